Source: an optimization exercise on an open RTL-to-GDS flow (aim: small area and a short achievable clock period). Production flows keep margins and buffers that such runs may drop.
Where RTL was checked, it was by simulation tests only, not by an equivalence proof against the original.
The runs stand in the order in which they began. Some may have run side by side, so a run need not build on the results above it, and the first need not be the original design.
The series may have gaps, and a smaller design here may also do less where the tests do not look.
Function not checked in runs 2 to 4, 12 and 17: the RTL went through the layout flow alone.
Power figures rest on the tool's default switching activity, not on a simulated workload.

===== flow/run.sh =====
#!/bin/bash
# synth_recipe.tcl (not shown) runs the flow's synth.tcl, then flattens the netlist and writes it again
# the make line also repeats each setting of config.mk as NAME=value (left out here)
make -C /OpenROAD-flow-scripts/flow DESIGN_CONFIG=/design/flow/config.mk WORK_HOME=/design/flow/orfs CLKGATE_MAP_FILE= SYNTH_SCRIPT=/design/flow/synth_recipe.tcl finish

===== flow/config.mk =====
export PLATFORM = sky130hd
export DESIGN_NAME = vxe_fma_top
export DESIGN_NICKNAME = vxe_fma_top
export VERILOG_FILES = /design/flow/design.v
export SDC_FILE = /design/flow/constraint.sdc
export NUM_CORES = 4
export LEC_CHECK = 0
export CAP_MARGIN = 20
export CORE_MARGIN = 2
export CORE_UTILIZATION = 40
export SLEW_MARGIN = 20

===== flow/constraint.sdc =====
create_clock -name core_clock -period 10.0 [get_ports {clk}]
set_input_delay 2.0000 -clock core_clock [delete_from_list [all_inputs] [get_ports {clk}]]
set_output_delay 2.0000 -clock core_clock [all_outputs]
set_load 0.01 [all_outputs]

===== flow/design.v =====
`default_nettype none
package vxe_pkg;
  localparam int FRAC_BITS = 16;
  localparam int MUL_LAT = 2;
  localparam int FMA_LAT = 5;
  typedef logic signed [31:0] fix_t;
  typedef logic signed [63:0] prod_t;
  typedef logic signed [48:0] wide_t;
  typedef logic [3:0] tag_t;
  localparam fix_t FIX_MAX = {1'b0, {31{1'b1}}};
  localparam fix_t FIX_MIN = {1'b1, {31{1'b0}}};
endpackage
`default_nettype wire
`timescale 1ns/1ps
`default_nettype none
module vxe_pipe #(
  parameter int DATA_WIDTH = 32,
  parameter int NSTAGES    = 1
) (
  input  wire logic                  clk,
  input  wire logic                  nrst,
  output      logic                  o_busy,
  input  wire logic [DATA_WIDTH-1:0] i_data,
  input  wire logic                  i_vld,
  output      logic [DATA_WIDTH-1:0] o_data,
  output      logic                  o_vld
);
  logic [DATA_WIDTH-1:0] stages [NSTAGES];
  logic [NSTAGES-1:0]    vld;
  logic                  pipe_en;
  logic                  shift;
  logic                  en_next;
  assign shift = pipe_en | i_vld;
  always_comb
  begin
    en_next = i_vld;
    for (int s = 1; s < NSTAGES; s++)
    begin
      en_next = en_next | vld[s];
    end
  end
  always_ff @(posedge clk or negedge nrst)
  begin
    if (!nrst)
    begin
      vld     <= '0;
      pipe_en <= 1'b0;
    end
    else if (shift)
    begin
      vld[NSTAGES-1] <= i_vld;
      for (int s = 1; s < NSTAGES; s++)
      begin
        vld[s-1] <= vld[s];
      end
      pipe_en <= en_next;
    end
  end
  always_ff @(posedge clk)
  begin
    if (shift)
    begin
      stages[NSTAGES-1] <= i_data;
      for (int s = 1; s < NSTAGES; s++)
      begin
        stages[s-1] <= stages[s];
      end
    end
  end
  assign o_data = stages[0];
  assign o_vld  = vld[0];
  assign o_busy = pipe_en;
endmodule
`default_nettype wire
`timescale 1ns/1ps
`default_nettype none
module vxe_mul_pipe (
  input  wire logic          clk,
  input  wire logic          nrst,
  input  wire logic          i_vld,
  input  wire vxe_pkg::fix_t i_a,
  input  wire vxe_pkg::fix_t i_x,
  output      logic          o_vld,
  output vxe_pkg::prod_t     o_prod,
  output      logic          o_busy
);
  vxe_pkg::fix_t  a_q;
  vxe_pkg::fix_t  x_q;
  logic           in_vld;
  vxe_pkg::prod_t prod;
  logic           pipe_busy;
  always_ff @(posedge clk or negedge nrst)
  begin
    if (!nrst)
    begin
      in_vld <= 1'b0;
    end
    else
    begin
      in_vld <= i_vld;
    end
  end
  always_ff @(posedge clk)
  begin
    if (i_vld)
    begin
      a_q <= i_a;
      x_q <= i_x;
    end
  end
  assign prod = vxe_pkg::prod_t'(a_q) * vxe_pkg::prod_t'(x_q);
  vxe_pipe #(
    .DATA_WIDTH (64),
    .NSTAGES    (vxe_pkg::MUL_LAT)
  ) u_prod_pipe (
    .clk    (clk),
    .nrst   (nrst),
    .o_busy (pipe_busy),
    .i_data (prod),
    .i_vld  (in_vld),
    .o_data (o_prod),
    .o_vld  (o_vld)
  );
  assign o_busy = in_vld | pipe_busy;
endmodule
`default_nettype wire
`timescale 1ns/1ps
`default_nettype none
module vxe_fma_datapath (
  input  wire logic          clk,
  input  wire logic          nrst,
  input  wire logic          i_vld,
  input  wire vxe_pkg::fix_t i_a,
  input  wire vxe_pkg::fix_t i_x,
  input  wire vxe_pkg::fix_t i_b,
  input  wire vxe_pkg::tag_t i_tag,
  output      logic          o_res_vld,
  output vxe_pkg::wide_t     o_res_sum,
  output vxe_pkg::tag_t      o_res_tag,
  output      logic          o_res_busy
);
  localparam int ADD_W = 4 + 32;
  logic             mul_vld;
  vxe_pkg::prod_t   mul_prod;
  logic             mul_busy;
  logic [ADD_W-1:0] add_data;
  logic             add_vld;
  logic             add_busy;
  vxe_pkg::fix_t    add_b;
  vxe_pkg::tag_t    add_tag;
  vxe_pkg::prod_t   prod_sh;
  vxe_pkg::wide_t   sum_d;
  vxe_pkg::wide_t   sum_q;
  vxe_pkg::tag_t    tag_q;
  logic             sum_vld;
  vxe_mul_pipe u_mul (
    .clk    (clk),
    .nrst   (nrst),
    .i_vld  (i_vld),
    .i_a    (i_a),
    .i_x    (i_x),
    .o_vld  (mul_vld),
    .o_prod (mul_prod),
    .o_busy (mul_busy)
  );
  vxe_pipe #(
    .DATA_WIDTH (ADD_W),
    .NSTAGES    (3)
  ) u_add_pipe (
    .clk    (clk),
    .nrst   (nrst),
    .o_busy (add_busy),
    .i_data ({i_tag, i_b}),
    .i_vld  (i_vld),
    .o_data (add_data),
    .o_vld  (add_vld)
  );
  assign add_tag = add_data[ADD_W-1 -: 4];
  assign add_b   = add_data[32-1:0];
  assign prod_sh = mul_prod >>> vxe_pkg::FRAC_BITS;
  assign sum_d = vxe_pkg::wide_t'(prod_sh) + vxe_pkg::wide_t'(add_b);
  always_ff @(posedge clk or negedge nrst)
  begin
    if (!nrst)
    begin
      sum_vld <= 1'b0;
    end
    else
    begin
      sum_vld <= mul_vld & add_vld;
    end
  end
  always_ff @(posedge clk)
  begin
    if (mul_vld)
    begin
      sum_q <= sum_d;
      tag_q <= add_tag;
    end
  end
  assign o_res_vld  = sum_vld;
  assign o_res_sum  = sum_q;
  assign o_res_tag  = tag_q;
  assign o_res_busy = mul_busy | add_busy | sum_vld;
endmodule
`default_nettype wire
`timescale 1ns/1ps
`default_nettype none
module vxe_result_sat (
  input  wire logic      clk,
  input  wire logic      nrst,
  input  wire logic      i_res_vld,
  input  wire vxe_pkg::wide_t i_res_sum,
  input  wire vxe_pkg::tag_t  i_res_tag,
  input  wire logic      i_res_busy,
  output      logic      o_vld,
  output vxe_pkg::fix_t  o_res,
  output      logic      o_ovf,
  output vxe_pkg::tag_t  o_tag,
  output      logic      o_busy
);
  logic          over_hi;
  logic          over_lo;
  vxe_pkg::fix_t sat_res;
  assign over_hi = i_res_sum > vxe_pkg::wide_t'(vxe_pkg::FIX_MAX);
  assign over_lo = i_res_sum < vxe_pkg::wide_t'(vxe_pkg::FIX_MIN);
  always_comb
  begin
    if (over_hi)
    begin
      sat_res = vxe_pkg::FIX_MAX;
    end
    else if (over_lo)
    begin
      sat_res = vxe_pkg::FIX_MIN;
    end
    else
    begin
      sat_res = vxe_pkg::fix_t'(i_res_sum);
    end
  end
  always_ff @(posedge clk or negedge nrst)
  begin
    if (!nrst)
    begin
      o_vld <= 1'b0;
    end
    else
    begin
      o_vld <= i_res_vld;
    end
  end
  always_ff @(posedge clk)
  begin
    if (i_res_vld)
    begin
      o_res <= sat_res;
      o_ovf <= over_hi | over_lo;
      o_tag <= i_res_tag;
    end
  end
  assign o_busy = i_res_busy | o_vld;
endmodule
`default_nettype wire
`timescale 1ns/1ps
`default_nettype none
module vxe_fma_top (
  input  wire logic          clk,
  input  wire logic          nrst,
  input  wire logic          i_vld,
  input  wire vxe_pkg::fix_t i_a,
  input  wire vxe_pkg::fix_t i_x,
  input  wire vxe_pkg::fix_t i_b,
  input  wire vxe_pkg::tag_t i_tag,
  output      logic          o_vld,
  output vxe_pkg::fix_t      o_res,
  output      logic          o_ovf,
  output vxe_pkg::tag_t      o_tag,
  output      logic          o_busy
);
  logic           res_vld;
  vxe_pkg::wide_t res_sum;
  vxe_pkg::tag_t  res_tag;
  logic           res_busy;
  vxe_fma_datapath u_datapath (
    .clk   (clk),
    .nrst  (nrst),
    .i_vld (i_vld),
    .i_a   (i_a),
    .i_x   (i_x),
    .i_b   (i_b),
    .i_tag (i_tag),
    .o_res_vld  (res_vld),
    .o_res_sum  (res_sum),
    .o_res_tag  (res_tag),
    .o_res_busy (res_busy)
  );
  vxe_result_sat u_sat (
    .clk    (clk),
    .nrst   (nrst),
    .i_res_vld  (res_vld),
    .i_res_sum  (res_sum),
    .i_res_tag  (res_tag),
    .i_res_busy (res_busy),
    .o_vld  (o_vld),
    .o_res  (o_res),
    .o_ovf  (o_ovf),
    .o_tag  (o_tag),
    .o_busy (o_busy)
  );
endmodule
`default_nettype wire

==> results of run 1 <==
-- registers in the layout, indices dropped and copies added, names as in the netlist, 2 cells and up --
signal                               cells
u_datapath.sum_q                        49
u_datapath.tag_q                         4
u_datapath.u_add_pipe.stages           108
u_datapath.u_add_pipe.vld                3
u_datapath.u_mul.a_q                    32
u_datapath.u_mul.u_prod_pipe.stages     96
u_datapath.u_mul.u_prod_pipe.vld         2
u_datapath.u_mul.x_q                    32
u_sat.o_res                             32
u_sat.o_tag                              4
-- worst max-delay path by stage --
stage | from | endpoint | slack, ns | depth (start not counted)
2_1_floorplan | u_datapath.u_mul.x_q[2]$_DFFE_PP_ | u_datapath.u_mul.u_prod_pipe.stages[1][63]$_DFFE_PP_ | 1.94 | 27
3_3_place_gp | u_datapath.u_mul.x_q[7]$_DFFE_PP_ | u_datapath.u_mul.u_prod_pipe.stages[1][63]$_DFFE_PP_ | 1.04 | 26
3_5_place_dp | u_datapath.u_mul.x_q[7]$_DFFE_PP_ | u_datapath.u_mul.u_prod_pipe.stages[1][63]$_DFFE_PP_ | 0.99 | 26
4_1_cts | u_datapath.u_mul.x_q[7]$_DFFE_PP_ | u_datapath.u_mul.u_prod_pipe.stages[1][63]$_DFFE_PP_ | 0.95 | 26
5_1_grt | u_datapath.u_mul.x_q[9]$_DFFE_PP_ | u_datapath.u_mul.u_prod_pipe.stages[1][63]$_DFFE_PP_ | 0.74 | 25
6_report | u_datapath.u_mul.x_q[9]$_DFFE_PP_ | u_datapath.u_mul.u_prod_pipe.stages[1][63]$_DFFE_PP_ | 1.20 | 25
-- kinds of logic after synthesis --
family	after synthesis	synth area share, %
DFF	368	22.20
adders and majority gates	1310	49.48
muxes	3	0.06818
buffers and inverters	1184	8.973
AOI/OAI and AO/OA	299	4.086
and+or+nand+nor	1331	13.33
xor gates and xnor gates	105	1.856
-- routing by layer --
layer / wire length (microns) / up-vias
li1: - / 13960
met5: 57 / -
met2: 54550 / 980
met3: 10360 / 159
met4: 3189 / 10
met1: 53450 / 16120
-- through the flow --
step / util, % / instance area [sq um]
2_1_floorplan: - / 49540
3_3_place_gp: 42.84 / 52820
3_5_place_dp: 42.84 / 52820
4_1_cts: 44.14 / 54440
5_1_grt: 44.18 / 54480
6_report: 44.18 / 54480
-- layout make-up --
type                            count  area share [%]
Clock buffer                       53           2.257
Timing Repair Buffer              226           3.815
Multi-Input combinational cell   3048           62.61
Tap cell                         1637           3.759
Antenna cell                        2        0.009186
Inverter                          965           6.653
Sequential cell                   368           20.19
Clock inverter                     32          0.7050
-- synth_stat cells, types with 8 or more instances --
master,number,area (sq um)
inv_1,965,3622
and2_1,515,3222
a21oi_1,83,415.4
o21a_1,10,75.07
dfrtp_1,10,250.2
a31oi_1,8,50.05
clkbuf_1,218,818.3
xor2_1,30,262.8
o21ai_0,43,215.2
xnor2_1,75,656.9
nand4_1,23,143.9
fa_1,1082,21660
nand2b_1,16,100.1
and3_1,9,56.30
nor2b_1,12,75.07
o21bai_1,18,135.1
ha_1,228,2853
nand2_1,543,2038
nand3_1,28,140.1
nor3_1,12,60.06
nor2_1,140,525.5
edfxtp_1,358,10750
a21o_1,58,435.4
a211oi_1,10,75.07
==> metrics.csv, run 1 <==
metric,value,unit
Final TNS setup,0,ns
register area,11000,sq um
worst hold stages,0,
Pre-Repair DR Iteration Count,6,
insertion delay to the later sink of the worst-skew pair,0.67,ns
Synth async-reset ratio,2.717,%
pre-CTS WS,0.9892,ns
share of post-route cells with drive strength above 1,4.199,%
Critical R2R Capture,u_datapath.u_mul.u_prod_pipe.stages[1][63]$_DFFE_PP_,
DRC Markers,0,
Cells after DPL,6241,
H-Tree Depth,2,
status,finished clean,
CP max-delay cell,edfxtp_1,
via count,31230,
max-cap viol count,0,
Critical Path Sink Type,register,
final worst-path cycle share,88.01,%
final hold slack,0.3809,ns
largest net degree at the start of global routing,62,
Die Height,355.9,microns
GR Layer Usage met1,27.58,%
max frequency,0.1136,GHz
core box area,123300,sq um
RSZ-0062 raised after global routing,false,
register area share after synthesis,22.20,%
Avg Inst Size Synth,10.77,sq um
register clock-pin slew on the reported worst setup and hold paths,0.08,ns
Max Clock Skew,0.06661,ns
"most common cell after layout, fill and taps aside",fa_1,
Final nets,6068,
startpoint class of the critical path,register,
Die Span X,355.9,microns
Boundary Pins,142,
P&R area growth vs syn,9.968,%
Final min period,8.801,ns
number of buffers and inverters on the critical path,5,
Final Max Tran Viols,0,
worst hold start,u_datapath.u_add_pipe.stages[2][4]$_DFFE_PP_,
Main synth FF type,edfxtp_1,
Root Buffer,clkbuf_16,
Initial Utilization,40.18,%
multi-input logic area,34110,sq um
DRT iter0 DRCs,1775,
Mapped Cells,4600,
"non-filler cells, final",6331,
Worst-Margin Slew,1.075,ns
Hold WC Path Type,register to register,
DIE AREA,126700,sq um
global route overflow,0,
total setup buffers inserted after CTS,0,
Post-CTS Hold Fix Bufs,0,
synthesized flop and latch total,368,
setup ws final,1.199,ns
Hold Path Sink,u_datapath.u_add_pipe.stages[1][4]$_DFFE_PP_,
Setup Viol. Count Final,0,
Via density,4.932,
final wirelength,121.6,mm
Critical Path RT,10.37,ns
CP most frequent cell,fa_1,
RR Startpoint,u_datapath.u_mul.x_q[9]$_DFFE_PP_,
CTS buffer count,46,
Clock Tree Buf Depth,3,
R2R Setup Slk,1.20,ns
first-pass GRT wire length,195.3,mm
"Hold Vio Cnt, Final",0,
Worst Reg-to-Reg Cells,25,
initial antenna violation count,8,
Rel. slew slack,28.31,%
Total GRT Usage,19.98,%
PortBufs,141,
Filler cells,11640,
"EDFF count, synth",358,
GPL Wtd Cong,0.8775,
row count,129,
post-CTS sizing,0,
wire per inst,19.21,microns
Crit Path Class,register to register,
vias in the first global route,34110,
YS warnings,7,
GR peak layer,met2,
crit-path max FO,24,
met2 Resource Use GR,31.10,%
post-DP HPWL,100.0,mm
CTS Sinks,368,
most frequent cells in the layout,"fa_1 (1082), inv_1 (964), nand2_1 (543)",
ANT nets after route,0,
synthesized area,49540,sq um
CTS tree,done,
met3 Usage GRT,5.373,%
CP top delay family,adder cells,
max incr delay on CP,1.07,ns
library cells used by synthesis,72,
Crit path arrival time,9.18,ns
Power of run 1 is not shown: default switching activity piles up to over one toggle a cycle in this logic, so the estimate is an artifact.
==> run 2: too many edits to list; what changed since run 1 <==
flow/design.v: 312 -> 3651 lines; modules unchanged: 0
  vxe_fma_top: edited, 45 -> 3648 lines, shown in part
  removed: vxe_pipe, vxe_mul_pipe, vxe_fma_datapath, vxe_result_sat
  code outside the modules changed too, not shown
==> module vxe_fma_top, changes in run 2, first 64 of 3691 lines <==
@@ -1,45 +1,3648 @@
 module vxe_fma_top (
-  input  wire logic          clk,
-  input  wire logic          nrst,
-  input  wire logic          i_vld,
-  input  wire vxe_pkg::fix_t i_a,
-  input  wire vxe_pkg::fix_t i_x,
-  input  wire vxe_pkg::fix_t i_b,
-  input  wire vxe_pkg::tag_t i_tag,
-  output      logic          o_vld,
-  output vxe_pkg::fix_t      o_res,
-  output      logic          o_ovf,
-  output vxe_pkg::tag_t      o_tag,
-  output      logic          o_busy
+  input  wire logic        clk,
+  input  wire logic        nrst,
+  input  wire logic        i_vld,
+  input  wire logic [31:0] i_a,
+  input  wire logic [31:0] i_x,
+  input  wire logic [31:0] i_b,
+  input  wire logic [3:0]  i_tag,
+  output      logic        o_vld,
+  output      logic [31:0] o_res,
+  output      logic        o_ovf,
+  output      logic [3:0]  o_tag,
+  output      logic        o_busy
 );
-  logic           res_vld;
-  vxe_pkg::wide_t res_sum;
-  vxe_pkg::tag_t  res_tag;
-  logic           res_busy;
-  vxe_fma_datapath u_datapath (
-    .clk   (clk),
-    .nrst  (nrst),
-    .i_vld (i_vld),
-    .i_a   (i_a),
-    .i_x   (i_x),
-    .i_b   (i_b),
-    .i_tag (i_tag),
-    .o_res_vld  (res_vld),
-    .o_res_sum  (res_sum),
-    .o_res_tag  (res_tag),
-    .o_res_busy (res_busy)
-  );
-  vxe_result_sat u_sat (
-    .clk    (clk),
-    .nrst   (nrst),
-    .i_res_vld  (res_vld),
-    .i_res_sum  (res_sum),
-    .i_res_tag  (res_tag),
-    .i_res_busy (res_busy),
-    .o_vld  (o_vld),
-    .o_res  (o_res),
-    .o_ovf  (o_ovf),
-    .o_tag  (o_tag),
-    .o_busy (o_busy)
-  );
+  logic v1, v2, v3, v4;
+  always_ff @(posedge clk or negedge nrst)
+  begin
+    if (!nrst)
+    begin
+      v1 <= 1'b0; v2 <= 1'b0; v3 <= 1'b0; v4 <= 1'b0; o_vld <= 1'b0; o_busy <= 1'b0;
+    end
==> run 2 against run 1 <==
Compared with the run above: die area decreased by 29%; fmax increased by 94%; worst setup slack improved by 4.3 ns; flip-flop and latch count increased by 116; register-to-register slack improved by 4.3 ns; clock skew decreased by 0.037 ns; critical path depth decreased by 10; cell count decreased by 27%; core utilization increased by 0.95 points; critical endpoint is now sum_q[44]$_DFF_P_; highest routed layer is now met4.
==> metrics.csv, run 2 <==
metric,value,unit,change
DRT iter0 DRCs,2274,,+28%
synthesized area,34830,sq um,-30%
post-CTS sizing,0,,unchanged
Crit path arrival time,5.11,ns,-4.07 ns
Clock Tree Buf Depth,3,,unchanged
DIE AREA,89450,sq um,-29%
final core occ,45.14,%,+0.95 points
Final TNS setup,0,ns,unchanged
vias in the first global route,25610,,-25%
max-cap viol count,0,,unchanged
share of post-route cells with drive strength above 1,6.230,%,+2.0 points
synthesized flop and latch total,484,,+32%
via count,24280,,-22%
Boundary Pins,142,,unchanged
Filler cells,8239,,-29%
Worst Reg-to-Reg Cells,15,,-40%
Hold WC Path Type,register to register,,
Crit Path Class,register to register,,
"most common cell after layout, fill and taps aside",inv_1,,
RSZ-0062 raised after global routing,false,,
Die Height,299.1,microns,-16%
"EDFF count, synth",0,,-100%
most frequent cells in the layout,"inv_1 (648), a22oi_1 (496), fa_1 (445)",,
max incr delay on CP,0.54,ns,-0.53 ns
insertion delay to the later sink of the worst-skew pair,0.65,ns,-0.02 ns
ant diodes,0,,-2
crit-path max FO,4,,-83%
GPL Wtd Cong,0.8471,,-3.5%
wire per inst,21.88,microns,+14%
worst hold stages,0,,unchanged
largest net degree at the start of global routing,35,,-44%
first-pass GRT wire length,157.4,mm,-19%
Largest register FFs,48,,-56%
top cell type's share of synthesized area,27.48,%,-16 points
startpoint class of the critical path,register,,
status,finished clean,,
Rel. slew slack,28.23,%,-0.080 points
final wirelength,101.5,mm,-17%
Main synth FF type,dfxtp_1,,
Pre-Repair DR Iteration Count,6,,unchanged
Max Clock Skew,0.02955,ns,-0.03706 ns
"top cells by count, synth","inv_1 (648), a22oi_1 (496), dfxtp_1 (478)",,
DRC Markers,0,,unchanged
Avg Inst Size Synth,10.02,sq um,-6.9%
Critical Path RT,10.58,ns,+0.21 ns
YS warnings,1,,-6
CTS Sinks,484,,+32%
global route overflow,0,,unchanged
CTS buffer count,54,,+17%
library cells used by synthesis,52,,-28%
Post-CTS Hold Fix Bufs,0,,unchanged
Die Span X,299.1,microns,-16%
most common cell in the netlist,inv_1,,
CP max-delay cell,fa_1,,
Synth async-reset ratio,1.240,%,-1.5 points
Final nets,4096,,-32%
initial antenna violation count,0,,-8
H-Tree Depth,2,,unchanged
total setup buffers inserted after CTS,0,,unchanged
Total GRT Usage,22.83,%,+2.8 points
largest register by flop count,sum_q,,
PortBufs,141,,unchanged
Final min period,4.537,ns,-4.264 ns
ANT nets after route,0,,unchanged
register area share after synthesis,27.91,%,+5.7 points
Worst-Margin Slew,1.065,ns,-0.01006 ns
Via density,5.235,,+6.1%
Critical Path Sink Type,register,,
row count,108,,-16%
register clock-pin slew on the reported worst setup and hold paths,0.06,ns,-0.02 ns
Final Max Tran Viols,0,,unchanged
final worst-path cycle share,45.37,%,-43 points
post-DP HPWL,67.34,mm,-33%
R2R Setup Slk,5.46,ns,+4.26 ns
ranking of synthesized cells by area,"dfxtp_1 (27%), fa_1 (26%), a22oi_1 (11%)",,
max frequency,0.2204,GHz,+94%
core box area,86480,sq um,-30%
post-synth top area cell,dfxtp_1,,
"Hold Vio Cnt, Final",0,,unchanged
critical-path cell list,inv_1 > fa_1 > inv_1 > fa_1 > ha_1 > a221oi_1 > o211ai_1 > a2111o_1 > a31oi_2 > a31oi_1 > and4_4 > o31ai_2 > nand4b_1 > a41oi_2 > xnor2_1,,
Root Buffer,clkbuf_16,,
Setup Viol. Count Final,0,,unchanged
Mapped Cells,3475,,-24%
Initial Utilization,40.27,%,+0.095 points
CTS tree,done,,
P&R area growth vs syn,12.08,%,
## run 2: stage by stage
step,setup slack (ns),std cells,hold WS [ns],instance area [sq um]
floorplan,6.161,3475,0.3096,34830
global placement,5.516,4538,0.3103,37080
detailed placement,5.444,4538,0.3121,37080
CTS,5.462,4638,0.3231,39030
global route,5.258,4638,0.3272,39030
finish,5.463,4638,0.3251,39030
## run 2: final timing paths
kind	start	to
worst max-delay path	r2_13_0$_DFF_P_	sum_q[44]$_DFF_P_
worst min-delay path	res4[12]$_DFF_P_	o_res[12]$_DFF_P_
worst max register to register	r2_13_0$_DFF_P_	sum_q[44]$_DFF_P_
worst min register to register	res4[12]$_DFF_P_	o_res[12]$_DFF_P_
max in group asynchronous	nrst	v3$_DFF_PN0_
min in group asynchronous	nrst	o_vld$_DFF_PN0_
## run 2: area by class of cell
type,instances,area (sq um),area share [%]
multi-input combinational,2054,21610,55.36
timing repair buffer,195,1817,4.654
clock buffer,65,1473,3.773
sequential,484,9773,25.04
tap,1155,1445,3.702
inverter,650,2440,6.250
clock inverter,35,479.2,1.228
## run 2: worst max-delay path: cells and delay by family (launching register included)
kind | cells | cell delay (ns)
fa+ha+maj | 3 | 1.33
flops | 1 | 0.30
xor+xnor | 1 | 0.13
compound gates | 7 | 2.05
buf+inv | 2 | 0.10
simple gates | 2 | 0.56
## run 2: kinds of logic after synthesis
group / synth area share (%)
flip-flops: 27.91
multiplexers: 0.2658
XOR/XNOR: 14.81
buffers and inverters: 10.10
AND/OR/NAND/NOR: 2.439
AO/OA/AOI/OAI: 14.98
adder cells (fa/ha/maj): 29.49
## run 2: per-layer routing
metal / wire [microns] / part of all wire (%) / up-vias / global-route usage (%)
met3: 9526 / 9.4 / 216 / 5.849
li1: - / - / 10980 / -
met2: 44590 / 44 / 1167 / 35.22
met4: 2820 / 2.8 / 0 / 6.821
met5: 0 / 0 / - / 0
met1: 44530 / 44 / 11920 / 31.56
Power of run 2 is not shown: the default activity estimate is doubtful for this run.
--- run 3: outline of the changes from run 2 ---
flow/design.v: 3651 -> 3180 lines; modules unchanged: 0
  vxe_fma_top: edited, 3648 -> 3158 lines, shown in part
  vxe_fa: new, 10 lines
  vxe_ha: new, 9 lines
==> module vxe_fma_top as of run 3, first 88 of 3158 lines <==
module vxe_fma_top (
  input  wire logic        clk,
  input  wire logic        nrst,
  input  wire logic        i_vld,
  input  wire logic [31:0] i_a,
  input  wire logic [31:0] i_x,
  input  wire logic [31:0] i_b,
  input  wire logic [3:0]  i_tag,
  output      logic        o_vld,
  output      logic [31:0] o_res,
  output      logic        o_ovf,
  output      logic [3:0]  o_tag,
  output      logic        o_busy
);
  logic v1, v2, v3, v4;
  always_ff @(posedge clk or negedge nrst)
  begin
    if (!nrst)
    begin
      v1 <= 1'b0; v2 <= 1'b0; v3 <= 1'b0; v4 <= 1'b0; o_vld <= 1'b0; o_busy <= 1'b0;
    end
    else
    begin
      v1 <= i_vld; v2 <= v1; v3 <= v2; v4 <= v3; o_vld <= v4;
      o_busy <= i_vld | v1 | v2 | v3 | v4;
    end
  end
  logic [31:0] a_q, b_q;
  logic [15:0] neg_q, one_q, two_q;
  logic [3:0]  tag1, tag2, tag3, tag4;
  logic [32:0] xe;
  assign xe = {i_x, 1'b0};
  always_ff @(posedge clk)
  begin
    a_q  <= i_a;
    b_q  <= i_b;
    tag1 <= i_tag;
    for (int j = 0; j < 16; j++)
    begin
      neg_q[j] <= xe[2*j+2];
      one_q[j] <= xe[2*j+1] ^ xe[2*j];
      two_q[j] <= (xe[2*j+2] ^ xe[2*j+1]) & ~(xe[2*j+1] ^ xe[2*j]);
    end
  end
  logic pp1;
  logic pp2;
  logic pp3;
  logic pp4;
  logic pp5;
  logic pp6;
  logic pp7;
  logic pp8;
  logic pp9;
  logic pp10;
  logic pp11;
  logic pp12;
  logic pp13;
  logic pp14;
  logic pp15;
  logic pp16;
  logic pp17;
  logic pp18;
  logic pp19;
  logic pp20;
  logic pp21;
  logic pp22;
  logic pp23;
  logic pp24;
  logic pp25;
  logic pp26;
  logic pp27;
  logic pp28;
  logic pp29;
  logic pp30;
  logic pp31;
  logic pp32;
  logic pp33;
  logic ps34;
  logic pp35;
  logic pp36;
  logic pp37;
  logic pp38;
  logic pp39;
  logic pp40;
  logic pp41;
  logic pp42;
  logic pp43;
  logic pp44;
==> module vxe_fa as of run 3 <==
module vxe_fa (
  input  wire logic a,
  input  wire logic b,
  input  wire logic c,
  output      logic s,
  output      logic co
);
  assign s  = a ^ b ^ c;
  assign co = (a & b) | (c & (a ^ b));
endmodule
==> module vxe_ha as of run 3 <==
module vxe_ha (
  input  wire logic a,
  input  wire logic b,
  output      logic s,
  output      logic co
);
  assign s  = a ^ b;
  assign co = a & b;
endmodule
--- a/flow/config.mk
+++ b/flow/config.mk
@@ -9,3 +9,5 @@
 export CORE_MARGIN = 2
 export CORE_UTILIZATION = 40
 export SLEW_MARGIN = 20
+export SYNTH_HIERARCHICAL = 1
+export SYNTH_MINIMUM_KEEP_SIZE = 0
==> run 3 against run 2 <==
Compared with the run above: fmax increased by 3.8%; clock skew decreased by 0.0048 ns; non-clock buffer count increased by 26; via count decreased by 1.0%; clock-buffer cell count increased by 9; wire length increased by 2.3%; synthesized cell count decreased by 14%; area after synthesis decreased by 4.3%; still clean; die area decreased by 4.3%; critical path depth decreased by 3.
==> metrics.csv, run 3 <==
metric,value,unit,change
status,finished clean,,
"Hold Vio Cnt, Final",0,,unchanged
max frequency,0.2288,GHz,+3.8%
Avg Inst Size Synth,11.14,sq um,+11%
largest net degree at the start of global routing,35,,unchanged
RSZ-0062 raised after global routing,false,,
PortBufs,141,,unchanged
DRC Markers,0,,unchanged
Total GRT Usage,24.27,%,+1.4 points
max incr delay on CP,0.58,ns,+0.04 ns
largest register by flop count,sum_q,,
top cell type's share of synthesized area,28.72,%,+1.2 points
Clock Tree Buf Depth,3,,unchanged
register clock-pin slew on the reported worst setup and hold paths,0.06,ns,about the same
wire per inst,25.43,microns,+16%
Final Max Tran Viols,0,,unchanged
Filler cells,7537,,-8.5%
CTS Sinks,484,,unchanged
synthesized area,33320,sq um,-4.3%
Worst-Margin Slew,0.9512,ns,-0.1141 ns
max-cap viol count,0,,unchanged
RR Startpoint,r2_12_0$_DFF_P_,,
synthesized flop and latch total,484,,unchanged
Largest register FFs,48,,unchanged
critical-path cell list,fa_1 > fa_1 > ha_1 > nand4_1 > o221a_2 > o21ai_0 > o21ai_0 > a21oi_1 > a31oi_1 > o21ai_1 > a41oi_1 > xnor2_1,,
worst hold stages,0,,unchanged
Root Buffer,clkbuf_16,,
Hold WC Path Type,register to register,,
Die Height,292.6,microns,-2.2%
Critical R2R Capture,sum_q[46]$_DFF_P_,,
placed inst area,35530,sq um,-4.2%
final worst-path cycle share,43.70,%,-1.7 points
Hold Path Sink,o_tag[1]$_DFF_P_,,
insertion delay to the later sink of the worst-skew pair,0.63,ns,-0.02 ns
Final min period,4.370,ns,-0.1669 ns
Main synth FF type,dfxtp_1,,
Mapped Cells,2991,,-14%
library cells used by synthesis,71,,+37%
"most common cell after layout, fill and taps aside",xnor2_1,,
Crit path arrival time,4.86,ns,-0.25 ns
Rel. slew slack,36.59,%,+8.4 points
row count,105,,-2.8%
ANT nets after route,0,,unchanged
Critical Path RT,10.49,ns,-0.09 ns
Die Span X,292.6,microns,-2.2%
"EDFF count, synth",0,,unchanged
YS warnings,7,,+6
via count,24040,,-1.0%
Initial Utilization,40.52,%,+0.25 points
CP max-delay cell,a21oi_1,,
ranking of synthesized cells by area,"dfxtp_1 (29%), fa_1 (27%), xnor2_1 (14%)",,
DRT iter0 DRCs,2615,,+15%
most frequent cells in the layout,"xnor2_1 (530), a22oi_1 (496), dfxtp_1 (456)",,
post-DP HPWL,70.99,mm,+5.4%
Final nets,3635,,-11%
Post-CTS Hold Fix Bufs,0,,unchanged
R2R Setup Slk,5.63,ns,+0.17 ns
first-pass GRT wire length,159.6,mm,+1.4%
Setup Viol. Count Final,0,,unchanged
Worst Reg-to-Reg Cells,12,,-3
core box area,82240,sq um,-4.9%
fin area,37470,sq um,-4.0%
final core occ,45.56,%,+0.42 points
Crit Path Class,register to register,,
CTS buffer count,56,,+3.7%
Boundary Pins,142,,unchanged
DIE AREA,85630,sq um,-4.3%
share of post-route cells with drive strength above 1,7.501,%,+1.3 points
total setup buffers inserted after CTS,0,,unchanged
Critical Path Sink Type,register,,
register area share after synthesis,29.17,%,+1.3 points
global route overflow,0,,unchanged
post-CTS sizing,0,,unchanged
initial antenna violation count,6,,+6
worst hold start,tag4[1]$_DFF_P_,,
P&R area growth vs syn,12.44,%,
Pre-Repair DR Iteration Count,7,,+1
final wirelength,103.8,mm,+2.3%
vias in the first global route,25790,,+0.69%
startpoint class of the critical path,register,,
GPL Wtd Cong,0.8962,,+5.8%
Max Clock Skew,0.02479,ns,-0.004762 ns
Final TNS setup,0,ns,unchanged
"top cells by count, synth","xnor2_1 (530), a22oi_1 (496), dfxtp_1 (478)",,
CTS tree,done,,
Synth async-reset ratio,1.240,%,unchanged
H-Tree Depth,2,,unchanged
crit-path max FO,4,,unchanged
post-synth top area cell,dfxtp_1,,
Via density,5.886,,+12%
most common cell in the netlist,xnor2_1,,
run 3: kinds of logic after synthesis:
logic type                 Yosys count  synth area share (%)
AOI/OAI and AO/OA                  773                 16.67
xor gates and xnor gates           586                 15.40
adders and majority gates          563                 31.37
DFF                                484                 29.17
buffers and inverters              358                 4.213
and+or+nand+nor                    227                 3.184
run 3: routing by layer:
layer	vias up	track usage, %	part of all wire (%)	routed length, microns
met5	-	0	0.064	66
met3	225	5.827	10	10500
met1	12200	33.09	42	43820
met2	1397	38.43	45	46860
li1	10200	-	-	-
met4	10	6.917	2.5	2595
run 3: layout make-up:
class	count	area (sq um)	share of cell area, %
Sequential cell	484	9747	26.01
Multi-Input combinational cell	2149	22220	59.31
Tap cell	1070	1339	3.573
Antenna cell	1	2.502	0.006679
Inverter	57	214.0	0.5710
Clock inverter	28	311.5	0.8315
Clock buffer	74	1620	4.324
Timing Repair Buffer	221	2012	5.370
run 3: through the flow:
step                hold WS [ns]  instances  worst slack [ns]
floorplan                 0.3096       2991             6.657
global placement          0.3096       3981             5.782
detailed placement        0.3121       3981             5.689
CTS                       0.3241       4083             5.667
global route              0.3289       4083             5.462
finish                    0.3247       4084             5.630
run 3: worst max-delay path by stage:
stage                     from  slack, ns                 to  cells after the start
2_1_floorplan  r2_21_0$_DFF_P_       6.66  sum_q[43]$_DFF_P_                     13
3_3_place_gp   r2_15_0$_DFF_P_       5.78  sum_q[46]$_DFF_P_                     12
3_5_place_dp   r2_12_0$_DFF_P_       5.69  sum_q[46]$_DFF_P_                     12
4_1_cts        r2_12_0$_DFF_P_       5.67  sum_q[46]$_DFF_P_                     12
5_1_grt        r2_12_0$_DFF_P_       5.46  sum_q[46]$_DFF_P_                     12
6_report       r2_12_0$_DFF_P_       5.63  sum_q[46]$_DFF_P_                     12
run 3: critical path, delay by kind of cell (launching register included):
family          cells  cell delay, ns
fa+ha+maj           3            1.33
flops               1            0.32
compound gates      7            2.20
xor+xnor            1            0.19
simple gates        1            0.17
run 3: modules after synthesis, one instance, submodules excluded:
module | copies in the design | cells | cell area (sq um) | flops+latches
vxe_ha | 36 | 1 | 12.51 | 0
vxe_fa | 454 | 1 | 20.02 | 0
vxe_fma_top | 1 | 2501 | 23780 | 484
Power of run 3 is not shown: default switching activity piles up to over one toggle a cycle in this logic, so the estimate is an artifact.
==> run 4: changes to the inputs <==
--- a/flow/config.mk
+++ b/flow/config.mk
@@ -5,9 +5,9 @@
 export SDC_FILE = /design/flow/constraint.sdc
 export NUM_CORES = 4
 export LEC_CHECK = 0
-export CAP_MARGIN = 20
+export CAP_MARGIN = 50
 export CORE_MARGIN = 2
 export CORE_UTILIZATION = 40
-export SLEW_MARGIN = 20
+export SLEW_MARGIN = 70
 export SYNTH_HIERARCHICAL = 1
 export SYNTH_MINIMUM_KEEP_SIZE = 0
==> run 4 against run 3 <==
Compared with the run above: register-to-register slack improved by 0.34 ns; largest cell class unchanged; highest routed layer unchanged; worst setup slack improved by 0.34 ns; global-route usage fell by 0.15 points; critical endpoint unchanged; flip-flop and latch count did not move; synthesized cell count did not move; worst hold slack got worse by 0.0020 ns; clock skew rose by 0.0012 ns; die area did not move; clock-buffer cell count rose by 1.
==> metrics.csv, run 4 <==
metric,value,unit,change
ranking of synthesized cells by area,"dfxtp_1 (29%), fa_1 (27%), xnor2_1 (14%)",,
Initial Utilization,40.52,%,unchanged
CP top delay family,compound AO/OA/AOI/OAI gates,,
Worst-Margin Slew,0.4504,ns,-0.5008 ns
Via density,5.872,,-0.24%
most frequent cells in the layout,"xnor2_1 (530), a22oi_1 (496), dfxtp_1 (456)",,
Final nets,3646,,+0.30%
total setup buffers inserted after CTS,0,,unchanged
post-DP HPWL,71.51,mm,+0.74%
library cells used by synthesis,71,,unchanged
Critical R2R Capture,sum_q[46]$_DFF_P_,,
GPL Wtd Cong,0.8962,,unchanged
critical-path cell list,fa_1 > fa_1 > ha_1 > nand4_1 > o221a_2 > o21ai_0 > o21ai_0 > a21oi_2 > a31oi_2 > o21ai_1 > a41oi_1 > xnor2_1,,
RSZ-0062 raised after global routing,false,,
"most common cell after layout, fill and taps aside",xnor2_1,,
largest register by flop count,sum_q,,
CTS buffer count,55,,-1.8%
first-pass GRT wire length,158.8,mm,-0.48%
initial antenna violation count,8,,+2
Die Span X,292.6,microns,unchanged
worst hold stages,0,,unchanged
top cell type's share of synthesized area,28.72,%,unchanged
crit-path max FO,4,,unchanged
startpoint class of the critical path,register,,
ant diodes,0,,-1
max incr delay on CP,0.57,ns,about the same
fin area,38030,sq um,+1.5%
Worst Reg-to-Reg Cells,12,,unchanged
most common cell in the netlist,xnor2_1,,
Hold Path Sink,o_res[11]$_DFF_P_,,
Max Clock Skew,0.02598,ns,+0.001188 ns
Root Buffer,clkbuf_16,,
post-synth top area cell,dfxtp_1,,
max frequency,0.2480,GHz,+8.4%
max-cap viol count,0,,unchanged
synthesized area,33320,sq um,unchanged
Crit path arrival time,4.52,ns,-0.34 ns
Largest register FFs,48,,unchanged
PortBufs,141,,unchanged
YS warnings,7,,unchanged
CTS Sinks,484,,unchanged
Mapped Cells,2991,,unchanged
H-Tree Depth,2,,unchanged
CP max-delay cell,fa_1,,
pre-CTS WS,5.904,ns,+0.2144 ns
via count,24030,,-0.046%
Clock Tree Buf Depth,3,,unchanged
"EDFF count, synth",0,,unchanged
register area share after synthesis,29.17,%,unchanged
Critical Path Sink Type,register,,
placed inst area,35980,sq um,+1.3%
number of buffers and inverters on the critical path,0,,unchanged
P&R area growth vs syn,14.13,%,
DIE AREA,85630,sq um,unchanged
Post-CTS Hold Fix Bufs,0,,unchanged
"Hold Vio Cnt, Final",0,,unchanged
wire per inst,25.34,microns,-0.35%
post-CTS sizing,0,,unchanged
Final TNS setup,0,ns,unchanged
insertion delay to the later sink of the worst-skew pair,0.62,ns,about the same
Final min period,4.032,ns,-0.3384 ns
DRT iter0 DRCs,2353,,-10%
Critical Path RT,10.49,ns,about the same
largest net degree at the start of global routing,35,,unchanged
final wirelength,103.7,mm,-0.15%
Hold WC Path Type,register to register,,
Pre-Repair DR Iteration Count,6,,-1
Die Height,292.6,microns,unchanged
R2R Setup Slk,5.97,ns,+0.34 ns
Final Max Tran Viols,0,,unchanged
share of post-route cells with drive strength above 1,7.776,%,+0.28 points
global route overflow,0,,unchanged
"top cells by count, synth","xnor2_1 (530), a22oi_1 (496), dfxtp_1 (478)",,
Setup Viol. Count Final,0,,unchanged
status,finished clean,,
register clock-pin slew on the reported worst setup and hold paths,0.06,ns,about the same
final worst-path cycle share,40.32,%,-3.4 points
Boundary Pins,142,,unchanged
Synth async-reset ratio,1.240,%,unchanged
Crit Path Class,register to register,,
DRC Markers,0,,unchanged
ANT nets after route,0,,unchanged
synthesized flop and latch total,484,,unchanged
row count,105,,unchanged
setup ws final,5.969,ns,+0.3384 ns
CTS tree,done,,
worst hold start,res4[11]$_DFF_P_,,
Total GRT Usage,24.12,%,-0.15 points
Avg Inst Size Synth,11.14,sq um,unchanged
Rel. slew slack,69.97,%,+33 points
RR Startpoint,r2_12_0$_DFF_P_,,
vias in the first global route,25750,,-0.14%
core box area,82240,sq um,unchanged
Main synth FF type,dfxtp_1,,
-- run 4: worst max-delay path by stage --
stage / start / to / slack [ns] / cells after the start
floorplan: r2_21_0$_DFF_P_ / sum_q[43]$_DFF_P_ / 6.66 / 13
global placement: r2_15_0$_DFF_P_ / sum_q[46]$_DFF_P_ / 5.78 / 12
detailed placement: r2_9_0$_DFF_P_ / sum_q[46]$_DFF_P_ / 5.90 / 12
CTS: r2_9_0$_DFF_P_ / sum_q[46]$_DFF_P_ / 5.87 / 12
global route: r2_12_0$_DFF_P_ / sum_q[46]$_DFF_P_ / 5.69 / 12
finish: r2_12_0$_DFF_P_ / sum_q[46]$_DFF_P_ / 5.97 / 12
-- run 4: final cells by class --
type,count,area [sq um]
clock inverter,24,292.8
inverter,57,214.0
clock buffer,75,1584
timing repair buffer,233,2580
multi-input combinational,2149,22270
sequential,484,9754
fill,7465,44210
tap,1070,1339
-- run 4: logic make-up (layout without fill, tap and decap cells) --
kind of cell / Yosys count / count (layout) / synth area share (%)
buffers and inverters: 358 / 389 / 4.213
XOR/XNOR: 586 / 586 / 15.40
AND/OR/NAND/NOR: 227 / 227 / 3.184
flip-flops: 484 / 484 / 29.17
adder cells (fa/ha/maj): 563 / 563 / 31.37
AO/OA/AOI/OAI: 773 / 773 / 16.67
-- run 4: worst reg2reg max path: cells and delay by family (launching register included) --
kind	cells	cell delay [ns]
AOI/OAI and AO/OA	7	1.89
and+or+nand+nor	1	0.17
adders and majority gates	3	1.35
DFF	1	0.32
xor gates and xnor gates	1	0.17
-- run 4: per-layer routing --
layer,vias to the layer above,global-route usage (%),wire length [microns]
met5,-,0,99
met1,12160,32.49,42810
li1,10230,-,-
met4,16,8.493,3425
met2,1380,37.58,46550
met3,240,6.214,10800
-- run 4: metrics by stage --
stage | hold WS, ns | utilization [%] | instances
floorplan | 0.3096 | - | 2991
finish | 0.3226 | 46.24 | 4092
global route | 0.3280 | 46.24 | 4092
CTS | 0.3252 | 46.03 | 4088
detailed placement | 0.3121 | 43.75 | 3989
global placement | 0.3096 | 43.20 | 3981
-- run 4: Yosys stat by module, one instance, submodules excluded --
module | flops+latches | cells | copies in the design
vxe_ha | 0 | 1 | 36
vxe_fa | 0 | 1 | 454
vxe_fma_top | 484 | 2501 | 1
Power of run 4 is left out for the same reason.
--- run 5: outline of the changes from run 4 ---
flow/design.v: 3180 -> 4169 lines; modules unchanged: 2
  vxe_fma_top: edited, 3158 -> 4125 lines, shown in part
  vxe_gpi: new, 11 lines
  vxe_gpn: new, 11 lines
==> module vxe_fma_top, changes in run 5, first 106 of 2974 lines <==
@@ -42,6 +42,8 @@
       two_q[j] <= (xe[2*j+2] ^ xe[2*j+1]) & ~(xe[2*j+1] ^ xe[2*j]);
     end
   end
+  logic [19:0] slo_q;
+  logic        cin_q;
   logic pp1;
   logic pp2;
   logic pp3;
@@ -1365,105 +1367,127 @@
   logic c1321;
   logic s1322;
   logic c1323;
+  logic s1324;
+  logic c1325;
+  logic s1326;
+  logic c1327;
+  logic s1328;
+  logic c1329;
+  logic s1330;
+  logic c1331;
+  logic s1332;
+  logic c1333;
+  logic s1334;
+  logic c1335;
+  logic s1336;
+  logic c1337;
+  logic s1338;
+  logic c1339;
+  logic s1340;
+  logic c1341;
+  logic s1342;
+  logic c1343;
+  logic s1344;
+  logic c1345;
+  logic s1346;
+  logic c1347;
+  logic s1348;
+  logic c1349;
+  logic s1350;
+  logic c1351;
+  logic s1352;
+  logic c1353;
+  logic s1354;
+  logic c1355;
+  logic s1356;
+  logic c1357;
+  logic s1358;
+  logic c1359;
+  logic s1360;
+  logic c1361;
+  logic s1362;
+  logic c1363;
+  logic s1364;
+  logic c1365;
+  logic s1366;
+  logic c1367;
+  logic s1368;
+  logic c1369;
+  logic s1370;
+  logic c1371;
+  logic s1372;
+  logic c1373;
+  logic s1374;
+  logic c1375;
+  logic s1376;
+  logic c1377;
+  logic s1378;
+  logic c1379;
+  logic s1380;
+  logic c1381;
   logic r2_0_0;
   logic r2_0_1;
   logic r2_1_0;
   logic r2_2_0;
-  logic r2_2_1;
-  logic r2_2_2;
   logic r2_3_0;
-  logic r2_3_1;
   logic r2_4_0;
-  logic r2_4_1;
-  logic r2_4_2;
-  logic r2_4_3;
   logic r2_5_0;
-  logic r2_5_1;
-  logic r2_5_2;
   logic r2_6_0;
   logic r2_6_1;
   logic r2_6_2;
-  logic r2_6_3;
   logic r2_7_0;
   logic r2_7_1;
-  logic r2_7_2;
-  logic r2_7_3;
   logic r2_8_0;
   logic r2_8_1;
-  logic r2_8_2;
-  logic r2_8_3;
   logic r2_9_0;
   logic r2_9_1;
-  logic r2_9_2;
-  logic r2_9_3;
   logic r2_10_0;
   logic r2_10_1;
-  logic r2_10_2;
-  logic r2_10_3;
==> module vxe_gpi as of run 5 <==
module vxe_gpi (
  input  wire logic gh,
  input  wire logic ph,
  input  wire logic gl,
  input  wire logic pl,
  output      logic gn,
  output      logic pn
);
  assign gn = ~(gh | (ph & gl));
  assign pn = ~(ph & pl);
endmodule
==> module vxe_gpn as of run 5 <==
module vxe_gpn (
  input  wire logic ghn,
  input  wire logic phn,
  input  wire logic gln,
  input  wire logic pln,
  output      logic g,
  output      logic p
);
  assign g = ~(ghn & (phn | gln));
  assign p = ~(phn | pln);
endmodule
==> run 5 against run 4 <==
Compared with the run above: still clean; fmax is 16% higher; clock skew decreased by 0.0089 ns; final area fell by 1.3%; register-to-register slack improved by 0.72 ns; die area down 3.6%; global-route usage is 0.53 points higher; flip-flop and latch count down 33; sequential share of layout area down 1.1 points; core utilization up 1.1 points; clock-buffer cell count fell by 6; critical endpoint is now o_vld; largest cell class unchanged; highest routed layer unchanged.
==> metrics.csv, run 5 <==
metric,value,unit,change
"Hold Vio Cnt, Final",0,,unchanged
post-DP HPWL,70.77,mm,-1.0%
P&R area growth vs syn,16.93,%,
initial antenna violation count,2,,-6
Boundary Pins,142,,unchanged
RSZ-0062 raised after global routing,false,,
Max Clock Skew,0.01704,ns,-0.008944 ns
number of buffers and inverters on the critical path,1,,+1
Mapped Cells,2832,,-5.3%
fin area,37520,sq um,-1.3%
Filler cells,7077,,-5.2%
final wirelength,101.5,mm,-2.1%
startpoint class of the critical path,register,,
Critical Path RT,8.00,ns,-2.49 ns
Hold WC Path Type,register to register,,
Setup Viol. Count Final,0,,unchanged
max incr delay on CP,0.54,ns,-0.03 ns
Initial Utilization,40.49,%,about the same
most frequent cells in the layout,"xnor2_1 (513), a22oi_1 (496), fa_1 (457)",,
Root Buffer,clkbuf_16,,
DRT iter0 DRCs,2571,,+9.3%
DIE AREA,82510,sq um,-3.6%
Total GRT Usage,24.65,%,+0.53 points
"non-filler cells, final",3957,,-3.3%
ant diodes,0,,unchanged
Crit path arrival time,1.48,ns,-3.04 ns
overall power,12.92,mW,
CTS buffer count,52,,-5.5%
via count,23020,,-4.2%
Die Span X,287.2,microns,-1.8%
GPL Wtd Cong,0.9216,,+2.8%
largest net degree at the start of global routing,35,,unchanged
maximum VDD drop,261.0,uV,
first-pass GRT wire length,154.3,mm,-2.8%
H-Tree Depth,2,,unchanged
Via density,5.818,,-0.93%
Static Leak,14.17,nW,
CTS tree,done,,
Critical Path Sink Type,primary output,,
Post-CTS Hold Fix Bufs,0,,unchanged
Cells after DPL,3855,,-3.4%
Final TNS setup,0,ns,unchanged
ANT nets after route,0,,unchanged
core box area,79260,sq um,-3.6%
Avg Inst Size Synth,11.33,sq um,+1.7%
crit-path max FO,1,,-3
placed inst area,35620,sq um,-0.99%
status,finished clean,,
wire per inst,25.65,microns,+1.2%
synthesized area,32090,sq um,-3.7%
global route overflow,0,,unchanged
CTS Sinks,451,,-6.8%
max-cap viol count,0,,unchanged
CP top delay family,buffers and inverters,,
Final Max Tran Viols,0,,unchanged
register clock-pin slew on the reported worst setup and hold paths,0.06,ns,about the same
final worst-path cycle share,34.76,%,-5.6 points
total setup buffers inserted after CTS,0,,unchanged
Pre-Repair DR Iteration Count,9,,+3
Final min period,3.476,ns,-0.5557 ns
pwr dens,344.5,nW/um^2,
row count,103,,-1.9%
critical-path cell list,clkdlybuf4s50_1,,
YS warnings,7,,unchanged
"most common cell after layout, fill and taps aside",xnor2_1,,
post-CTS sizing,0,,unchanged
insertion delay to the later sink of the worst-skew pair,0.60,ns,-0.02 ns
DRC Markers,0,,unchanged
max frequency,0.2877,GHz,+16%
PortBufs,141,,unchanged
final core occ,47.34,%,+1.1 points
Crit Path Class,register to primary output,,
Final nets,3519,,-3.5%
Clock Tree Buf Depth,3,,unchanged
Die Height,287.2,microns,-1.8%
vias in the first global route,25220,,-2.1%
share of post-route cells with drive strength above 1,13.45,%,+5.7 points
CP max-delay cell,clkdlybuf4s50_1,,
[run 5: cell count changes in the layout (fill, tap and decap cells not counted), moves of 37 or more]
cell,before,now
a21oi_2,3,78
dfxtp_1,456,389
inv_1,57,111
dfxtp_4,3,40
a21oi_1,72,0
a21o_1,70,0
o21ai_2,3,50
[run 5: final timing paths]
path / cells after the start / to / slack, ns / startpoint
max in group asynchronous: 1 / o_vld$_DFF_PN0_ / 8.15 / nrst
worst min-delay path: 0 / sum4[14]$_DFF_P_ / 0.32 / slo_q[14]$_DFF_P_
min in group asynchronous: 1 / v1$_DFF_PN0_ / 1.64 / nrst
worst min register to register: 0 / sum4[14]$_DFF_P_ / 0.32 / slo_q[14]$_DFF_P_
worst max register to register: 13 / ovf4$_DFF_P_ / 6.69 / r3_36_0$_DFF_P_
worst max-delay path: 1 / o_vld / 6.52 / o_vld$_DFF_PN0_
[run 5: power by group]
part / total (mW) / leakage, nW / internal (mW) / switching [mW]
Combinational: 7.98 / 9.47 / 3.47 / 4.50
Sequential: 3.01 / 3.83 / 2.66 / 0.354
Clock: 1.93 / 0.868 / 1.14 / 0.793
Total: 12.9 / 14.2 / 7.27 / 5.65
[run 5: metal layers]
metal / track usage (%) / share of wire, %
met1: 31.86 / 40
met2: 38.05 / 45
met3: 7.968 / 12
met4: 10.20 / 3.7
met5: 0 / 0.013
[run 5: final cells by class]
type / count / area [sq um] / area share [%]
clock buffers: 69 / 1499 / 3.995
clock inverters: 28 / 270.3 / 0.7203
inverters: 112 / 420.4 / 1.120
multi-input cells: 1997 / 21380 / 56.98
flip-flops and latches: 451 / 9229 / 24.60
well taps: 1050 / 1314 / 3.501
repair buffers: 250 / 3411 / 9.090
[run 5: metrics by stage]
step	hold slack, ns	setup slack, ns
floorplan	0.3096	7.031
global placement	0.3125	6.422
detailed placement	0.3121	6.693
CTS	0.3229	6.453
global route	0.3287	6.420
finish	0.3233	6.524
==> run 6: changes to the inputs <==
==> flow/flow/run.sh (new file) <==
#!/bin/bash
set -euo pipefail
bash standard.sh \
  SETUP_SLACK_MARGIN=7.0 \
  MATCH_CELL_FOOTPRINT=0 \
  "BUFFER_PORTS_ARGS=-buffer_cell sky130_fd_sc_hd__buf_2" \
  finish > flow_make.log 2>&1
==> flow/standard.sh (new file) <==
#!/bin/bash
# synth_recipe.tcl (not shown) runs the flow's synth.tcl, then flattens the netlist and writes it again
# the make line also repeats each setting of config.mk as NAME=value (left out here)
make -C /OpenROAD-flow-scripts/flow DESIGN_CONFIG=/design/flow/config.mk WORK_HOME=/design/flow/orfs CLKGATE_MAP_FILE= SYNTH_SCRIPT=/design/flow/synth_recipe.tcl "${@:-finish}"
removed: flow/run.sh
==> run 6 against run 5 <==
Compared with the run above: still clean; clock skew is 0.039 ns higher; cell count is 3.2% higher; fmax is 11% higher; wire length is 12% higher; worst setup slack better by 0.34 ns; first-iteration DRC count is 30% higher; via count is 6.1% higher; sequential power hardly changed; flip-flop and latch count stayed put; clock power is 5% lower; sequential share of layout area is 1.5 points lower; core utilization is 3.5 points higher; critical path type is now register to register.
==> metrics.csv, run 6 <==
metric,value,unit,change
Die Height,287.2,microns,unchanged
core box area,79260,sq um,unchanged
Worst Reg-to-Reg Cells,8,,-5
Critical Path RT,10.56,ns,+2.56 ns
max-cap viol count,0,,unchanged
number of buffers and inverters on the critical path,2,,+1
Setup crit end,r2_36_2$_DFF_P_,,
Crit path arrival time,3.70,ns,+2.22 ns
Via density,5.981,,+2.8%
share of post-route cells with drive strength above 1,32.28,%,+19 points
most frequent cells in the layout,"xnor2_1 (475), a22oi_1 (389), dfxtp_1 (356)",,
CTS tree,done,,
multi-input logic area,22640,sq um,+5.9%
RSZ-0062 raised after global routing,true,,
DIE AREA,82510,sq um,unchanged
"Hold Vio Cnt, Final",0,,unchanged
via count,24430,,+6.1%
startpoint class of the critical path,register,,
crit-path max FO,12,,+11
Hold WC Path Type,register to register,,
Final nets,3649,,+3.7%
CP Depth,8,,+7
Root Buffer,clkbuf_16,,
Boundary Pins,142,,unchanged
ANT nets after route,0,,unchanged
setup ws final,6.862,ns,+0.3380 ns
DRT iter0 DRCs,3344,,+30%
YS warnings,7,,unchanged
final hold slack,0.3248,ns,+0.001487 ns
pwr dens,331.7,nW/um^2,-3.7%
max frequency,0.3187,GHz,+11%
fin area,40280,sq um,+7.3%
Critical Path Sink Type,register,,
H-Tree Depth,2,,unchanged
register area,9305,sq um,+0.83%
Final TNS setup,0,ns,unchanged
Crit Path Class,register to register,,
post-DP HPWL,68.17,mm,-3.7%
maximum VDD drop,245.5,uV,-5.9%
Clock Tree Buf Depth,3,,unchanged
CP top delay family,adder cells,,
row count,103,,unchanged
status,finished clean,,
CP max-delay cell,fa_2,,
CTS Sinks,451,,unchanged
final wirelength,113.7,mm,+12%
Final min period,3.138,ns,-0.3380 ns
max incr delay on CP,0.57,ns,+0.03 ns
CP most frequent cell,fa_2,,
initial antenna violation count,5,,+3
insertion delay to the later sink of the worst-skew pair,0.63,ns,+0.03 ns
Static Leak,15.35,nW,+8.3%
"most common cell after layout, fill and taps aside",xnor2_1,,
DRC Markers,0,,unchanged
worst hold stages,0,,unchanged
Critical R2R Capture,r2_36_2$_DFF_P_,,
CP startpoint,one_q[4]$_DFF_P_,,
GPL Wtd Cong,0.9254,,+0.41%
Post-CTS Hold Fix Bufs,0,,unchanged
P&R area growth vs syn,25.51,%,
PortBufs,141,,unchanged
Die Span X,287.2,microns,unchanged
Filler cells,6804,,-3.9%
placed inst area,34540,sq um,-3.0%
Final Max Tran Viols,0,,unchanged
Initial Utilization,40.49,%,unchanged
pre-CTS WS,6.635,ns,-0.05746 ns
wire per inst,27.85,microns,+8.6%
Mapped Cells,2832,,unchanged
RR Startpoint,one_q[4]$_DFF_P_,,
global route overflow,0,,unchanged
synthesized area,32090,sq um,unchanged
register clock-pin slew on the reported worst setup and hold paths,0.07,ns,about the same
final worst-path cycle share,31.38,%,-3.4 points
largest net degree at the start of global routing,35,,unchanged
R2R Setup Slk,6.86,ns,+0.17 ns
Avg Inst Size Synth,11.33,sq um,unchanged
vias in the first global route,25390,,+0.68%
first-pass GRT wire length,157.9,mm,+2.3%
Total GRT Usage,25.56,%,+0.91 points
critical-path cell list,buf_8 > buf_12 > a22oi_2 > xnor2_1 > fa_2 > fa_2 > fa_2 > fa_2,,
Setup Viol. Count Final,0,,unchanged
CTS buffer count,51,,-1.9%
Pre-Repair DR Iteration Count,9,,unchanged
Max Clock Skew,0.05648,ns,+0.03944 ns
run 6: cell count changes in the layout (fill, tap and decap cells not counted), sizes merged:
cell,change
inv,+1
clkbuf,+39
diode,+1
clkinv,-7
clkdlybuf4s50,-140
clkinvlp,-1
buf,+234
run 6: metal layers:
layer	vias to the layer above	GRT usage [%]	wire length (microns)	part of all wire [%]
met4	12	11.20	6698	5.9
met2	1945	39.07	48330	42
met1	12170	33.00	43140	38
met5	-	0	139	0.12
li1	9826	-	-	-
met3	472	8.421	15430	14
run 6: what timing repair did:
item                                   CTS  global route
pin swaps                               92           160
endpoints found under the hold margin    0             0
setup endpoints to repair              120           107
cloned                                  16            19
gates resized for setup                238           258
setup buffers                           53            57
run 6: how the worst min path moves through the flow:
stage	start	end
2_1_floorplan	tag4[0]$_DFF_P_	o_tag[0]$_DFF_P_
3_3_place_gp	slo_q[14]$_DFF_P_	sum4[14]$_DFF_P_
3_5_place_dp	slo_q[16]$_DFF_P_	sum4[16]$_DFF_P_
4_1_cts	slo_q[19]$_DFF_P_	sum4[19]$_DFF_P_
5_1_grt	slo_q[16]$_DFF_P_	sum4[16]$_DFF_P_
6_report	slo_q[8]$_DFF_P_	sum4[8]$_DFF_P_
run 6: power by group:
part	switching [mW]	internal [mW]	total [mW]
Sequential	0.323	2.66	2.98
Combinational	4.80	3.74	8.53
Clock	0.781	1.06	1.84
run 6: metrics by stage:
stage                     util, %  instances  power (mW)
after global routing        50.82       4083       14.49
after global placement      42.01       3802       10.54
after CTS                   48.05       4001       13.06
after floorplan                 -       2838       8.610
final                       50.82       4084       13.36
after detailed placement    43.59       3840       10.88
run 6: cell type report:
type | count | area share (%)
multi-input cells | 1997 | 56.22
flip-flops and latches | 451 | 23.10
repair buffers | 381 | 12.33
clock buffers | 71 | 3.479
well taps | 1050 | 3.262
inverters | 112 | 1.050
clock inverters | 21 | 0.5529
diodes | 1 | 0.006213
==> run 7: changes to the inputs <==
==> flow/flow/run.sh (replaced) <==
#!/bin/bash
# The standard layout, with timing repair asked to leave extra setup margin so
# that it sizes and buffers the pipeline stages for the period the design
# reaches rather than for the 10 ns clock. Clock and constraints are unchanged.
set -euo pipefail
bash standard.sh SETUP_SLACK_MARGIN=6.8 finish > flow_make.log 2>&1
==> run 7 against run 6 <==
Compared with the run above: die area stayed put; still clean on timing, DRC and antenna; area after synthesis unchanged; worst setup slack worse by 0.076 ns; via count shrank 5.6%; clock-buffer cell count down 2; cell count is 2.6% lower; fmax is 2.4% lower; synthesized cell count unchanged; largest cell class unchanged; combinational power is 5.9% lower.
==> metrics.csv, run 7 <==
metric,value,unit,change
PortBufs,141,,unchanged
crit-path max FO,14,,+2
Max Clock Skew,0.01643,ns,-0.04005 ns
initial antenna violation count,2,,-3
YS warnings,7,,unchanged
"most common cell after layout, fill and taps aside",xnor2_1,,
number of buffers and inverters on the critical path,2,,unchanged
placed inst area,35620,sq um,+3.1%
maximum VDD drop,262.3,uV,+6.8%
Final Max Tran Viols,0,,unchanged
DRT iter0 DRCs,2779,,-17%
synthesized area,32090,sq um,unchanged
CTS tree,done,,
first-pass GRT wire length,154.5,mm,-2.2%
row count,103,,unchanged
insertion delay to the later sink of the worst-skew pair,0.61,ns,-0.02 ns
max-cap viol count,0,,unchanged
Hold WC Path Type,register to register,,
CP top delay family,adder cells,,
most frequent cells in the layout,"xnor2_1 (509), a22oi_1 (494), fa_1 (454)",,
Boundary Pins,142,,unchanged
ANT nets after route,0,,unchanged
DRC Markers,0,,unchanged
startpoint class of the critical path,register,,
wire per inst,25.73,microns,-7.6%
status,finished clean,,
final hold slack,0.3231,ns,-0.001698 ns
CP most frequent cell,fa_1,,
Total GRT Usage,24.69,%,-0.87 points
Static Leak,14.37,nW,-6.4%
Critical Path Sink Type,register,,
largest net degree at the start of global routing,35,,unchanged
via count,23050,,-5.6%
Avg Inst Size Synth,11.33,sq um,unchanged
Final nets,3539,,-3.0%
Crit path arrival time,3.68,ns,-0.02 ns
RSZ-0062 raised after global routing,true,,
Initial Utilization,40.49,%,unchanged
global route overflow,0,,unchanged
Die Span X,287.2,microns,unchanged
core box area,79260,sq um,unchanged
CTS Sinks,451,,unchanged
Filler cells,7052,,+3.6%
max incr delay on CP,0.52,ns,-0.05 ns
final wirelength,102.4,mm,-10%
share of post-route cells with drive strength above 1,14.90,%,-17 points
"non-filler cells, final",3979,,-2.6%
Crit Path Class,register to register,,
vias in the first global route,25200,,-0.77%
CP max-delay cell,fa_1,,
register area,9234,sq um,-0.77%
P&R area growth vs syn,17.95,%,
"Hold Vio Cnt, Final",0,,unchanged
Final TNS setup,0,ns,unchanged
H-Tree Depth,2,,unchanged
post-DP HPWL,70.77,mm,+3.8%
Final min period,3.213,ns,+0.07565 ns
GPL Wtd Cong,0.9216,,-0.41%
Cells after DPL,3855,,+0.39%
Root Buffer,clkbuf_16,,
overall power,12.96,mW,-3.0%
Mapped Cells,2832,,unchanged
DIE AREA,82510,sq um,unchanged
Critical Path RT,10.47,ns,-0.09 ns
Via density,5.793,,-3.1%
pwr dens,342.5,nW/um^2,+3.2%
register clock-pin slew on the reported worst setup and hold paths,0.06,ns,about the same
Pre-Repair DR Iteration Count,9,,unchanged
CTS buffer count,52,,+2.0%
fin area,37850,sq um,-6.0%
multi-input logic area,21440,sq um,-5.3%
Die Height,287.2,microns,unchanged
Clock Tree Buf Depth,3,,unchanged
max frequency,0.3112,GHz,-2.4%
critical-path cell list,buf_8 > buf_8 > a22oi_1 > xnor2_1 > fa_1 > fa_1 > fa_1 > fa_1,,
Setup Viol. Count Final,0,,unchanged
final worst-path cycle share,32.13,%,+0.76 points
## run 7: cell count changes in the layout (fill, tap and decap cells not counted), moves of 19 or more
| cell | change |
|---|---|
| buf_4 | -57 |
| buf_8 | +21 |
| buf_2 | -117 |
| xnor2_1 | +34 |
| xnor2_2 | -33 |
| clkdlybuf4s15_1 | +19 |
| fa_1 | +142 |
| clkbuf_16 | -30 |
| a22oi_1 | +105 |
| buf_12 | -51 |
| a22oi_2 | -105 |
| fa_2 | -142 |
| clkdlybuf4s50_1 | +101 |
| dfxtp_1 | +31 |
## run 7: per-layer routing
layer  vias up  track usage [%]  routed length [microns]
li1       9596                -                        -
met1     11640            32.18                    40580
met2      1498            38.21                    45530
met3       311            7.579                    12210
met4         2            9.948                     4063
met5         -                0                       12
## run 7: path summary, 6_finish.rpt
check / start / end / slack [ns] / cells after the start
setup / recovery: two_q[14]$_DFF_P_ / r2_33_3$_DFF_P_ / 6.79 / 8
hold / removal: slo_q[14]$_DFF_P_ / sum4[14]$_DFF_P_ / 0.32 / 0
setup reg to reg: two_q[14]$_DFF_P_ / r2_33_3$_DFF_P_ / 6.79 / 8
hold reg to reg: slo_q[14]$_DFF_P_ / sum4[14]$_DFF_P_ / 0.32 / 0
max in group asynchronous: nrst / o_vld$_DFF_PN0_ / 8.15 / 1
min in group asynchronous: nrst / v1$_DFF_PN0_ / 1.64 / 1
## run 7: through the flow
stage | setup slack, ns | util [%]
2_1_floorplan | 7.031 | -
3_3_place_gp | 6.422 | 42.84
3_5_place_dp | 6.693 | 44.95
4_1_cts | 6.725 | 47.16
5_1_grt | 6.741 | 47.75
6_report | 6.787 | 47.76
## run 7: area by class of cell
| type | instances | area share [%] |
|---|---|---|
| antenna | 2 | 0.01322 |
| clock buffer | 69 | 3.960 |
| clock inverter | 28 | 0.7140 |
| inverter | 112 | 1.111 |
| tap | 1050 | 3.471 |
| sequential | 451 | 24.40 |
| timing repair buffer | 270 | 9.689 |
| multi-input combinational | 1997 | 56.65 |
## run 7: power breakdown
| group | switching (mW) | internal [mW] | total (mW) |
|---|---|---|---|
| Combinational | 4.54 | 3.48 | 8.03 |
| Clock | 0.792 | 1.14 | 1.93 |
| Sequential | 0.345 | 2.66 | 3.00 |
## run 7: timing repair
action                     CTS  global route
setup endpoints to repair   45            39
setup buffers                3            15
cloned                       0             2
pin swaps                    1             8
hold buffers                 0             0
gates resized for setup     80            60
hold endpoints to repair     0             0
## Run 8: large edit since run 7, in outline
flow/design.v: 4169 -> 4337 lines; modules unchanged: 4
  vxe_fma_top: edited, 4125 -> 4293 lines, shown in part
==> module vxe_fma_top, changes in run 8, first 106 of 1860 lines <==
@@ -1361,70 +1361,6 @@
   logic c1315;
   logic s1316;
   logic c1317;
-  logic s1318;
-  logic c1319;
-  logic s1320;
-  logic c1321;
-  logic s1322;
-  logic c1323;
-  logic s1324;
-  logic c1325;
-  logic s1326;
-  logic c1327;
-  logic s1328;
-  logic c1329;
-  logic s1330;
-  logic c1331;
-  logic s1332;
-  logic c1333;
-  logic s1334;
-  logic c1335;
-  logic s1336;
-  logic c1337;
-  logic s1338;
-  logic c1339;
-  logic s1340;
-  logic c1341;
-  logic s1342;
-  logic c1343;
-  logic s1344;
-  logic c1345;
-  logic s1346;
-  logic c1347;
-  logic s1348;
-  logic c1349;
-  logic s1350;
-  logic c1351;
-  logic s1352;
-  logic c1353;
-  logic s1354;
-  logic c1355;
-  logic s1356;
-  logic c1357;
-  logic s1358;
-  logic c1359;
-  logic s1360;
-  logic c1361;
-  logic s1362;
-  logic c1363;
-  logic s1364;
-  logic c1365;
-  logic s1366;
-  logic c1367;
-  logic s1368;
-  logic c1369;
-  logic s1370;
-  logic c1371;
-  logic s1372;
-  logic c1373;
-  logic s1374;
-  logic c1375;
-  logic s1376;
-  logic c1377;
-  logic s1378;
-  logic c1379;
-  logic s1380;
-  logic c1381;
   logic r2_0_0;
   logic r2_0_1;
   logic r2_1_0;
@@ -1453,129 +1389,160 @@
   logic r2_14_1;
   logic r2_15_0;
   logic r2_15_1;
+  logic r2_15_2;
+  logic r2_15_3;
   logic r2_16_0;
   logic r2_16_1;
   logic r2_16_2;
+  logic r2_16_3;
   logic r2_17_0;
   logic r2_17_1;
   logic r2_17_2;
+  logic r2_17_3;
   logic r2_18_0;
   logic r2_18_1;
   logic r2_18_2;
+  logic r2_18_3;
   logic r2_19_0;
   logic r2_19_1;
   logic r2_19_2;
+  logic r2_19_3;
   logic r2_20_0;
   logic r2_20_1;
   logic r2_20_2;
+  logic r2_20_3;
   logic r2_21_0;
   logic r2_21_1;
   logic r2_21_2;
+  logic r2_21_3;
   logic r2_22_0;
   logic r2_22_1;
   logic r2_22_2;
+  logic r2_22_3;
   logic r2_23_0;
==> flow/flow/run.sh (replaced) <==
#!/bin/bash
set -euo pipefail
bash standard.sh \
  SETUP_SLACK_MARGIN=6.9 \
  MATCH_CELL_FOOTPRINT=0 \
  "BUFFER_PORTS_ARGS=-buffer_cell sky130_fd_sc_hd__buf_2" \
  finish > flow_make.log 2>&1
--- a/flow/config.mk
+++ b/flow/config.mk
@@ -5,9 +5,9 @@
 export SDC_FILE = /design/flow/constraint.sdc
 export NUM_CORES = 4
 export LEC_CHECK = 0
-export CAP_MARGIN = 50
+export CAP_MARGIN = 20
 export CORE_MARGIN = 2
 export CORE_UTILIZATION = 40
-export SLEW_MARGIN = 70
+export SLEW_MARGIN = 20
 export SYNTH_HIERARCHICAL = 1
 export SYNTH_MINIMUM_KEEP_SIZE = 0
==> run 8 against run 7 <==
Compared with the run above: still clean on timing, DRC and antenna; critical path depth decreased by 7; cell count rose by 0.88%; fmax grew 3.6%; non-clock buffer count is 41 lower; die area up 2.5%; via count is 2.6% lower; register-to-register slack improved by 0.17 ns; clock skew up 0.013 ns; worst hold slack got worse by 0.0024 ns; worst setup slack improved by 0.11 ns; final area down 3.2%.
==> metrics.csv, run 8 <==
metric,value,unit,change
insertion delay to the later sink of the worst-skew pair,0.62,ns,about the same
synthesized area,32910,sq um,+2.5%
vias in the first global route,24400,,-3.2%
P&R area growth vs syn,11.29,%,
Avg Inst Size Synth,11.40,sq um,+0.56%
startpoint class of the critical path,register,,
number of buffers and inverters on the critical path,1,,-1
largest net degree at the start of global routing,35,,unchanged
ANT nets after route,0,,unchanged
YS warnings,7,,unchanged
Die Span X,290.8,microns,+1.2%
max-cap viol count,0,,unchanged
"non-filler cells, final",4014,,+0.88%
post-DP HPWL,63.15,mm,-11%
critical-path cell list,buf_2,,
CP Depth,1,,-7
Final nets,3585,,+1.3%
Hold WC Path Type,register to register,,
Final TNS setup,0,ns,unchanged
Pre-Repair DR Iteration Count,9,,unchanged
Boundary Pins,142,,unchanged
Mapped Cells,2888,,+2.0%
max incr delay on CP,0.36,ns,-0.16 ns
final worst-path cycle share,31.02,%,-1.1 points
worst hold start,slo_q[5]$_DFF_P_,,
CTS Sinks,483,,+7.1%
DRT iter0 DRCs,2140,,-23%
status,finished clean,,
most frequent cells in the layout,"xnor2_1 (525), a22oi_1 (496), dfxtp_1 (455)",,
Via density,5.592,,-3.5%
CTS tree,done,,
first-pass GRT wire length,148.5,mm,-3.9%
wire per inst,24.17,microns,-6.1%
fin area,36630,sq um,-3.2%
Die Height,290.8,microns,+1.2%
CP top delay family,flip-flops,,
RR Startpoint,one_q[6]$_DFF_P_,,
RSZ-0062 raised after global routing,true,,
GPL Wtd Cong,0.8523,,-7.5%
Initial Utilization,40.27,%,-0.22 points
R2R Setup Slk,6.96,ns,+0.17 ns
pre-CTS WS,6.570,ns,-0.1227 ns
"Hold Vio Cnt, Final",0,,unchanged
worst hold stages,0,,unchanged
Cells after DPL,3909,,+1.4%
final wirelength,97.01,mm,-5.3%
Crit path arrival time,1.10,ns,-2.58 ns
Worst Reg-to-Reg Cells,7,,-1
Critical R2R Capture,r2_36_3$_DFF_P_,,
Final Max Tran Viols,0,,unchanged
Clock Tree Buf Depth,3,,unchanged
Rel. slew slack,51.20,%,
placed inst area,34430,sq um,-3.4%
ant diodes,0,,-2
CP max-delay cell,dfrtp_1,,
crit-path max FO,1,,-13
setup ws final,6.898,ns,+0.1118 ns
Critical Path RT,8.00,ns,-2.47 ns
share of post-route cells with drive strength above 1,15.86,%,+0.97 points
core box area,81720,sq um,+3.1%
register clock-pin slew on the reported worst setup and hold paths,0.06,ns,about the same
initial antenna violation count,1,,-1
PortBufs,141,,unchanged
row count,105,,+1.9%
Critical Path Sink Type,primary output,,
Max Clock Skew,0.02948,ns,+0.01305 ns
Total GRT Usage,22.82,%,-1.9 points
Final min period,3.102,ns,-0.1118 ns
H-Tree Depth,2,,unchanged
via count,22450,,-2.6%
CTS buffer count,55,,+5.8%
Root Buffer,clkbuf_16,,
"most common cell after layout, fill and taps aside",xnor2_1,,
max frequency,0.3224,GHz,+3.6%
Crit Path Class,register to primary output,,
DIE AREA,84580,sq um,+2.5%
Hold Path Sink,sum4[5]$_DFF_P_,,
global route overflow,0,,unchanged
Worst-Margin Slew,0.7320,ns,
DRC Markers,0,,unchanged
Setup Viol. Count Final,0,,unchanged
==> run 8: per-stage QoR <==
| stage | hold WS (ns) | util (%) |
|---|---|---|
| detailed placement | 0.3121 | 42.13 |
| finish | 0.3207 | 44.82 |
| floorplan | 0.3096 | - |
| CTS | 0.3174 | 44.48 |
| global route | 0.3279 | 44.82 |
| global placement | 0.3101 | 42.13 |
==> run 8: worst max path at each step <==
stage	startpoint	slack [ns]	end
finish	o_busy$_DFF_PN0_	6.90	o_busy
global route	r2_28_0$_DFF_P_	6.83	slo_q[17]$_DFF_P_
CTS	o_busy$_DFF_PN0_	6.85	o_busy
detailed placement	r2_17_0$_DFF_P_	6.57	slo_q[17]$_DFF_P_
global placement	r2_17_0$_DFF_P_	6.58	slo_q[17]$_DFF_P_
floorplan	r2_28_0$_DFF_P_	6.94	slo_q[17]$_DFF_P_
==> run 8: layout make-up <==
class                           instances  area [sq um]
Multi-Input combinational cell       2006         21700
Clock inverter                         25         244.0
Sequential cell                       483          9734
Timing Repair Buffer                  229          1584
Tap cell                             1070          1339
Fill cell                            7500         45090
Inverter                              127         476.7
Clock buffer                           74          1548
==> run 8: repair_timing <==
item / in CTS / in global routing
setup endpoints to repair: 22 / 28
gates resized for setup: 18 / 71
setup buffers: 3 / 3
pin swaps: 3 / 13
hold buffers: 0 / 0
==> run 8: per-layer routing <==
| metal | wire, microns | up-vias | global-route usage (%) | share of wire (%) |
|---|---|---|---|---|
| li1 | - | 9645 | - | - |
| met4 | 3435 | 2 | 8.909 | 3.5 |
| met2 | 45750 | 1160 | 37.15 | 47 |
| met3 | 8206 | 230 | 4.313 | 8.5 |
| met5 | 11 | - | 0 | 0.011 |
| met1 | 39610 | 11410 | 30.06 | 41 |
Power of run 8 is not shown: the default activity estimate is doubtful for this run.
--- run 9: outline of the changes from run 8 ---
flow/design.v: 4337 -> 4273 lines; modules unchanged: 4
  vxe_fma_top: edited, 4293 -> 4229 lines, shown in part
==> module vxe_fma_top, changes in run 9, first 106 of 1733 lines <==
@@ -1361,6 +1361,70 @@
   logic c1315;
   logic s1316;
   logic c1317;
+  logic s1318;
+  logic c1319;
+  logic s1320;
+  logic c1321;
+  logic s1322;
+  logic c1323;
+  logic s1324;
+  logic c1325;
+  logic s1326;
+  logic c1327;
+  logic s1328;
+  logic c1329;
+  logic s1330;
+  logic c1331;
+  logic s1332;
+  logic c1333;
+  logic s1334;
+  logic c1335;
+  logic s1336;
+  logic c1337;
+  logic s1338;
+  logic c1339;
+  logic s1340;
+  logic c1341;
+  logic s1342;
+  logic c1343;
+  logic s1344;
+  logic c1345;
+  logic s1346;
+  logic c1347;
+  logic s1348;
+  logic c1349;
+  logic s1350;
+  logic c1351;
+  logic s1352;
+  logic c1353;
+  logic s1354;
+  logic c1355;
+  logic s1356;
+  logic c1357;
+  logic s1358;
+  logic c1359;
+  logic s1360;
+  logic c1361;
+  logic s1362;
+  logic c1363;
+  logic s1364;
+  logic c1365;
+  logic s1366;
+  logic c1367;
+  logic s1368;
+  logic c1369;
+  logic s1370;
+  logic c1371;
+  logic s1372;
+  logic c1373;
+  logic s1374;
+  logic c1375;
+  logic s1376;
+  logic c1377;
+  logic s1378;
+  logic c1379;
+  logic s1380;
+  logic c1381;
   logic r2_0_0;
   logic r2_0_1;
   logic r2_1_0;
@@ -1389,160 +1453,129 @@
   logic r2_14_1;
   logic r2_15_0;
   logic r2_15_1;
-  logic r2_15_2;
-  logic r2_15_3;
   logic r2_16_0;
   logic r2_16_1;
   logic r2_16_2;
-  logic r2_16_3;
   logic r2_17_0;
   logic r2_17_1;
   logic r2_17_2;
-  logic r2_17_3;
   logic r2_18_0;
   logic r2_18_1;
   logic r2_18_2;
-  logic r2_18_3;
   logic r2_19_0;
   logic r2_19_1;
   logic r2_19_2;
-  logic r2_19_3;
   logic r2_20_0;
   logic r2_20_1;
   logic r2_20_2;
-  logic r2_20_3;
   logic r2_21_0;
   logic r2_21_1;
   logic r2_21_2;
-  logic r2_21_3;
   logic r2_22_0;
   logic r2_22_1;
   logic r2_22_2;
-  logic r2_22_3;
   logic r2_23_0;
==> run 9 against run 8 <==
Compared with the run above: still clean; final area rose by 2.4%; area after synthesis down 1.9%; fmax is 0.72% lower; non-clock buffer count grew 38; wire length is 13% higher; first-iteration DRC count rose by 34%; critical path depth up 6; via count is 6.3% higher; critical endpoint is now r2_31_3$_DFF_P_.
==> metrics.csv, run 9 <==
metric,value,unit,change
startpoint class of the critical path,register,,
Crit path arrival time,3.63,ns,+2.53 ns
post-DP HPWL,62.15,mm,-1.6%
critical-path cell list,buf_8 > a22oi_1 > xnor2_1 > fa_1 > fa_1 > fa_1 > fa_1,,
RSZ-0062 raised after global routing,true,,
YS warnings,7,,unchanged
Pre-Repair DR Iteration Count,7,,-2
pwr dens,346.1,nW/um^2,
synthesized area,32270,sq um,-1.9%
global route overflow,0,,unchanged
Boundary Pins,142,,unchanged
DRT iter0 DRCs,2866,,+34%
row count,104,,-0.95%
P&R area growth vs syn,16.25,%,
Setup Viol. Count Final,0,,unchanged
H-Tree Depth,2,,unchanged
RR Startpoint,one_q[1]$_DFF_P_,,
register clock-pin slew on the reported worst setup and hold paths,0.06,ns,about the same
PortBufs,141,,unchanged
overall power,12.98,mW,
Final Max Tran Viols,0,,unchanged
status,finished clean,,
max frequency,0.3201,GHz,-0.72%
Critical Path Sink Type,register,,
maximum VDD drop,188.9,uV,
initial antenna violation count,1,,unchanged
final worst-path cycle share,31.24,%,+0.23 points
final hold slack,0.3246,ns,+0.003916 ns
Die Span X,288.0,microns,-0.96%
CP startpoint,one_q[1]$_DFF_P_,,
Static Leak,14.58,nW,
most frequent cells in the layout,"xnor2_1 (525), a22oi_1 (493), fa_1 (454)",,
core box area,80160,sq um,-1.9%
Mapped Cells,2856,,-1.1%
Die Height,288.0,microns,-0.96%
via count,23860,,+6.3%
max incr delay on CP,0.58,ns,+0.22 ns
Final TNS setup,0,ns,unchanged
GPL Wtd Cong,0.8777,,+3.0%
Total GRT Usage,24.16,%,+1.3 points
max-cap viol count,0,,unchanged
Final min period,3.124,ns,+0.02256 ns
final core occ,46.80,%,+2.0 points
CTS tree,done,,
Crit Path Class,register to register,,
crit-path max FO,33,,+32
worst hold start,r2_59_0$_DFF_P_,,
DRC Markers,0,,unchanged
CTS Sinks,451,,-6.6%
share of post-route cells with drive strength above 1,17.94,%,+2.1 points
CP most frequent cell,fa_1,,
ANT nets after route,0,,unchanged
Avg Inst Size Synth,11.30,sq um,-0.85%
Initial Utilization,40.26,%,about the same
"Hold Vio Cnt, Final",0,,unchanged
Critical Path RT,10.51,ns,+2.51 ns
CP max-delay cell,fa_1,,
Max Clock Skew,0.03175,ns,+0.002274 ns
Root Buffer,clkbuf_16,,
Final nets,3589,,+0.11%
Clock Tree Buf Depth,3,,unchanged
ant diodes,0,,unchanged
Worst-Margin Slew,0.5618,ns,-0.1701 ns
Via density,5.952,,+6.4%
vias in the first global route,25230,,+3.4%
Rel. slew slack,62.54,%,+11 points
first-pass GRT wire length,152.0,mm,+2.4%
CTS buffer count,53,,-3.6%
insertion delay to the later sink of the worst-skew pair,0.63,ns,about the same
final wirelength,109.5,mm,+13%
largest net degree at the start of global routing,35,,unchanged
Hold WC Path Type,register to register,,
Filler cells,7319,,-2.4%
wire per inst,27.33,microns,+13%
"most common cell after layout, fill and taps aside",xnor2_1,,
DIE AREA,82960,sq um,-1.9%
-- run 9: worst paths after layout --
check / endpoint / slack [ns] / depth (start not counted)
min in group asynchronous: v3$_DFF_PN0_ / 1.20 / 1
min: r3_59_0$_DFF_P_ / 0.32 / 0
max reg2reg: r2_31_3$_DFF_P_ / 6.88 / 7
max in group asynchronous: o_busy$_DFF_PN0_ / 8.67 / 1
min reg2reg: r3_59_0$_DFF_P_ / 0.32 / 0
max: r2_31_3$_DFF_P_ / 6.88 / 7
-- run 9: per-stage QoR --
stage                     instances  cell area, sq um  setup slack (ns)
after floorplan                2862             32290             7.022
after global placement         3852             33680             6.528
after detailed placement       3852             33680             6.532
after CTS                      3953             35960             6.850
after global routing           4008             37510             6.840
final                          4008             37510             6.876
-- run 9: layout make-up --
class                           count  area, sq um  area share [%]
Inverter                          127        476.7           1.271
Timing Repair Buffer              267         3054           8.142
Clock buffer                       67         1500           3.999
Tap cell                         1060         1326           3.536
Multi-Input combinational cell   2006        21610           57.62
Clock inverter                     30        352.8          0.9406
Sequential cell                   451         9189           24.50
-- run 9: critical path, delay by kind of cell (launching register included) --
kind,cells,cell delay [ns]
xor+xnor,1,0.18
buf+inv,1,0.30
flops,1,0.35
fa+ha+maj,4,1.97
compound gates,1,0.17
-- run 9: power by group --
group          leakage (nW)  switching (mW)  internal [mW]
Combinational          9.87            4.49           3.45
Clock                 0.886           0.832           1.20
Sequential             3.83           0.350           2.66
-- run 9: timing repair --
action	4_1_cts	5_1_grt
pin swaps	0	12
setup buffers	4	38
gates cloned	0	17
setup endpoints to repair	84	63
gates resized for setup	96	148
hold buffers	0	0
-- run 9: metal layers --
layer  GRT usage, %  up-vias  routed length (microns)
li1               -     9628                        -
met4          11.08        0                     6492
met3          6.062      487                    13290
met2          38.54     1832                    48730
met1          30.86    11910                    41020
met5              0        -                        0
==> run 10: changes to the inputs <==
==> flow/design.v: back to that of run 8 <==
--- a/flow/config.mk
+++ b/flow/config.mk
@@ -8,6 +8,8 @@
 export CAP_MARGIN = 20
 export CORE_MARGIN = 2
 export CORE_UTILIZATION = 40
+export CTS_CLUSTER_DIAMETER = 120
+export CTS_CLUSTER_SIZE = 18
 export SLEW_MARGIN = 20
 export SYNTH_HIERARCHICAL = 1
 export SYNTH_MINIMUM_KEEP_SIZE = 0
==> run 10 against run 9 <==
Compared with the run above: clock skew fell by 0.0087 ns; area after synthesis up 2.0%; clock-buffer cell count down 34; register-to-register slack gained 0.05 ns; critical path depth is 6 lower; global-route usage fell by 1.6 points; critical path type is now register to primary output; fmax shrank 0.29%; first-iteration DRC count decreased by 31%.
==> metrics.csv, run 10 <==
metric,value,unit,change
Boundary Pins,142,,unchanged
worst hold start,r2_58_0$_DFF_P_,,
Top Layer Used,met5,,
Crit Path Class,register to primary output,,
"non-filler cells, final",3953,,-1.4%
Final TNS setup,0,ns,unchanged
Filler cells,7601,,+3.9%
first-pass GRT wire length,147.6,mm,-2.9%
Pre-Repair DR Iteration Count,6,,-1
GPL Wtd Cong,0.8523,,-2.9%
startpoint class of the critical path,register,,
post-DP HPWL,63.15,mm,+1.6%
Hold Path Sink,r3_58_0$_DFF_P_,,
Post-CTS Hold Fix Bufs,0,,unchanged
Max Clock Skew,0.02303,ns,-0.008720 ns
final worst-path cycle share,31.33,%,+0.091 points
Die Span X,290.8,microns,+0.97%
core box area,81720,sq um,+1.9%
"Hold Vio Cnt, Final",0,,unchanged
ANT nets after route,0,,unchanged
Final min period,3.133,ns,+0.009150 ns
RR Startpoint,one_q[7]$_DFF_P_,,
Critical Path RT,8.00,ns,-2.51 ns
worst hold stages,0,,unchanged
setup ws final,6.867,ns,-0.009150 ns
"most common cell after layout, fill and taps aside",xnor2_1,,
CP max-delay cell,dfrtp_1,,
PortBufs,141,,unchanged
DRC Markers,0,,unchanged
vias in the first global route,24210,,-4.0%
Worst-Margin Slew,0.7450,ns,+0.1832 ns
Via density,5.666,,-4.8%
wire per inst,24.45,microns,-11%
CP top delay family,flip-flops,,
multi-input logic area,21700,sq um,+0.41%
row count,105,,+0.96%
Crit path arrival time,1.13,ns,-2.50 ns
P&R area growth vs syn,8.653,%,
YS warnings,7,,unchanged
WL met2,45.61,mm,-6.4%
via count,22400,,-6.1%
final hold slack,0.3274,ns,+0.002730 ns
Rel. slew slack,50.33,%,-12 points
register area,9742,sq um,+6.0%
CTS tree,done,,
share of post-route cells with drive strength above 1,14.60,%,-3.3 points
most frequent cells in the layout,"xnor2_1 (525), a22oi_1 (496), fa_1 (452)",,
max frequency,0.3191,GHz,-0.29%
CTS buffer count,31,,-42%
critical-path cell list,buf_2,,
Critical R2R Capture,r2_36_3$_DFF_P_,,
Cells after DPL,3909,,+1.5%
CTS Sinks,483,,+7.1%
RSZ-0062 raised after global routing,true,,
number of buffers and inverters on the critical path,1,,unchanged
metal3 WL,8.106,mm,-39%
largest net degree at the start of global routing,35,,unchanged
Worst Reg-to-Reg Cells,7,,unchanged
Hold WC Path Type,register to register,,
H-Tree Depth,1,,-1
Final nets,3561,,-0.78%
Root Buffer,clkbuf_16,,
pre-CTS WS,6.570,ns,+0.03779 ns
Critical Path Sink Type,primary output,,
Final Max Tran Viols,0,,unchanged
insertion delay to the later sink of the worst-skew pair,0.63,ns,about the same
max incr delay on CP,0.37,ns,-0.21 ns
global route overflow,0,,unchanged
Die Height,290.8,microns,+0.97%
Total GRT Usage,22.60,%,-1.6 points
Clock Tree Buf Depth,3,,unchanged
synthesized area,32910,sq um,+2.0%
Setup Viol. Count Final,0,,unchanged
ant diodes,0,,unchanged
register clock-pin slew on the reported worst setup and hold paths,0.08,ns,+0.02 ns
M1 wire length,39.54,mm,-3.6%
DIE AREA,84580,sq um,+2.0%
crit-path max FO,1,,-97%
R2R Setup Slk,6.93,ns,+0.05 ns
final wirelength,96.66,mm,-12%
Mapped Cells,2888,,+1.1%
max-cap viol count,0,,unchanged
DRT iter0 DRCs,1980,,-31%
Initial Utilization,40.27,%,about the same
initial antenna violation count,3,,+2
status,finished clean,,
Avg Inst Size Synth,11.40,sq um,+0.86%
[run 10: area by class of cell]
class                           count  area share (%)
Multi-Input combinational cell   2006           60.69
Sequential cell                   483           27.24
Clock buffer                       33           2.218
Tap cell                         1070           3.744
Clock inverter                      5          0.1680
Timing Repair Buffer              229           4.605
Inverter                          127           1.333
[run 10: worst max path at each step]
stage / start / endpoint / slack, ns / depth (start not counted)
2_1_floorplan: r2_28_0$_DFF_P_ / slo_q[17]$_DFF_P_ / 6.94 / 12
3_3_place_gp: r2_17_0$_DFF_P_ / slo_q[17]$_DFF_P_ / 6.58 / 11
3_5_place_dp: r2_17_0$_DFF_P_ / slo_q[17]$_DFF_P_ / 6.57 / 11
4_1_cts: o_busy$_DFF_PN0_ / o_busy / 6.82 / 1
5_1_grt: o_busy$_DFF_PN0_ / o_busy / 6.82 / 1
6_report: o_busy$_DFF_PN0_ / o_busy / 6.87 / 1
[run 10: through the flow]
step / util [%] / area [sq um]
2_1_floorplan: - / 32930
3_3_place_gp: 42.13 / 34430
3_5_place_dp: 42.13 / 34430
4_1_cts: 43.37 / 35440
5_1_grt: 43.76 / 35760
6_report: 43.76 / 35760
[run 10: repair_timing]
action,in CTS,in global routing
setup buffers,3,3
gates resized for setup,26,82
pin swaps,3,15
endpoints found under the setup margin,30,39
[run 10: routing by layer]
| metal | global-route usage [%] | vias to the layer above |
|---|---|---|
| li1 | - | 9560 |
| met1 | 29.99 | 11360 |
| met2 | 37.34 | 1239 |
| met3 | 3.564 | 234 |
| met4 | 8.265 | 6 |
| met5 | 0 | - |
Power of run 10 is not shown: the default activity estimate is doubtful for this run.
==> run 11: changes to the inputs <==
--- a/flow/config.mk
+++ b/flow/config.mk
@@ -8,8 +8,8 @@
 export CAP_MARGIN = 20
 export CORE_MARGIN = 2
 export CORE_UTILIZATION = 40
-export CTS_CLUSTER_DIAMETER = 120
-export CTS_CLUSTER_SIZE = 18
+export CTS_CLUSTER_DIAMETER = 100
+export CTS_CLUSTER_SIZE = 22
 export SLEW_MARGIN = 20
 export SYNTH_HIERARCHICAL = 1
 export SYNTH_MINIMUM_KEEP_SIZE = 0
==> run 11 against run 10 <==
Compared with the run above: worst hold slack improved by 0.0012 ns; core utilization rose by 0.24 points; clock-buffer cell count rose by 4; global-route usage rose by 0.13 points; flip-flop and latch count did not move; via count fell by 0.46%; clock skew rose by 0.014 ns; wire length barely moved; critical path type unchanged; critical endpoint unchanged; highest routed layer unchanged.
==> metrics.csv, run 11 <==
metric,value,unit,change
"Hold Vio Cnt, Final",0,,unchanged
Pre-Repair DR Iteration Count,6,,unchanged
startpoint class of the critical path,register,,
via count,22290,,-0.46%
Crit Path Class,register to primary output,,
insertion delay to the later sink of the worst-skew pair,0.59,ns,-0.04 ns
Post-CTS Hold Fix Bufs,0,,unchanged
final wirelength,96.62,mm,about the same
synthesized area,32910,sq um,unchanged
first-pass GRT wire length,148.0,mm,+0.27%
register clock-pin slew on the reported worst setup and hold paths,0.09,ns,about the same
wire per inst,24.36,microns,-0.39%
YS warnings,7,,unchanged
most frequent cells in the layout,"xnor2_1 (525), a22oi_1 (496), dfxtp_1 (456)",,
Hold WC Path Type,register to register,,
CTS tree,done,,
Rel. slew slack,50.66,%,+0.32 points
number of buffers and inverters on the critical path,1,,unchanged
crit-path max FO,1,,unchanged
GPL Wtd Cong,0.8523,,unchanged
initial antenna violation count,2,,-1
max frequency,0.3234,GHz,+1.3%
Worst-Margin Slew,0.7402,ns,-0.004836 ns
Final Max Tran Viols,0,,unchanged
RSZ-0062 raised after global routing,true,,
Setup Viol. Count Final,0,,unchanged
Critical Path RT,8.00,ns,about the same
P&R area growth vs syn,9.258,%,
ant diodes,0,,unchanged
CP top delay family,flip-flops,,
Final nets,3564,,+0.084%
Avg Inst Size Synth,11.40,sq um,unchanged
Die Span X,290.8,microns,unchanged
Critical Path Sink Type,primary output,,
"most common cell after layout, fill and taps aside",xnor2_1,,
max-cap viol count,0,,unchanged
Root Buffer,clkbuf_16,,
DRC Markers,0,,unchanged
DIE AREA,84580,sq um,unchanged
CTS Sinks,483,,unchanged
Initial Utilization,40.27,%,unchanged
DRT iter0 DRCs,2016,,+1.8%
Max Clock Skew,0.03737,ns,+0.01434 ns
Via density,5.620,,-0.81%
Die Height,290.8,microns,unchanged
post-DP HPWL,63.15,mm,unchanged
global route overflow,0,,unchanged
core box area,81720,sq um,unchanged
Final min period,3.092,ns,-0.04091 ns
H-Tree Depth,2,,+1
Crit path arrival time,1.09,ns,-0.04 ns
ANT nets after route,0,,unchanged
row count,105,,unchanged
Final TNS setup,0,ns,unchanged
final hold slack,0.3285,ns,+0.001175 ns
max incr delay on CP,0.38,ns,about the same
Total GRT Usage,22.73,%,+0.13 points
Mapped Cells,2888,,unchanged
share of post-route cells with drive strength above 1,14.74,%,+0.14 points
largest net degree at the start of global routing,35,,unchanged
Boundary Pins,142,,unchanged
vias in the first global route,24230,,+0.050%
CTS buffer count,34,,+9.7%
critical-path cell list,buf_2,,
final worst-path cycle share,30.92,%,-0.41 points
status,finished clean,,
CP max-delay cell,dfrtp_1,,
PortBufs,141,,unchanged
Clock Tree Buf Depth,3,,unchanged
[run 11: repair_timing]
item | CTS | global route
gates resized for setup | 19 | 76
setup endpoints to repair | 23 | 27
cloned | 0 | 0
setup buffers | 3 | 3
pin swaps | 3 | 16
[run 11: layout make-up]
cell class,instances,area [sq um]
clock buffer,37,893.4
clock inverter,15,210.2
fill,7573,45760
inverter,127,476.7
multi-input combinational,2006,21700
sequential,483,9733
tap,1070,1339
timing repair buffer,229,1604
[run 11: final timing paths]
path,from,endpoint,slack [ns],cells past startpoint
max,o_busy$_DFF_PN0_,o_busy,6.91,1
min,slo_q[5]$_DFF_P_,sum4[5]$_DFF_P_,0.33,0
max reg2reg,one_q[10]$_DFF_P_,r2_36_3$_DFF_P_,6.94,7
min reg2reg,slo_q[5]$_DFF_P_,sum4[5]$_DFF_P_,0.33,0
max in group asynchronous,nrst,v2$_DFF_PN0_,8.63,1
min in group asynchronous,nrst,o_busy$_DFF_PN0_,1.22,1
[run 11: stage by stage]
stage	std cells	utilization (%)	instance area [sq um]	setup WS, ns
2_1_floorplan	2894	-	32930	6.943
3_3_place_gp	3909	42.13	34430	6.580
3_5_place_dp	3909	42.13	34430	6.570
4_1_cts	3964	43.64	35660	6.868
5_1_grt	3967	44.00	35960	6.848
6_report	3967	44.00	35960	6.908
[run 11: metal layers]
| layer | up-vias | wire, microns | GRT usage [%] |
|---|---|---|---|
| met2 | 1183 | 45660 | 37.32 |
| met3 | 210 | 7676 | 4.069 |
| met4 | 4 | 3227 | 8.556 |
| met1 | 11310 | 40040 | 29.95 |
| met5 | - | 23 | 0 |
| li1 | 9583 | - | - |
Power of run 11 is not shown: the default activity estimate is doubtful for this run.
--- run 12: outline of the changes from run 11 ---
flow/design.v: 4337 -> 4313 lines; modules unchanged: 4
  vxe_fma_top: edited, 4293 -> 4269 lines, shown in part
==> module vxe_fma_top, changes in run 12, first 101 of 1537 lines <==
@@ -1361,6 +1361,30 @@
   logic c1315;
   logic s1316;
   logic c1317;
+  logic s1318;
+  logic c1319;
+  logic s1320;
+  logic c1321;
+  logic s1322;
+  logic c1323;
+  logic s1324;
+  logic c1325;
+  logic s1326;
+  logic c1327;
+  logic s1328;
+  logic c1329;
+  logic s1330;
+  logic c1331;
+  logic s1332;
+  logic c1333;
+  logic s1334;
+  logic c1335;
+  logic s1336;
+  logic c1337;
+  logic s1338;
+  logic c1339;
+  logic s1340;
+  logic c1341;
   logic r2_0_0;
   logic r2_0_1;
   logic r2_1_0;
@@ -1393,32 +1417,26 @@
   logic r2_15_3;
   logic r2_16_0;
   logic r2_16_1;
-  logic r2_16_2;
-  logic r2_16_3;
   logic r2_17_0;
   logic r2_17_1;
   logic r2_17_2;
-  logic r2_17_3;
   logic r2_18_0;
   logic r2_18_1;
   logic r2_18_2;
-  logic r2_18_3;
   logic r2_19_0;
   logic r2_19_1;
   logic r2_19_2;
-  logic r2_19_3;
   logic r2_20_0;
   logic r2_20_1;
   logic r2_20_2;
-  logic r2_20_3;
   logic r2_21_0;
   logic r2_21_1;
   logic r2_21_2;
-  logic r2_21_3;
   logic r2_22_0;
   logic r2_22_1;
   logic r2_22_2;
   logic r2_22_3;
+  logic r2_22_4;
   logic r2_23_0;
   logic r2_23_1;
   logic r2_23_2;
@@ -1465,24 +1483,22 @@
   logic r2_32_1;
   logic r2_32_2;
   logic r2_32_3;
-  logic r2_32_4;
-  logic r2_32_5;
   logic r2_33_0;
   logic r2_33_1;
   logic r2_33_2;
   logic r2_33_3;
   logic r2_33_4;
+  logic r2_33_5;
   logic r2_34_0;
   logic r2_34_1;
   logic r2_34_2;
   logic r2_34_3;
-  logic r2_34_4;
-  logic r2_34_5;
   logic r2_35_0;
   logic r2_35_1;
   logic r2_35_2;
   logic r2_35_3;
   logic r2_35_4;
+  logic r2_35_5;
   logic r2_36_0;
   logic r2_36_1;
   logic r2_36_2;
@@ -1513,34 +1529,30 @@
   logic r2_42_0;
   logic r2_42_1;
   logic r2_42_2;
-  logic r2_42_3;
-  logic r2_42_4;
   logic r2_43_0;
   logic r2_43_1;
   logic r2_43_2;
==> run 12 against run 11 <==
Compared with the run above: clock-buffer cell count decreased by 5; critical endpoint is now slo_q[17]$_DFF_P_; register-to-register slack got worse by 0.07 ns; cell count decreased by 0.53%; synthesized cell count decreased by 0.42%; core utilization increased by 0.47 points; via count increased by 2.7%; flip-flop and latch count decreased by 12.
==> metrics.csv, run 12 <==
metric,value,unit,change
setup ws final,6.869,ns,-0.03833 ns
Total GRT Usage,23.65,%,+0.91 points
Max Clock Skew,0.03078,ns,-0.006588 ns
vias in the first global route,24440,,+0.87%
pre-CTS WS,6.624,ns,+0.05422 ns
wire per inst,25.67,microns,+5.4%
Final nets,3559,,-0.14%
core box area,80680,sq um,-1.3%
CP startpoint,r2_30_2$_DFF_P_,,
final hold slack,0.3230,ns,-0.005546 ns
global route overflow,0,,unchanged
startpoint class of the critical path,register,,
Avg Inst Size Synth,11.36,sq um,-0.32%
Boundary Pins,142,,unchanged
Crit path arrival time,3.65,ns,+2.56 ns
Rel. slew slack,50.47,%,-0.19 points
max frequency,0.3194,GHz,-1.2%
Hold WC Path Type,register to register,,
max incr delay on CP,0.58,ns,+0.20 ns
PortBufs,141,,unchanged
Die Span X,289.8,microns,-0.36%
CP Depth,12,,+11
multi-input logic area,21690,sq um,about the same
P&R area growth vs syn,9.820,%,
Setup Viol. Count Final,0,,unchanged
"Hold Vio Cnt, Final",0,,unchanged
CP top delay family,adder cells,,
row count,104,,-0.95%
initial antenna violation count,0,,-2
DIE AREA,83980,sq um,-0.72%
Critical Path Sink Type,register,,
H-Tree Depth,1,,-1
number of buffers and inverters on the critical path,1,,unchanged
fin area,35880,sq um,-0.22%
R2R Setup Slk,6.87,ns,-0.07 ns
CP max-delay cell,fa_1,,
Final TNS setup,0,ns,unchanged
status,finished clean,,
first-pass GRT wire length,150.3,mm,+1.6%
Setup crit end,slo_q[17]$_DFF_P_,,
"most common cell after layout, fill and taps aside",xnor2_1,,
Worst Reg-to-Reg Cells,12,,+5
Critical R2R Capture,slo_q[17]$_DFF_P_,,
GPL Wtd Cong,0.8534,,+0.13%
Critical Path RT,10.52,ns,+2.52 ns
CTS Sinks,471,,-2.5%
post-DP HPWL,63.11,mm,about the same
Worst-Margin Slew,0.7430,ns,+0.002792 ns
largest net degree at the start of global routing,35,,unchanged
share of post-route cells with drive strength above 1,15.28,%,+0.54 points
Final min period,3.131,ns,+0.03833 ns
synthesized area,32670,sq um,-0.73%
max-cap viol count,0,,unchanged
YS warnings,7,,unchanged
critical-path cell list,fa_2 > fa_1 > fa_1 > ha_4 > a21oi_4 > o21ai_2 > a21oi_2 > o21ai_2 > a21oi_4 > inv_2 > a21oi_2 > xnor2_1,,
RSZ-0062 raised after global routing,true,,
insertion delay to the later sink of the worst-skew pair,0.62,ns,+0.03 ns
Clock Tree Buf Depth,3,,unchanged
most frequent cells in the layout,"xnor2_1 (525), a22oi_1 (496), fa_1 (454)",,
Initial Utilization,40.49,%,+0.22 points
via count,22890,,+2.7%
ANT nets after route,0,,unchanged
Root Buffer,clkbuf_16,,
DRT iter0 DRCs,2401,,+19%
register clock-pin slew on the reported worst setup and hold paths,0.09,ns,about the same
Crit Path Class,register to register,,
Via density,5.800,,+3.2%
CTS tree,done,,
final wirelength,101.3,mm,+4.8%
Pre-Repair DR Iteration Count,6,,unchanged
placed inst area,34150,sq um,-0.82%
RR Startpoint,r2_30_2$_DFF_P_,,
Mapped Cells,2876,,-0.42%
ant diodes,0,,unchanged
final worst-path cycle share,31.31,%,+0.38 points
crit-path max FO,4,,+3
CTS buffer count,29,,-15%
register area,9525,sq um,-2.1%
DRC Markers,0,,unchanged
Filler cells,7459,,-1.5%
Die Height,289.8,microns,-0.36%
Final Max Tran Viols,0,,unchanged
-- run 12: cell types whose count changed in the layout (fill, tap and decap cells not counted), moves of 3 or more --
cell	before	now
dfxtp_1	456	430
buf_6	58	38
buf_8	1	17
clkbuf_8	3	13
buf_12	0	8
dfxtp_2	18	26
dfxtp_4	3	9
clkbuf_16	35	30
buf_2	141	137
buf_16	0	3
-- run 12: layout make-up --
type | instances | area share (%)
clock buffers | 32 | 2.110
clock inverters | 9 | 0.3174
multi-input cells | 2006 | 60.47
repair buffers | 241 | 5.528
inverters | 127 | 1.329
flip-flops and latches | 471 | 26.55
well taps | 1060 | 3.697
-- run 12: metal layers --
layer	vias up	global-route usage (%)	routed length, microns
li1	9552	-	-
met5	-	0	0
met3	289	4.333	9931
met4	0	9.397	4351
met1	11620	31.74	40650
met2	1423	37.85	46360
-- run 12: timing repair --
action,CTS,global route
setup buffers,1,21
hold buffers,0,0
endpoints found under the hold margin,0,0
cloned,0,1
setup endpoints to repair,51,47
gates resized for setup,73,112
pin swaps,2,11
-- run 12: worst min-delay path by stage --
| stage | start | end | slack [ns] | cells after the start |
|---|---|---|---|---|
| 2_1_floorplan | tag4[0]$_DFF_P_ | o_tag[0]$_DFF_P_ | 0.31 | 0 |
| 3_3_place_gp | tag2[2]$_DFF_P_ | tag3[2]$_DFF_P_ | 0.31 | 0 |
| 3_5_place_dp | slo_q[11]$_DFF_P_ | sum4[11]$_DFF_P_ | 0.31 | 0 |
| 4_1_cts | tag2[2]$_DFF_P_ | tag3[2]$_DFF_P_ | 0.33 | 0 |
| 5_1_grt | tag2[2]$_DFF_P_ | tag3[2]$_DFF_P_ | 0.34 | 0 |
| 6_report | slo_q[17]$_DFF_P_ | sum4[17]$_DFF_P_ | 0.32 | 0 |
-- run 12: metrics by stage --
stage,instances,utilization (%)
after floorplan,2882,-
after global placement,3882,42.33
after detailed placement,3882,42.33
after CTS,3924,43.78
after global routing,3946,44.47
final,3946,44.47
-- run 12: worst register-to-register path, stage by stage (launching register included) --
cell     delay (ns)
dfxtp_2        0.34
fa_2           0.39
fa_1           0.52
fa_1           0.58
ha_4           0.24
a21oi_4        0.16
o21ai_2        0.07
a21oi_2        0.11
o21ai_2        0.08
a21oi_4        0.20
inv_2          0.07
a21oi_2        0.14
xnor2_1        0.14
Power of run 12 is not shown: the default activity estimate is doubtful for this run.
==> run 13: changes to the inputs <==
==> flow/design.v: back to that of run 8 <==
==> flow/flow/run.sh (replaced) <==
#!/bin/bash
set -euo pipefail
bash standard.sh \
  SETUP_SLACK_MARGIN=6.9 \
  MATCH_CELL_FOOTPRINT=0 \
  "BUFFER_PORTS_ARGS=-buffer_cell sky130_fd_sc_hd__buf_1" \
  finish > flow_make.log 2>&1
--- a/flow/config.mk
+++ b/flow/config.mk
@@ -7,7 +7,7 @@
 export LEC_CHECK = 0
 export CAP_MARGIN = 20
 export CORE_MARGIN = 2
-export CORE_UTILIZATION = 40
+export CORE_UTILIZATION = 50
 export CTS_CLUSTER_DIAMETER = 100
 export CTS_CLUSTER_SIZE = 22
 export SLEW_MARGIN = 20
==> run 13 against run 12 <==
Compared with the run above: wire length is 5.4% lower; clock skew is 0.017 ns higher; synthesized cell count is 0.42% higher; global-route usage is 4.8 points higher.
==> metrics.csv, run 13 <==
metric,value,unit,change
status,finished clean,,
global route overflow,0,,unchanged
ant diodes,0,,unchanged
Clock Tree Buf Depth,3,,unchanged
vias in the first global route,24180,,-1.1%
Via density,5.980,,+3.1%
RSZ-0062 raised after global routing,true,,
via count,22410,,-2.1%
post-DP HPWL,61.41,mm,-2.7%
final worst-path cycle share,31.22,%,-0.091 points
Hold WC Path Type,register to register,,
number of buffers and inverters on the critical path,1,,unchanged
Crit path arrival time,1.12,ns,-2.53 ns
max-cap viol count,0,,unchanged
metal3 WL,9.269,mm,-6.7%
wire per inst,25.57,microns,-0.38%
Crit Path Class,register to primary output,,
YS warnings,7,,unchanged
pre-CTS WS,6.608,ns,-0.01570 ns
Avg Inst Size Synth,11.40,sq um,+0.32%
Root Buffer,clkbuf_16,,
DIE AREA,67890,sq um,-19%
Mapped Cells,2888,,+0.42%
PortBufs,141,,unchanged
startpoint class of the critical path,register,,
P&R area growth vs syn,7.441,%,
Initial Utilization,50.23,%,+9.7 points
row count,94,,-9.6%
Critical Path RT,8.00,ns,-2.52 ns
first-pass GRT wire length,146.7,mm,-2.4%
max incr delay on CP,0.37,ns,-0.21 ns
final wirelength,95.84,mm,-5.4%
CP max-delay cell,dfrtp_1,,
insertion delay to the later sink of the worst-skew pair,0.64,ns,+0.02 ns
M1 wire length,38.98,mm,-4.1%
core box area,65510,sq um,-19%
"most common cell after layout, fill and taps aside",xnor2_1,,
largest net degree at the start of global routing,35,,unchanged
register clock-pin slew on the reported worst setup and hold paths,0.08,ns,about the same
placed inst area,34000,sq um,-0.42%
DRT iter0 DRCs,2571,,+7.1%
Boundary Pins,142,,unchanged
CTS buffer count,29,,unchanged
Critical Path Sink Type,primary output,,
critical-path cell list,clkbuf_2,,
max frequency,0.3203,GHz,+0.29%
Die Span X,260.6,microns,-10%
H-Tree Depth,1,,unchanged
ANT nets after route,0,,unchanged
CTS tree,done,,
Rel. slew slack,45.41,%,-5.1 points
Final TNS setup,0,ns,unchanged
DRC Markers,0,,unchanged
CP top delay family,flip-flops,,
WL met2,44.36,mm,-4.3%
Final min period,3.122,ns,-0.009060 ns
Post-CTS Hold Fix Bufs,0,,unchanged
setup ws final,6.878,ns,+0.009060 ns
Max Clock Skew,0.04795,ns,+0.01717 ns
crit-path max FO,1,,-3
"Hold Vio Cnt, Final",0,,unchanged
synthesized area,32910,sq um,+0.74%
Top Layer Used,met4,,
Setup Viol. Count Final,0,,unchanged
final core occ,53.97,%,+9.5 points
GPL Wtd Cong,0.8624,,+1.1%
Final Max Tran Viols,0,,unchanged
Worst-Margin Slew,0.8188,ns,+0.07584 ns
CTS Sinks,483,,+2.5%
initial antenna violation count,1,,+1
most frequent cells in the layout,"xnor2_1 (525), a22oi_1 (496), fa_1 (456)",,
fin area,35360,sq um,-1.4%
Final nets,3557,,-0.056%
share of post-route cells with drive strength above 1,11.03,%,-4.3 points
Die Height,260.6,microns,-10%
Total GRT Usage,28.42,%,+4.8 points
Pre-Repair DR Iteration Count,6,,unchanged
==> run 13: layer usage <==
metal  GRT usage, %  up-vias
met4          9.746        0
li1               -     9554
met1          38.36    11380
met2          45.48     1234
met5              0        -
met3          6.070      243
==> run 13: cell type report <==
cell class / count / area [sq um]
clock buffer: 31 / 733.2
clock inverter: 10 / 115.1
fill: 5612 / 30150
inverter: 127 / 476.7
multi-input combinational: 2006 / 21680
sequential: 483 / 9737
tap: 864 / 1081
timing repair buffer: 227 / 1533
==> run 13: worst paths after layout <==
kind                                       from         endpoint  slack [ns]  depth (start not counted)
worst max-delay path            o_vld$_DFF_PN0_            o_vld        6.88                          1
worst min-delay path            r2_61_0$_DFF_P_  r3_61_0$_DFF_P_        0.33                          0
worst max register to register  a_q[10]$_DFF_P_  r2_13_1$_DFF_P_        6.92                          7
worst min register to register  r2_61_0$_DFF_P_  r3_61_0$_DFF_P_        0.33                          0
max in group asynchronous                  nrst     v3$_DFF_PN0_        8.56                          1
min in group asynchronous                  nrst  o_vld$_DFF_PN0_        1.21                          1
==> run 13: through the flow <==
| step | hold WS, ns | std cells |
|---|---|---|
| global placement | 0.3095 | 3704 |
| floorplan | 0.3096 | 2894 |
| finish | 0.3278 | 3748 |
| CTS | 0.3294 | 3747 |
| detailed placement | 0.3121 | 3704 |
| global route | 0.3367 | 3748 |
==> run 13: timing repair <==
action	CTS	global route
setup buffers	2	1
resized for setup	83	94
endpoints found under the hold margin	0	0
endpoints found under the setup margin	55	52
pin swaps	2	11
Power of run 13 is not shown: the default activity estimate is doubtful for this run.
==> run 14: changes to the inputs <==
==> flow/flow/run.sh (replaced) <==
#!/bin/bash
set -euo pipefail
bash standard.sh \
  SETUP_SLACK_MARGIN=6.95 \
  MATCH_CELL_FOOTPRINT=0 \
  "BUFFER_PORTS_ARGS=-buffer_cell sky130_fd_sc_hd__buf_1" \
  finish > flow_make.log 2>&1
==> run 14 against run 13 <==
Compared with the run above: still clean; critical path depth stayed put; fmax is 0.38% lower; area after synthesis stayed put; wire length is 1.7% higher; register-to-register slack better by 0.04 ns; clock skew is 0.0049 ns lower; flip-flop and latch count stayed put; via count is 0.60% higher; highest routed layer unchanged; sequential share of layout area is 0.30 points lower.
==> metrics.csv, run 14 <==
metric,value,unit,change
CP max-delay cell,dfrtp_1,,
Die Span X,260.6,microns,unchanged
ANT nets after route,0,,unchanged
post-DP HPWL,61.14,mm,-0.44%
row count,94,,unchanged
YS warnings,7,,unchanged
Final nets,3565,,+0.22%
startpoint class of the critical path,register,,
CTS buffer count,30,,+3.4%
number of buffers and inverters on the critical path,1,,unchanged
Critical Path RT,8.00,ns,about the same
Via density,5.994,,+0.23%
RR Startpoint,r2_29_2$_DFF_P_,,
H-Tree Depth,1,,unchanged
CTS Sinks,483,,unchanged
first-pass GRT wire length,147.3,mm,+0.42%
largest net degree at the start of global routing,35,,unchanged
crit-path max FO,1,,unchanged
synthesized area,32910,sq um,unchanged
Max Clock Skew,0.04303,ns,-0.004920 ns
Clock Tree Buf Depth,3,,unchanged
Boundary Pins,142,,unchanged
worst hold stages,0,,unchanged
DRC Markers,0,,unchanged
Worst Reg-to-Reg Cells,12,,+5
wire per inst,25.91,microns,+1.3%
Crit Path Class,register to primary output,,
final core occ,54.67,%,+0.69 points
"Hold Vio Cnt, Final",0,,unchanged
CP Depth,1,,unchanged
placed inst area,34000,sq um,about the same
final wirelength,97.46,mm,+1.7%
max incr delay on CP,0.38,ns,about the same
most frequent cells in the layout,"xnor2_1 (525), a22oi_1 (496), fa_1 (447)",,
final worst-path cycle share,31.34,%,+0.12 points
CP startpoint,o_busy$_DFF_PN0_,,
Mapped Cells,2888,,unchanged
Hold WC Path Type,register to register,,
fin area,35810,sq um,+1.3%
Worst-Margin Slew,0.8109,ns,-0.007934 ns
status,finished clean,,
PortBufs,141,,unchanged
Root Buffer,clkbuf_16,,
vias in the first global route,24020,,-0.65%
Final TNS setup,0,ns,unchanged
max frequency,0.3191,GHz,-0.38%
"most common cell after layout, fill and taps aside",xnor2_1,,
Final Max Tran Viols,0,,unchanged
via count,22550,,+0.60%
critical-path cell list,buf_6,,
Final min period,3.134,ns,+0.01197 ns
CP top delay family,flip-flops,,
Die Height,260.6,microns,unchanged
Total GRT Usage,28.76,%,+0.34 points
Rel. slew slack,45.94,%,+0.53 points
Post-CTS Hold Fix Bufs,0,,unchanged
core box area,65510,sq um,unchanged
Crit path arrival time,1.13,ns,about the same
Pre-Repair DR Iteration Count,7,,+1
worst hold start,slo_q[7]$_DFF_P_,,
CTS tree,done,,
Initial Utilization,50.23,%,unchanged
RSZ-0062 raised after global routing,true,,
DIE AREA,67890,sq um,unchanged
GPL Wtd Cong,0.8904,,+3.2%
final hold slack,0.3282,ns,+0.0003400 ns
R2R Setup Slk,6.96,ns,+0.04 ns
DRT iter0 DRCs,2297,,-11%
initial antenna violation count,0,,-1
Critical Path Sink Type,primary output,,
P&R area growth vs syn,8.820,%,
register clock-pin slew on the reported worst setup and hold paths,0.09,ns,about the same
share of post-route cells with drive strength above 1,11.95,%,+0.93 points
global route overflow,0,,unchanged
max-cap viol count,0,,unchanged
insertion delay to the later sink of the worst-skew pair,0.64,ns,about the same
Setup Viol. Count Final,0,,unchanged
Avg Inst Size Synth,11.40,sq um,unchanged
-- run 14: cell count changes in the layout (fill, tap and decap cells not counted), sizes merged --
cell	change
clkinvlp	+1
inv	-1
diode	+3
buf	+13
clkinv	+1
clkbuf	-3
-- run 14: layout make-up --
| class | count | area, sq um |
|---|---|---|
| diodes | 3 | 7.507 |
| multi-input cells | 2006 | 21780 |
| inverters | 127 | 476.7 |
| clock inverters | 11 | 146.4 |
| well taps | 864 | 1081 |
| flip-flops and latches | 483 | 9754 |
| fillers | 5605 | 29700 |
| clock buffers | 34 | 775.7 |
| repair buffers | 234 | 1790 |
-- run 14: routing by layer --
layer	track usage (%)	routed length, microns	part of all wire, %
met1	38.72	39300	40
met2	46.45	45560	47
met3	5.798	9329	9.6
met4	9.810	3280	3.4
met5	0	0	0
-- run 14: what timing repair did --
| action | in CTS | in global routing |
|---|---|---|
| gates resized for setup | 152 | 132 |
| cloned | 0 | 1 |
| endpoints found under the setup margin | 62 | 63 |
| setup buffers | 2 | 8 |
| pin swaps | 13 | 16 |
-- run 14: worst paths after layout --
path                                endpoint
max                                   o_busy
min                          sum4[7]$_DFF_P_
max reg2reg                slo_q[17]$_DFF_P_
min reg2reg                  sum4[7]$_DFF_P_
max in group asynchronous       v1$_DFF_PN0_
min in group asynchronous       v4$_DFF_PN0_
-- run 14: metrics by stage --
| step | std cells | worst slack, ns |
|---|---|---|
| 2_1_floorplan | 2894 | 6.956 |
| 4_1_cts | 3750 | 6.833 |
| 5_1_grt | 3759 | 6.823 |
| 3_3_place_gp | 3703 | 6.653 |
| 3_5_place_dp | 3703 | 6.616 |
| 6_report | 3762 | 6.866 |
-- run 14: worst reg2reg max path, delay by kind of cell (launching register included) --
kind | cells | cell delay [ns]
AO/OA/AOI/OAI | 4 | 0.59
XOR/XNOR | 1 | 0.13
adder cells (fa/ha/maj) | 4 | 1.72
buffers and inverters | 1 | 0.08
flip-flops | 1 | 0.33
AND/OR/NAND/NOR | 2 | 0.12
Power of run 14 is not shown: the default activity estimate is doubtful for this run.
==> run 15: changes to the inputs <==
==> flow/flow/run.sh (replaced) <==
#!/bin/bash
set -euo pipefail
bash standard.sh \
  SETUP_SLACK_MARGIN=6.9 \
  MATCH_CELL_FOOTPRINT=0 \
  "BUFFER_PORTS_ARGS=-buffer_cell sky130_fd_sc_hd__buf_1" \
  finish > flow_make.log 2>&1
--- a/flow/config.mk
+++ b/flow/config.mk
@@ -8,8 +8,8 @@
 export CAP_MARGIN = 20
 export CORE_MARGIN = 2
 export CORE_UTILIZATION = 50
-export CTS_CLUSTER_DIAMETER = 100
-export CTS_CLUSTER_SIZE = 22
+export CTS_CLUSTER_DIAMETER = 120
+export CTS_CLUSTER_SIZE = 18
 export SLEW_MARGIN = 20
 export SYNTH_HIERARCHICAL = 1
 export SYNTH_MINIMUM_KEEP_SIZE = 0
==> run 15 against run 14 <==
Compared with the run above: register-to-register slack got worse by 0.04 ns; sequential share of layout area increased by 0.32 points; cell count decreased by 0.48%; first-iteration DRC count decreased by 1.3%; clock skew decreased by 0.023 ns; worst hold slack got worse by 0.0051 ns; highest routed layer unchanged.
==> metrics.csv, run 15 <==
metric,value,unit,change
Crit path arrival time,1.10,ns,-0.03 ns
first-pass GRT wire length,147.4,mm,about the same
Max Clock Skew,0.02043,ns,-0.02260 ns
Final nets,3559,,-0.17%
CTS buffer count,31,,+3.3%
Boundary Pins,142,,unchanged
"Hold Vio Cnt, Final",0,,unchanged
row count,94,,unchanged
Initial Utilization,50.23,%,unchanged
Total GRT Usage,28.55,%,-0.21 points
P&R area growth vs syn,7.342,%,
Mapped Cells,2888,,unchanged
critical-path cell list,clkbuf_2,,
synthesized area,32910,sq um,unchanged
Post-CTS Hold Fix Bufs,0,,unchanged
global route overflow,0,,unchanged
Pre-Repair DR Iteration Count,6,,-1
number of buffers and inverters on the critical path,1,,unchanged
Setup Viol. Count Final,0,,unchanged
DIE AREA,67890,sq um,unchanged
largest net degree at the start of global routing,35,,unchanged
crit-path max FO,1,,unchanged
Filler cells,5617,,+0.21%
Die Height,260.6,microns,unchanged
final worst-path cycle share,31.03,%,-0.31 points
insertion delay to the later sink of the worst-skew pair,0.64,ns,about the same
most frequent cells in the layout,"xnor2_1 (525), a22oi_1 (496), fa_1 (456)",,
Final min period,3.103,ns,-0.03082 ns
final wirelength,96.39,mm,-1.1%
YS warnings,7,,unchanged
CP top delay family,flip-flops,,
Avg Inst Size Synth,11.40,sq um,unchanged
via count,22430,,-0.54%
DRT iter0 DRCs,2266,,-1.3%
Hold WC Path Type,register to register,,
DRC Markers,0,,unchanged
post-DP HPWL,61.41,mm,+0.45%
RSZ-0062 raised after global routing,true,,
vias in the first global route,24290,,+1.1%
startpoint class of the critical path,register,,
Crit Path Class,register to primary output,,
Die Span X,260.6,microns,unchanged
max frequency,0.3223,GHz,+0.99%
register clock-pin slew on the reported worst setup and hold paths,0.08,ns,about the same
initial antenna violation count,1,,+1
Critical Path Sink Type,primary output,,
ant diodes,0,,-3
CTS Sinks,483,,unchanged
Final Max Tran Viols,0,,unchanged
ANT nets after route,0,,unchanged
Clock Tree Buf Depth,3,,unchanged
Worst-Margin Slew,0.8181,ns,+0.007211 ns
Root Buffer,clkbuf_16,,
core box area,65510,sq um,unchanged
R2R Setup Slk,6.92,ns,-0.04 ns
Via density,5.990,,about the same
H-Tree Depth,1,,unchanged
PortBufs,141,,unchanged
wire per inst,25.74,microns,-0.63%
CTS tree,done,,
max incr delay on CP,0.36,ns,-0.02 ns
status,finished clean,,
GPL Wtd Cong,0.8624,,-3.1%
"most common cell after layout, fill and taps aside",xnor2_1,,
Rel. slew slack,45.46,%,-0.48 points
Final TNS setup,0,ns,unchanged
Critical Path RT,8.00,ns,about the same
max-cap viol count,0,,unchanged
CP max-delay cell,dfrtp_1,,
share of post-route cells with drive strength above 1,10.90,%,-1.0 points
[run 15: per-layer routing]
layer  track usage (%)  wire (microns)  vias to the layer above
met2             45.91           44670                     1249
met3             6.031            9285                      276
met5                 0               0                        -
li1                  -               -                     9557
met1             38.26           38930                    11340
met4             10.13            3504                        0
[run 15: final cells by class]
cell class                      instances  area (sq um)  share of cell area [%]
Multi-Input combinational cell       2006         21680                   61.38
Clock buffer                           32         779.5                   2.207
Tap cell                              864          1081                   3.060
Clock inverter                          5         38.79                  0.1098
Timing Repair Buffer                  227          1531                   4.335
Sequential cell                       483          9736                   27.56
Inverter                              127         476.7                   1.349
[run 15: timing repair]
item | CTS | global route
pin swaps | 2 | 8
setup buffers | 2 | 1
endpoints found under the setup margin | 55 | 49
resized for setup | 89 | 87
[run 15: path summary, 6_finish.rpt]
kind | startpoint | to | cells after the start
max | o_vld$_DFF_PN0_ | o_vld | 1
min | tag4[2]$_DFF_P_ | o_tag[2]$_DFF_P_ | 0
max reg2reg | r2_32_0$_DFF_P_ | slo_q[19]$_DFF_P_ | 8
min reg2reg | tag4[2]$_DFF_P_ | o_tag[2]$_DFF_P_ | 0
max in group asynchronous | nrst | o_vld$_DFF_PN0_ | 1
min in group asynchronous | nrst | v3$_DFF_PN0_ | 1
[run 15: per-stage QoR]
step                      instances  instance area (sq um)  hold WS, ns  setup slack [ns]  utilization [%]
after floorplan                2894                  32930       0.3096             6.943                -
after global placement         3704                  34000       0.3095             6.685            51.91
after detailed placement       3704                  34000       0.3121             6.608            51.91
after CTS                      3743                  35040       0.3238             6.848            53.48
after global routing           3744                  35330       0.3247             6.767            53.92
final                          3744                  35330       0.3231             6.897            53.92
Power of run 15 is not shown: the default activity estimate is doubtful for this run.
==> run 16: changes to the inputs <==
==> flow/flow/run.sh (replaced) <==
#!/bin/bash
set -euo pipefail
bash standard.sh \
  SETUP_SLACK_MARGIN=6.85 \
  MATCH_CELL_FOOTPRINT=0 \
  "BUFFER_PORTS_ARGS=-buffer_cell sky130_fd_sc_hd__buf_1" \
  finish > flow_make.log 2>&1
==> run 16 against run 15 <==
Compared with the run above: still clean on timing, DRC and antenna; synthesized cell count did not move; critical path depth rose by 6; final area fell by 0.56%; worst setup slack got worse by 0.016 ns; clock skew is 0.00072 ns higher; wire length down 0.11%; register-to-register slack got worse by 0.04 ns; flip-flop and latch count stayed put; fmax down 0.51%; global-route usage about the same; worst hold slack improved by 0.0035 ns; area after synthesis is the same; critical path type is now register to register.
==> metrics.csv, run 16 <==
metric,value,unit,change
status,finished clean,,
RR Startpoint,a_q[17]$_DFF_P_,,
DRT iter0 DRCs,2317,,+2.3%
final hold slack,0.3265,ns,+0.003453 ns
Critical Path Sink Type,register,,
final wirelength,96.28,mm,-0.11%
core box area,65510,sq um,unchanged
wire per inst,25.72,microns,-0.11%
DIE AREA,67890,sq um,unchanged
critical-path cell list,buf_4 > a22oi_1 > xnor2_1 > fa_1 > fa_1 > fa_1 > fa_1,,
crit-path max FO,32,,+31
metal3 WL,9.639,mm,+3.8%
final worst-path cycle share,31.19,%,+0.16 points
Top Layer Used,met5,,
row count,94,,unchanged
GPL Wtd Cong,0.8624,,unchanged
H-Tree Depth,1,,unchanged
Avg Inst Size Synth,11.40,sq um,unchanged
"most common cell after layout, fill and taps aside",xnor2_1,,
max incr delay on CP,0.51,ns,+0.15 ns
Via density,6.014,,+0.41%
final core occ,53.62,%,-0.30 points
Root Buffer,clkbuf_16,,
Rel. slew slack,46.27,%,+0.81 points
CTS Sinks,483,,unchanged
Initial Utilization,50.23,%,unchanged
CP startpoint,a_q[17]$_DFF_P_,,
register area,9722,sq um,-0.14%
CP most frequent cell,fa_1,,
Die Span X,260.6,microns,unchanged
ant diodes,0,,unchanged
first-pass GRT wire length,147.2,mm,-0.10%
Final nets,3559,,unchanged
post-DP HPWL,61.41,mm,unchanged
DRC Markers,0,,unchanged
Final min period,3.119,ns,+0.01580 ns
Max Clock Skew,0.02115,ns,+0.0007171 ns
Worst-Margin Slew,0.8059,ns,-0.01219 ns
most frequent cells in the layout,"xnor2_1 (525), a22oi_1 (496), dfxtp_1 (459)",,
PortBufs,141,,unchanged
WL met2,44.23,mm,-1.0%
max-cap viol count,0,,unchanged
register clock-pin slew on the reported worst setup and hold paths,0.09,ns,about the same
RSZ-0062 raised after global routing,true,,
Pre-Repair DR Iteration Count,6,,unchanged
P&R area growth vs syn,6.745,%,
CP max-delay cell,fa_1,,
worst hold start,tag4[2]$_DFF_P_,,
vias in the first global route,24210,,-0.33%
Crit path arrival time,3.64,ns,+2.54 ns
Filler cells,5641,,+0.43%
Mapped Cells,2888,,unchanged
CTS tree,done,,
Hold WC Path Type,register to register,,
Crit Path Class,register to register,,
fin area,35130,sq um,-0.56%
global route overflow,0,,unchanged
Final TNS setup,0,ns,unchanged
startpoint class of the critical path,register,,
multi-input logic area,21670,sq um,about the same
YS warnings,7,,unchanged
via count,22520,,+0.41%
Die Height,260.6,microns,unchanged
placed inst area,34000,sq um,unchanged
Setup Viol. Count Final,0,,unchanged
Clock Tree Buf Depth,3,,unchanged
Total GRT Usage,28.52,%,about the same
CTS buffer count,31,,unchanged
M1 wire length,38.65,mm,-0.71%
initial antenna violation count,1,,unchanged
insertion delay to the later sink of the worst-skew pair,0.64,ns,about the same
Post-CTS Hold Fix Bufs,0,,unchanged
Critical Path RT,10.52,ns,+2.52 ns
Final Max Tran Viols,0,,unchanged
synthesized area,32910,sq um,unchanged
Boundary Pins,142,,unchanged
largest net degree at the start of global routing,35,,unchanged
"Hold Vio Cnt, Final",0,,unchanged
share of post-route cells with drive strength above 1,9.583,%,-1.3 points
max frequency,0.3207,GHz,-0.51%
ANT nets after route,0,,unchanged
## run 16: through the flow
step / setup WS, ns / instances
final: 6.881 / 3744
after global routing: 6.762 / 3744
after CTS: 6.845 / 3743
after detailed placement: 6.608 / 3704
after global placement: 6.685 / 3704
after floorplan: 6.943 / 2894
## run 16: what timing repair did
item                                    in CTS  in global routing
cloned                                       0                  0
gates resized for setup                     14                 63
pin swaps                                    2                  8
endpoints found under the setup margin      14                 28
setup buffers                                2                  1
## run 16: worst paths after layout
path | to | slack, ns | depth (start not counted)
max | r2_36_3$_DFF_P_ | 6.88 | 7
min | o_tag[2]$_DFF_P_ | 0.33 | 0
max reg2reg | r2_36_3$_DFF_P_ | 6.88 | 7
min reg2reg | o_tag[2]$_DFF_P_ | 0.33 | 0
max in group asynchronous | o_vld$_DFF_PN0_ | 8.54 | 1
min in group asynchronous | v3$_DFF_PN0_ | 1.23 | 1
## run 16: worst max-delay path, delay by kind of cell (launching register included)
family / cells / cell delay (ns)
adders and majority gates: 4 / 1.87
buffers and inverters: 1 / 0.41
DFF: 1 / 0.32
AOI/OAI and AO/OA: 1 / 0.18
xor gates and xnor gates: 1 / 0.18
## run 16: final cells by class
cell class	count	share of cell area (%)
timing repair buffer	227	3.882
clock buffer	32	2.219
multi-input combinational	2006	61.68
sequential	483	27.67
inverter	127	1.357
tap	864	3.077
clock inverter	5	0.1104
## run 16: metal layers
layer | global-route usage (%) | vias to the layer above
li1 | - | 9559
met1 | 38.36 | 11340
met2 | 45.81 | 1335
met3 | 5.876 | 285
met4 | 10.14 | 2
met5 | 0 | -
Power of run 16 is not shown: the default activity estimate is doubtful for this run.
## Run 17: large edit since run 16, in outline
flow/design.v: 4337 -> 4353 lines; modules unchanged: 4
  vxe_fma_top: edited, 4293 -> 4309 lines, shown in part
==> module vxe_fma_top, changes in run 17, first 87 of 1599 lines <==
@@ -25,21 +25,25 @@
       o_busy <= i_vld | v1 | v2 | v3 | v4;
     end
   end
-  logic [31:0] a_q, b_q;
+  logic [31:0] a_q, b_q, x_q;
   logic [15:0] neg_q, one_q, two_q;
   logic [3:0]  tag1, tag2, tag3, tag4;
   logic [32:0] xe;
-  assign xe = {i_x, 1'b0};
   always_ff @(posedge clk)
   begin
     a_q  <= i_a;
     b_q  <= i_b;
+    x_q  <= i_x;
     tag1 <= i_tag;
+  end
+  assign xe = {x_q, 1'b0};
+  always_comb
+  begin
     for (int j = 0; j < 16; j++)
     begin
-      neg_q[j] <= xe[2*j+2];
-      one_q[j] <= xe[2*j+1] ^ xe[2*j];
-      two_q[j] <= (xe[2*j+2] ^ xe[2*j+1]) & ~(xe[2*j+1] ^ xe[2*j]);
+      neg_q[j] = xe[2*j+2];
+      one_q[j] = xe[2*j+1] ^ xe[2*j];
+      two_q[j] = (xe[2*j+2] ^ xe[2*j+1]) & ~(xe[2*j+1] ^ xe[2*j]);
     end
   end
   logic [19:0] slo_q;
@@ -1349,18 +1353,6 @@
   logic c1303;
   logic s1304;
   logic c1305;
-  logic s1306;
-  logic c1307;
-  logic s1308;
-  logic c1309;
-  logic s1310;
-  logic c1311;
-  logic s1312;
-  logic c1313;
-  logic s1314;
-  logic c1315;
-  logic s1316;
-  logic c1317;
   logic r2_0_0;
   logic r2_0_1;
   logic r2_1_0;
@@ -1385,12 +1377,14 @@
   logic r2_12_1;
   logic r2_13_0;
   logic r2_13_1;
+  logic r2_13_2;
+  logic r2_13_3;
   logic r2_14_0;
   logic r2_14_1;
+  logic r2_14_2;
   logic r2_15_0;
   logic r2_15_1;
   logic r2_15_2;
-  logic r2_15_3;
   logic r2_16_0;
   logic r2_16_1;
   logic r2_16_2;
@@ -1431,16 +1425,18 @@
   logic r2_25_1;
   logic r2_25_2;
   logic r2_25_3;
+  logic r2_25_4;
+  logic r2_25_5;
   logic r2_26_0;
   logic r2_26_1;
   logic r2_26_2;
   logic r2_26_3;
+  logic r2_26_4;
   logic r2_27_0;
   logic r2_27_1;
   logic r2_27_2;
   logic r2_27_3;
   logic r2_27_4;
-  logic r2_27_5;
   logic r2_28_0;
   logic r2_28_1;
   logic r2_28_2;
@@ -1487,12 +1483,13 @@
==> flow/flow/run.sh (replaced) <==
#!/bin/bash
set -euo pipefail
bash standard.sh \
  SETUP_SLACK_MARGIN=6.9 \
  MATCH_CELL_FOOTPRINT=0 \
  "BUFFER_PORTS_ARGS=-buffer_cell sky130_fd_sc_hd__buf_1" \
  finish > flow_make.log 2>&1
==> run 17 against run 16 <==
Compared with the run above: sequential share of layout area down 11 points; clock skew grew 0.037 ns; global-route usage increased by 12 points; flip-flop and latch count fell by 10; clock-buffer cell count increased by 13; die area up 49%; first-iteration DRC count rose to 3.6 times the previous value; synthesized cell count rose by 130%; core utilization increased by 4.4 points; cell count up 110%; area after synthesis rose by 50%; via count up 130%.
==> metrics.csv, run 17 <==
metric,value,unit,change
P&R area growth vs syn,15.59,%,
Setup Viol. Count Final,0,,unchanged
Mapped Cells,6604,,+130%
"non-filler cells, final",7819,,+110%
Top Layer Used,met5,,
Critical Path RT,10.55,ns,+0.03 ns
synthesized area,49200,sq um,+50%
DRT iter0 DRCs,8381,,+260%
vias in the first global route,46150,,+91%
CTS tree,done,,
most frequent cells in the layout,"nor2_1 (924), a21oi_1 (907), o21ai_0 (877)",,
crit-path max FO,41,,+28%
via count,52760,,+130%
final worst-path cycle share,32.11,%,+0.93 points
status,finished clean,,
Post-CTS Hold Fix Bufs,0,,unchanged
Cells after DPL,7381,,+99%
worst hold start,tag4[3]$_DFF_P_,,
WL met2,93.32,mm,+110%
Critical Path Sink Type,register,,
CTS Sinks,473,,-2.1%
Crit path arrival time,3.76,ns,+0.12 ns
Final Max Tran Viols,0,,unchanged
DIE AREA,100900,sq um,+49%
Avg Inst Size Synth,7.450,sq um,-35%
max-cap viol count,0,,unchanged
Crit Path Class,register to register,,
M1 wire length,78.58,mm,+100%
first-pass GRT wire length,306.0,mm,+110%
Boundary Pins,142,,unchanged
wire per inst,29.02,microns,+13%
core box area,97990,sq um,+50%
Via density,6.748,,+12%
Initial Utilization,50.21,%,about the same
YS warnings,7,,unchanged
Static Leak,22.80,nW,
RR Startpoint,x_q[7]$_DFF_P_,,
Die Height,317.7,microns,+22%
"most common cell after layout, fill and taps aside",nor2_1,,
register clock-pin slew on the reported worst setup and hold paths,0.09,ns,about the same
Die Span X,317.7,microns,+22%
GPL Wtd Cong,0.9069,,+5.2%
DRC Markers,0,,unchanged
maximum VDD drop,563.5,uV,
fin area,56870,sq um,+62%
Pre-Repair DR Iteration Count,9,,+3
startpoint class of the critical path,register,,
placed inst area,48190,sq um,+42%
Clock Tree Buf Depth,3,,unchanged
pwr dens,293.2,nW/um^2,
PortBufs,141,,unchanged
Rel. slew slack,37.82,%,-8.5 points
initial antenna violation count,4,,+3
"Hold Vio Cnt, Final",0,,unchanged
CTS buffer count,31,,unchanged
share of post-route cells with drive strength above 1,14.87,%,+5.3 points
H-Tree Depth,1,,unchanged
ANT nets after route,0,,unchanged
CP startpoint,x_q[7]$_DFF_P_,,
Max Clock Skew,0.05807,ns,+0.03692 ns
Hold WC Path Type,register to register,,
Final nets,7198,,+100%
row count,115,,+22%
max frequency,0.3114,GHz,-2.9%
largest net degree at the start of global routing,101,,+190%
RSZ-0062 raised after global routing,true,,
Root Buffer,clkbuf_16,,
final wirelength,226.9,mm,+140%
Total GRT Usage,40.07,%,+12 points
Final TNS setup,0,ns,unchanged
post-DP HPWL,118.7,mm,+93%
Worst-Margin Slew,0.9260,ns,+0.1201 ns
insertion delay to the later sink of the worst-skew pair,0.70,ns,+0.06 ns
metal3 WL,32.29,mm,+230%
global route overflow,0,,unchanged
Final min period,3.211,ns,+0.09277 ns
-- run 17: layout make-up --
type	instances	area, sq um
Fill cell	8904	41110
Antenna cell	1	2.502
Inverter	173	820.8
Clock inverter	4	38.79
Tap cell	1287	1610
Multi-Input combinational cell	5185	35430
Clock buffer	45	859.6
Sequential cell	473	9729
Timing Repair Buffer	651	8387
-- run 17: what timing repair did --
action | in CTS | in global routing
endpoints found under the setup margin | 253 | 167
setup buffers | 195 | 114
gates resized for setup | 524 | 232
cloned | 34 | 45
pin swaps | 23 | 62
-- run 17: final timing paths --
path / end / slack [ns] / depth (start not counted)
min in group asynchronous: v4$_DFF_PN0_ / 1.16 / 1
worst min register to register: o_tag[3]$_DFF_P_ / 0.33 / 0
worst max register to register: r2_39_3$_DFF_P_ / 6.79 / 9
worst min-delay path: o_tag[3]$_DFF_P_ / 0.33 / 0
max in group asynchronous: o_busy$_DFF_PN0_ / 8.61 / 1
worst max-delay path: r2_39_3$_DFF_P_ / 6.79 / 9
-- run 17: worst max-delay path, stage by stage, from the launching register on --
cell and delay (ns):
dfxtp_4 0.49, buf_16 0.27, xor2_4 0.24, a31oi_1 0.13, o21ai_2 0.17, ha_1 0.29
inv_1 0.07, fa_1 0.42, fa_1 0.54, fa_1 0.41
-- run 17: stage by stage --
step	setup slack, ns	utilization [%]	power [mW]	hold slack (ns)
6_report	6.789	58.04	16.67	0.3288
4_1_cts	6.790	55.00	15.61	0.3285
3_5_place_dp	5.562	49.18	12.66	0.3121
2_1_floorplan	6.901	-	10.08	0.3096
3_3_place_gp	5.623	49.10	12.48	0.3098
5_1_grt	6.796	58.04	17.76	0.3339
-- run 17: layer usage --
layer	track usage [%]	vias up
met5	0	-
met4	27.79	6
met3	10.18	1185
met2	60.74	4225
met1	50.13	24750
li1	-	22590
-- run 17: power by group --
| group | total, mW | leakage [nW] | switching [mW] | internal (mW) |
|---|---|---|---|---|
| Sequential | 3.20 | 4.02 | 0.420 | 2.78 |
| Combinational | 12.1 | 18.4 | 6.74 | 5.40 |
| Clock | 1.34 | 0.432 | 0.741 | 0.596 |

==> separate check: timing with driven ports <==
Ports are ideal in the flow. The routed layouts listed here were re-timed in OpenROAD. Step 1 assumes that a clkbuf_16 drives the clock port and a buf_2 every other input. Step 2 adds t to the input delays and takes it off the output delays; t is the mean of the earliest and latest rising clock arrival at the registers after step 1. Input paths then give back, and output paths get back, about the clock's delay inside the block. a / b / c = ideal ports / drivers / drivers and shift; a / b = the first two.
run	t (ns)	slack for setup (ns)	worst hold slack (ns)	cell pins on the clock port's net
run 1	0.708	1.199 / 1.199 / 1.199	0.381 / 0.381 / 0.381	1
run 2	0.706	5.463 / 5.463 / 5.463	0.325 / 0.325 / 0.325	1
run 3	0.682	5.630 / 5.630 / 5.630	0.325 / 0.325 / 0.325	1
run 4	0.673	5.969 / 5.969 / 5.969	0.323 / 0.323 / 0.323	1
run 5	0.657	6.524 / 6.463 / 6.690	0.323 / 0.323 / 0.323	1
run 6	0.662	6.862 / 6.837 / 6.862	0.325 / 0.325 / 0.325	1
run 7	0.659	6.787 / 6.779 / 6.787	0.323 / 0.323 / 0.323	1
run 8	0.668	6.898 / 6.837 / 6.955	0.321 / 0.321 / 0.321	1
run 9	0.684	6.876 / 6.836 / 6.876	0.325 / 0.325 / 0.325	1
run 10	0.688	6.867 / 6.802 / 6.931	0.327 / 0.327 / 0.327	1
run 11	0.632	6.908 / 6.846 / 6.941	0.329 / 0.329 / 0.329	1
run 12	0.672	6.869 / 6.837 / 6.869	0.323 / 0.323 / 0.323	1
run 13	0.688	6.878 / 6.809 / 6.920	0.328 / 0.328 / 0.328	1
run 14	0.690	6.866 / 6.798 / 6.960	0.328 / 0.328 / 0.328	1
run 15	0.698	6.897 / 6.826 / 6.921	0.323 / 0.323 / 0.323	1
run 16	0.697	6.881 / 6.828 / 6.881	0.327 / 0.327 / 0.327	1
run 17	0.748	6.789 / 6.750 / 6.789	0.329 / 0.329 / 0.329	1
After both steps setup and hold are still met in every run listed.
